This design comes from an exercise in tuning for small area on the open sky130 flow, not from production work.
The RTL was checked by simulation tests, not by an equivalence proof against the original design.
The runs stand in the order in which they began. Some may have run side by side, so a run need not build on the results above it, and the first need not be the original design.
Not every run is shown, and edits may drop behaviour that the tests do not exercise.
Power is estimated from default activity; no workload was simulated.

--- design/flow/config.mk ---
export PLATFORM = sky130hd
export DESIGN_NAME = lcd_spi_responder
export DESIGN_NICKNAME = lcd_spi_responder
export VERILOG_FILES = /design/flow/design.v
export SDC_FILE = /design/flow/constraint.sdc
export NUM_CORES = 4
export LEC_CHECK = 0
export CAP_MARGIN = 20
export CORE_MARGIN = 2
export CORE_UTILIZATION = 40
export SLEW_MARGIN = 20
--- design/flow/design.v ---
module lcd_spi_responder (
  input  logic       clock,
  input  logic       Reset,
  input  logic       sclk,
  input  logic       mosi,
  input  logic       sce,
  input  logic       dc,
  input  logic [8:0] rd_addr,
  output logic [7:0] rd_data,
  output logic       byte_valid,
  output logic [7:0] byte_data,
  output logic       byte_dc,
  output logic [6:0] cur_x,
  output logic [2:0] cur_y,
  output logic       pd,
  output logic       v_mode,
  output logic       h_mode,
  output logic [1:0] disp_mode,
  output logic [6:0] vop,
  output logic [2:0] bias,
  output logic       cmd_err,
  output logic [7:0] abort_cnt
);
  localparam int unsigned RAM_DEPTH = 504;
  localparam logic [6:0]  X_LAST    = 7'd83;
  localparam logic [2:0]  Y_LAST    = 3'd5;
  logic [2:0] sclk_q;
  logic [1:0] mosi_q;
  logic [1:0] dc_q;
  logic [1:0] sce_q;
  logic       sclk_rise;
  logic       mosi_s;
  logic       dc_s;
  logic       sce_s;
  logic [6:0] shift_q, shift_d;
  logic [2:0] bitcnt_q, bitcnt_d;
  logic       byte_valid_q, byte_valid_d;
  logic [7:0] byte_data_q, byte_data_d;
  logic       byte_dc_q, byte_dc_d;
  logic [7:0] abort_q, abort_d;
  logic [6:0] cur_x_q, cur_x_d;
  logic [2:0] cur_y_q, cur_y_d;
  logic       pd_q, pd_d;
  logic       v_mode_q, v_mode_d;
  logic       h_mode_q, h_mode_d;
  logic [1:0] disp_q, disp_d;
  logic [6:0] vop_q, vop_d;
  logic [2:0] bias_q, bias_d;
  logic       cmd_err_q, cmd_err_d;
  logic [7:0] ram_q [0:RAM_DEPTH-1];
  logic [7:0] rd_data_q;
  logic [8:0] wr_addr;
  logic       ram_we;
  assign sclk_rise = sclk_q[1] & ~sclk_q[2];
  assign mosi_s    = mosi_q[1];
  assign dc_s      = dc_q[1];
  assign sce_s     = sce_q[1];
  assign wr_addr = 9'(cur_y_q) * 9'd84 + 9'(cur_x_q);
  assign ram_we  = byte_valid_q & byte_dc_q;
  function automatic logic [9:0] advance(input logic [6:0] x, input logic [2:0] y,
                                         input logic vert);
    logic [6:0] nx;
    logic [2:0] ny;
    nx = x;
    ny = y;
    if (!vert) begin
      if (x == X_LAST) begin
        nx = 7'd0;
        ny = (y == Y_LAST) ? 3'd0 : y + 3'd1;
      end else begin
        nx = x + 7'd1;
      end
    end else begin
      if (y == Y_LAST) begin
        ny = 3'd0;
        nx = (x == X_LAST) ? 7'd0 : x + 7'd1;
      end else begin
        ny = y + 3'd1;
      end
    end
    advance = {nx, ny};
  endfunction
  always_comb begin
    shift_d      = shift_q;
    bitcnt_d     = bitcnt_q;
    byte_valid_d = 1'b0;
    byte_data_d  = byte_data_q;
    byte_dc_d    = byte_dc_q;
    abort_d      = abort_q;
    if (sce_s) begin
      shift_d  = '0;
      bitcnt_d = 3'd0;
      if (bitcnt_q != 3'd0 && abort_q != 8'hFF) begin
        abort_d = abort_q + 8'd1;
      end
    end else if (sclk_rise) begin
      shift_d  = {shift_q[5:0], mosi_s};
      bitcnt_d = bitcnt_q + 3'd1;
      if (bitcnt_q == 3'd7) begin
        byte_valid_d = 1'b1;
        byte_data_d  = {shift_q, mosi_s};
        byte_dc_d    = dc_s;
      end
    end
  end
  always_comb begin
    cur_x_d   = cur_x_q;
    cur_y_d   = cur_y_q;
    pd_d      = pd_q;
    v_mode_d  = v_mode_q;
    h_mode_d  = h_mode_q;
    disp_d    = disp_q;
    vop_d     = vop_q;
    bias_d    = bias_q;
    cmd_err_d = 1'b0;
    if (byte_valid_q) begin
      if (byte_dc_q) begin
        {cur_x_d, cur_y_d} = advance(cur_x_q, cur_y_q, v_mode_q);
      end else if (byte_data_q == 8'h00) begin
        cmd_err_d = 1'b0;
      end else if (byte_data_q[7:3] == 5'b00100) begin
        {pd_d, v_mode_d, h_mode_d} = byte_data_q[2:0];
      end else if (!h_mode_q) begin
        if (byte_data_q[7:3] == 5'b00001 && !byte_data_q[1]) begin
          disp_d = {byte_data_q[2], byte_data_q[0]};
        end else if (byte_data_q[7:3] == 5'b01000 && byte_data_q[2:0] <= Y_LAST) begin
          cur_y_d = byte_data_q[2:0];
        end else if (byte_data_q[7] && byte_data_q[6:0] <= X_LAST) begin
          cur_x_d = byte_data_q[6:0];
        end else begin
          cmd_err_d = 1'b1;
        end
      end else begin
        if (byte_data_q[7:3] == 5'b00010) begin
          bias_d = byte_data_q[2:0];
        end else if (byte_data_q[7]) begin
          vop_d = byte_data_q[6:0];
        end else if (byte_data_q[7:2] == 6'b000001) begin
          cmd_err_d = 1'b0;
        end else begin
          cmd_err_d = 1'b1;
        end
      end
    end
  end
  always_ff @(posedge clock) begin
    if (Reset) begin
      sclk_q       <= '0;
      mosi_q       <= '0;
      dc_q         <= '0;
      sce_q        <= '0;
      shift_q      <= '0;
      bitcnt_q     <= '0;
      byte_valid_q <= 1'b0;
      byte_data_q  <= '0;
      byte_dc_q    <= 1'b0;
      abort_q      <= '0;
      cur_x_q      <= '0;
      cur_y_q      <= '0;
      pd_q         <= 1'b0;
      v_mode_q     <= 1'b0;
      h_mode_q     <= 1'b0;
      disp_q       <= '0;
      vop_q        <= '0;
      bias_q       <= '0;
      cmd_err_q    <= 1'b0;
    end else begin
      sclk_q       <= {sclk_q[1:0], sclk};
      mosi_q       <= {mosi_q[0], mosi};
      dc_q         <= {dc_q[0], dc};
      sce_q        <= {sce_q[0], sce};
      shift_q      <= shift_d;
      bitcnt_q     <= bitcnt_d;
      byte_valid_q <= byte_valid_d;
      byte_data_q  <= byte_data_d;
      byte_dc_q    <= byte_dc_d;
      abort_q      <= abort_d;
      cur_x_q      <= cur_x_d;
      cur_y_q      <= cur_y_d;
      pd_q         <= pd_d;
      v_mode_q     <= v_mode_d;
      h_mode_q     <= h_mode_d;
      disp_q       <= disp_d;
      vop_q        <= vop_d;
      bias_q       <= bias_d;
      cmd_err_q    <= cmd_err_d;
    end
  end
  always_ff @(posedge clock) begin
    if (ram_we) begin
      ram_q[wr_addr] <= byte_data_q;
    end
  end
  always_ff @(posedge clock) begin
    if (Reset) begin
      rd_data_q <= '0;
    end else if (rd_addr < 9'(RAM_DEPTH)) begin
      rd_data_q <= ram_q[rd_addr];
    end else begin
      rd_data_q <= '0;
    end
  end
  assign rd_data    = rd_data_q;
  assign byte_valid = byte_valid_q;
  assign byte_data  = byte_data_q;
  assign byte_dc    = byte_dc_q;
  assign cur_x      = cur_x_q;
  assign cur_y      = cur_y_q;
  assign pd         = pd_q;
  assign v_mode     = v_mode_q;
  assign h_mode     = h_mode_q;
  assign disp_mode  = disp_q;
  assign vop        = vop_q;
  assign bias       = bias_q;
  assign cmd_err    = cmd_err_q;
  assign abort_cnt  = abort_q;
endmodule
--- design/flow/run.sh ---
#!/bin/bash
# synth_recipe.tcl (not shown) runs the flow's synth.tcl, then flattens the netlist and writes it again
# the make line also repeats each setting of config.mk as NAME=value (left out here)
make -C /OpenROAD-flow-scripts/flow DESIGN_CONFIG=/design/flow/config.mk WORK_HOME=/design/flow/orfs CLKGATE_MAP_FILE= SYNTH_SCRIPT=/design/flow/synth_recipe.tcl finish
--- design/flow/constraint.sdc ---
create_clock -name core_clock -period 8.0 [get_ports {clock}]
set_input_delay 1.6000 -clock core_clock [delete_from_list [all_inputs] [get_ports {clock}]]
set_output_delay 1.6000 -clock core_clock [all_outputs]
set_load 0.01 [all_outputs]
==> results.cfg, run 1 <==
[logic_synthesis]
synth_warnings = 1
syn_area_um2 = 160000
synth.top_cell.area_share_pct = 75.6
synthTopCellsByArea = edfxtp_1 (76%), mux4_2 (14%), mux2i_1 (1.8%), nor2_1 (1.5%), dfxtp_1 (0.89%)
synth_flop_cell = edfxtp_1
synthesis.nets = 7791
netlist_instances = 7758
synthArstFlopShare_pct = 0
syn_avg_cell_area_um2 = 20.6
synth_edf_count = 4032
yosysSeqAreaShare_pct = 76.5
synth.largest_area_cell = edfxtp_1
synth.distinct_cells = 73
synth_seq_cells = 4103

[sta]
whs_ns = 0.440
finalHoldViolations = 0
final.min_clock_period_ns = 5.62
tightest_slew_ns = 1.29
finalSetupTns_ns = 0
fin_worst_skew_ns = 0.0539
slew_headroom_pct = 14.3
fmax_mhz = 178
rsz0062_at_grt = false
setup_viol = 0
fin_crit_sh_pct = 70.3
slew_viol_final = 0

[clock_tree]
cts_resized = 0
insertion_delay_ns = 0.98
clkSinkCount = 4103
ctsHoldBuffers = 0
cts_tree = done
cts_max_path_buffers = 4
htree_levels = 5
numCtsBuffers = 414
post_cts_buffers = 0
clock-root-buffer = clkbuf_16
clkSlewWorstSetupHoldPaths_ns = 0.06

[routing]
drt_first_pass_iters = 6
wl_met2_um = 222000
wire_per_inst_um = 34.5
drc = 0
wl_met3_um = 46000
top_layer = met5
finalWirelength_um = 468000
vias_per_cell = 6.06
vias = 82312
drt-initial-drc-count = 11554
postRouteAntennaNets = 0
met1_length_um = 180000

[grt]
grt_max_degree = 232
gr-usage-all-layers_pct = 22.6
grt_pass1_wl_um = 650000
antenna_found_initial = 30
grt_overflow = 0
grt_pass1_vias = 81402

[run_status]
status = no timing/DRC/antenna violations

[setup_path]
arrival_ns = 6.44
worstPathCellList = buf_8 > buf_12 > or2_2 > buf_4 > o22ai_1 > a2111oi_0 > o21ai_0 > o311ai_0 > nor3_1 > a21oi_1 > o211ai_1
crit_cells = 11
startpoint_type = input port
critPathMaxFanout = 87
critPathKind = in2reg
critPathBufInv = 3
end_kind = flip-flop
ff2ff_path_depth = 11
crit_path_top_delay_cell = a2111oi_0
critPathMaxStageDelay_ns = 0.78
critPathTopFamily = compound AO/OA/AOI/OAI gates
required_ns = 8.82

[power]
intPower_uw = 34500
comb_power_share_pct = 4.1
clockPowerShare_pct = 42.9
p_leak_uw = 0.0566
sw_frac_of_total_pct = 21.3
p_sw_uw = 9320
ir_drop_v = 0.000188
p_seq_share_pct = 53.1
p_per_area_nw_per_um2 = 243

[final_layout]
final_cell_mix = edfxtp_1 (4032), mux4_2 (971), nor2_1 (615)
final_common_cell = edfxtp_1
drive_gt1_share_pct = 22.0
syn2layout_area_growth_pct = 12.4
nNetsFinal = 7995
nFillCells = 33358

[hold_path]
hold_path_depth = 1
hp-class = reg2reg

[placement]
place.gp.congestion = 0.866
io_buffers = 66
dp_hpwl_um = 284000

[floorplan]
rows = 232
num_io_pins = 67
die_x_um = 637
die_h_um = 637
core_area_um2 = 399000
start_util_pct = 40.2
dieArea_um2 = 405000

[flow_run]
cap_violations = 0
==> synthesized netlist by cell type, drive strengths merged, types with 6 or more instances <==
library cell	instances
inv	20
edfxtp	4032
nor4	18
mux4	978
a311o	6
mux2	24
a32oi	6
nand4	19
a31oi	25
xor2	8
mux2i	293
ha	17
o2111ai	9
o22ai	53
buf	282
and3	30
xnor2	11
a221oi	26
a2111oi	15
a21oi	131
o31ai	6
a311oi	11
or3	12
nand3	87
dfxtp	71
nor2b	37
a211oi	26
nand2	344
nor2	626
a22oi	87
and2	10
o211ai	19
nor3	36
nand2b	16
clkbuf	186
a22o	13
o21ai	65
o221ai	45
==> routing by layer <==
metal	vias to the layer above	track usage [%]
met5	-	0
met4	8	8.74
met3	815	4.67
met2	4754	36.2
met1	44233	30.6
li1	32502	-
==> registers in the layout, summed over array words and instances, names as in the netlist, 2 cells and up <==
name and cells:
rd_data_q 8, mosi_q 2, dc_q 2, shift_q 7, bias_q 3, ram_q 4032, sclk_q 3, disp_q 2
abort_q 8, cur_y_q 3, byte_data_q 8, vop_q 7, sce_q 2, cur_x_q 7, bitcnt_q 3
==> worst paths after layout <==
check                       end  startpoint  slack (ns)
hold / removal        mosi_q[1]   mosi_q[0]        0.44
setup reg to reg  ram_q[234][1]  cur_y_q[0]        2.91
setup / recovery   rd_data_q[3]  rd_addr[2]        2.38
hold reg to reg       mosi_q[1]   mosi_q[0]        0.44
==> metrics by stage <==
| step | std cells | utilization, % | setup slack [ns] | power, uW | cell area, um^2 |
|---|---|---|---|---|---|
| floorplan | 7758 | - | 2.08 | 24800 | 160000 |
| global placement | 12807 | 41.8 | 0.912 | 25500 | 167000 |
| detailed placement | 12809 | 41.8 | 1.69 | 25500 | 167000 |
| CTS | 13554 | 45.1 | 2.71 | 44000 | 180000 |
| global route | 13558 | 45.1 | 2.68 | 44800 | 180000 |
| finish | 13579 | 45.1 | 2.38 | 43800 | 180000 |
==> power by group through the flow <==
stage	Combinational (uW)	Sequential [uW]	Clock, uW
2_1_floorplan	1100	23700	0
3_3_place_gp	1770	23700	0
3_5_place_dp	1770	23700	0
4_1_cts	1780	23300	19000
5_1_grt	1830	23200	19700
6_report	1780	23300	18800
==> kinds of logic after synthesis <==
family | count (synthesis) | share of synthesized area (%)
AOI/OAI and AO/OA | 573 | 2.45
muxes | 1295 | 15.8
xor gates and xnor gates | 19 | 0.104
buffers and inverters | 488 | 1.69
and+or+nand+nor | 1261 | 3.34
adders and majority gates | 19 | 0.152
DFF | 4103 | 76.5
==> area by class of cell <==
| cell class | instances | area, um^2 | share of cell area, % |
|---|---|---|---|
| Sequential cell | 4103 | 123000 | 68.1 |
| Inverter | 20 | 92.6 | 0.0514 |
| Clock inverter | 235 | 2060 | 1.15 |
| Clock buffer | 510 | 10900 | 6.05 |
| Tap cell | 5265 | 6590 | 3.66 |
| Timing Repair Buffer | 256 | 2570 | 1.43 |
| Multi-Input combinational cell | 3167 | 35200 | 19.6 |
| Antenna cell | 23 | 57.6 | 0.0320 |
==> run 2: changes to the inputs <==
--- a/design/flow/design.v
+++ b/design/flow/design.v
@@ -53,2 +53,7 @@
   logic       ram_we;
+  logic [4:0] phase_q;
+  logic [8:0] pend_addr_q;
+  logic [7:0] pend_data_q;
+  logic [4:0] rd_slot;
+  logic [8:0] rd_phys;
   assign sclk_rise = sclk_q[1] & ~sclk_q[2];
@@ -189,5 +194,27 @@
   always_ff @(posedge clock) begin
+    phase_q <= phase_q + 5'd1;
     if (ram_we) begin
-      ram_q[wr_addr] <= byte_data_q;
-    end
+      pend_addr_q <= wr_addr;
+      pend_data_q <= byte_data_q;
+    end
+  end
+  for (genvar r = 0; r < 17; r++) begin : g_ring
+    localparam int unsigned BASE = (r < 15) ? r * 32 : (r == 15) ? 480 : 496;
+    localparam int unsigned LEN  = (r < 15) ? 32 : (r == 15) ? 16 : 8;
+    localparam int unsigned LB   = (r < 15) ? 5 : (r == 15) ? 4 : 3;
+    logic hit;
+    assign hit = (pend_addr_q >> LB) == 9'(BASE >> LB)
+              && pend_addr_q[LB-1:0] == phase_q[LB-1:0];
+    always_ff @(posedge clock) begin
+      for (int s = 0; s < LEN - 1; s++) begin
+        ram_q[BASE + s] <= ram_q[BASE + s + 1];
+      end
+      ram_q[BASE + LEN - 1] <= hit ? pend_data_q : ram_q[BASE];
+    end
+  end
+  assign rd_slot = rd_addr[4:0] - phase_q;
+  always_comb begin
+    if (rd_addr < 9'd480)      rd_phys = {rd_addr[8:5], rd_slot};
+    else if (rd_addr < 9'd496) rd_phys = {rd_addr[8:4], rd_slot[3:0]};
+    else                       rd_phys = {rd_addr[8:3], rd_slot[2:0]};
   end
@@ -196,6 +223,8 @@
       rd_data_q <= '0;
-    end else if (rd_addr < 9'(RAM_DEPTH)) begin
-      rd_data_q <= ram_q[rd_addr];
+    end else if (rd_addr >= 9'(RAM_DEPTH)) begin
+      rd_data_q <= '0;
+    end else if (rd_addr == pend_addr_q) begin
+      rd_data_q <= pend_data_q;
     end else begin
-      rd_data_q <= '0;
+      rd_data_q <= ram_q[rd_phys];
     end
==> results.cfg, run 2 <==
[run_status]
status = aborted with a tool error
outcome.stop_stage = global routing (5_1_grt)
error = [ERROR GRT-0116] Global routing finished with congestion. Check the congestion regions in the DRC Viewer.

[logic_synthesis]
synthesis.nets = 10509
ys_top_cells_by_count = dfxtp_1 (4108), nand2_1 (557), a22oi_1 (553)
synth.distinct_cells = 95
syn_avg_cell_area_um2 = 11.7
synthArstFlopShare_pct = 0
synth_most_common_cell = dfxtp_1
synth_seq_cells = 4125
synthTopCellsByArea = dfxtp_1 (67%), a22oi_1 (3.4%), nand3_1 (2.1%), a32oi_1 (2.1%), nand2_1 (1.7%)
synth_edf_count = 17
yosysSeqAreaShare_pct = 67.3
netlist_instances = 10474
synth.largest_area_cell = dfxtp_1
synth_warnings = 2
syn_area_um2 = 123000
synth_flop_cell = dfxtp_1
synth.top_cell.area_share_pct = 66.9

[floorplan]
start_util_pct = 40.2
die_h_um = 558
num_io_pins = 67
rows = 203
die_x_um = 558

[placement]
post_dp_cell_area_um2 = 145000
io_buffers = 66
dp_hpwl_um = 885000
place.gp.congestion = 1.41

[clock_tree]
clkSinkCount = 4125
post_cts_buffers = 0
cts_resized = 0
htree_levels = 5
numCtsBuffers = 406
cts_max_path_buffers = 4
ctsHoldBuffers = 0
clock-root-buffer = clkbuf_16

[grt]
gr-usage-all-layers_pct = 81.4
grt_overflow = 485
grt_pass1_wl_um = 1670000
grt_pass1_vias = 141247
grt_max_degree = 55
-- run 2: power by group through the flow --
stage | combinational, uW | clock [uW] | sequential, uW
2_1_floorplan | 604 | 0 | 21000
3_3_place_gp | 2500 | 0 | 21000
3_5_place_dp | 2490 | 0 | 21000
4_1_cts | 2490 | 19900 | 20600
-- run 2: how the worst min path moves through the flow --
stage | endpoint | slack [ns] | cells past startpoint
after floorplan | ram_q[242][1] | 0.32 | 0
after detailed placement | ram_q[435][0] | 0.33 | 0
after global placement | ram_q[281][7] | 0.33 | 0
after CTS | ram_q[103][5] | 0.32 | 0
-- run 2: layer usage --
layer	GRT usage, %	GRT overflow
met5	60.0	4
met3	76.2	74
met1	82.2	42
met4	77.1	176
met2	88.6	189
-- run 2: logic make-up after synthesis --
family | after synthesis | synth area share (%)
buf+inv | 799 | 2.62
flops | 4125 | 67.3
mux | 241 | 2.12
compound gates | 2693 | 16.9
xor+xnor | 40 | 0.303
simple gates | 2556 | 10.6
fa+ha+maj | 20 | 0.216
-- run 2: stage by stage --
step	hold slack [ns]	worst slack (ns)	std cells
after CTS	0.317	0.374	16456
after floorplan	0.323	2.47	10474
after detailed placement	0.327	-0.614	15717
after global placement	0.328	-1.12	15695
==> run 3: changes to the inputs <==
--- a/design/flow/design.v
+++ b/design/flow/design.v
@@ -220,2 +220,29 @@
   end
+  logic [7:0]   rd_lo;
+  logic [62:0]  rd_hi;
+  logic [503:0] rd_sel;
+  logic [7:0]   rd_part_n [0:167];
+  logic [7:0]   rd_word;
+  always_comb begin
+    rd_lo = '0;
+    rd_hi = '0;
+    rd_lo[rd_phys[2:0]] = 1'b1;
+    rd_hi[rd_phys[8:3]] = 1'b1;
+  end
+  for (genvar i = 0; i < RAM_DEPTH; i++) begin : g_sel
+    lcd_ram_nor2 u_sel (.a_n(~rd_lo[i % 8]), .b_n(~rd_hi[i / 8]), .y(rd_sel[i]));
+  end
+  for (genvar j = 0; j < 168; j++) begin : g_rd
+    lcd_ram_aoi3 u_aoi (
+      .s0(rd_sel[3*j]), .s1(rd_sel[3*j+1]), .s2(rd_sel[3*j+2]),
+      .d0(ram_q[3*j]), .d1(ram_q[3*j+1]), .d2(ram_q[3*j+2]),
+      .y_n(rd_part_n[j])
+    );
+  end
+  always_comb begin
+    rd_word = '0;
+    for (int j = 0; j < 168; j++) begin
+      rd_word = rd_word | ~rd_part_n[j];
+    end
+  end
   always_ff @(posedge clock) begin
@@ -228,3 +255,3 @@
     end else begin
-      rd_data_q <= ram_q[rd_phys];
+      rd_data_q <= rd_word;
     end
@@ -246 +273,19 @@
 endmodule
+module lcd_ram_aoi3 (
+  input  logic       s0,
+  input  logic       s1,
+  input  logic       s2,
+  input  logic [7:0] d0,
+  input  logic [7:0] d1,
+  input  logic [7:0] d2,
+  output logic [7:0] y_n
+);
+  assign y_n = ~(({8{s0}} & d0) | ({8{s1}} & d1) | ({8{s2}} & d2));
+endmodule
+module lcd_ram_nor2 (
+  input  logic a_n,
+  input  logic b_n,
+  output logic y
+);
+  assign y = ~(a_n | b_n);
+endmodule
--- a/design/flow/config.mk
+++ b/design/flow/config.mk
@@ -7,5 +7,9 @@
 export LEC_CHECK = 0
-export CAP_MARGIN = 20
+export CAP_MARGIN = 10
 export CORE_MARGIN = 2
-export CORE_UTILIZATION = 40
-export SLEW_MARGIN = 20
+export CORE_UTILIZATION = 55
+export CTS_BUF_LIST = sky130_fd_sc_hd__clkbuf_8
+export CTS_CLUSTER_DIAMETER = 60
+export CTS_CLUSTER_SIZE = 14
+export SLEW_MARGIN = 10
+export SYNTH_HIERARCHICAL = 1
==> results.cfg, run 3 <==
[setup_path]
startpoint_type = input port
arrival_ns = 8.26
critPathMaxStageDelay_ns = 1.12
crit_path_top_delay_cell = a222oi_1
required_ns = 8.91
r2r_start = phase_q[2]
critPathMaxFanout = 10
cp-startpoint = rd_addr[0]
end_kind = flip-flop
critPathKind = in2reg

[clock_tree]
cts_resized = 0
clkSlewWorstSetupHoldPaths_ns = 0.09
post_cts_buffers = 0
ctsHoldBuffers = 0
insertion_delay_ns = 1.09
htree_levels = 5
cts_tree = done
numCtsBuffers = 346
cts_max_path_buffers = 4
clock-root-buffer = clkbuf_8
clkSinkCount = 4125

[power]
clockPowerShare_pct = 32.8
ir_drop_v = 0.000175
intPower_uw = 24600
p_sw_uw = 6480
p_per_area_nw_per_um2 = 262
sw_frac_of_total_pct = 20.9
p_seq_share_pct = 66.1
p_leak_uw = 0.0437
comb_power_share_pct = 1.1

[sta]
setup_viol = 0
slew_headroom_pct = 15.9
finalHoldViolations = 0
final.min_clock_period_ns = 7.35
fin_crit_sh_pct = 91.9
fin_worst_skew_ns = 0.0614
whs_ns = 0.303
tightest_slew_ns = 1.26
rsz0062_at_grt = false
slew_viol_final = 0
finalSetupTns_ns = 0
fmax_mhz = 136

[logic_synthesis]
synth_seq_cells = 4125
synth.top_cell.area_share_pct = 76.5
ys_top_cells_by_count = dfxtp_1 (4108), a222oi_1 (1344), nor2_1 (568)
synthAdderAreaFrac_pct = 0.293
synth_most_common_cell = dfxtp_1
synth_xor_area_share_pct = 0.293
synthMuxAreaShare_pct = 1.66
synth_warnings = 10
synth.largest_area_cell = dfxtp_1
synth_flop_cell = dfxtp_1
synthesis.nets = 7498
synth_comb_area_leader = compound AO/OA/AOI/OAI gates
yosys.area_share.simple_pct = 5.83
yosysSeqAreaShare_pct = 77.0
synth_compound_area_share_pct = 13.1
syn_area_um2 = 107000
synthTopCellsByArea = dfxtp_1 (77%), a222oi_1 (13%), nand4_1 (2.1%), nor2_1 (2.0%), clkbuf_2 (1.6%)
synth_edf_count = 17
synth.distinct_cells = 63
syn_avg_cell_area_um2 = 14.4
synthArstFlopShare_pct = 0
netlist_instances = 7459

[final_layout]
syn2layout_area_growth_pct = 10.4
top_register = ram_q
design_area_um2 = 119000
stdcell_count = 10593
final_cell_mix = dfxtp_1 (4108), a222oi_1 (1344), nor2_1 (567)
largest_register_ffs = 4032
nNetsFinal = 8050
final_common_cell = dfxtp_1
drive_gt1_share_pct = 13.0
layout_top_registers = ram_q x4032, pend_addr_q x9

[routing]
wire_per_inst_um = 29.7
postRouteAntennaNets = 0
vias = 67929
finalWirelength_um = 315000
drt-initial-drc-count = 11731
drc = 0
drt_first_pass_iters = 13
vias_per_cell = 6.41

[grt]
grt_overflow = 0
gr-usage-all-layers_pct = 30.7
grt_max_degree = 56
grt_pass1_vias = 65708
antenna_found_initial = 22
grt_pass1_wl_um = 447000

[floorplan]
rows = 162
dieArea_um2 = 199000
die_h_um = 446
die_x_um = 446
start_util_pct = 55.2
num_io_pins = 67
core_area_um2 = 195000

[hold_path]
min_from = ram_q[61][6]
hp-class = reg2reg

[run_status]
status = no timing/DRC/antenna violations

[placement]
dp_cells = 10205
dp_hpwl_um = 229000
place.gp.congestion = 0.926
io_buffers = 66
post_dp_cell_area_um2 = 114000

[flow_run]
cap_violations = 0
==> run 3: metrics by stage <==
step           total power, uW  util [%]  setup WS [ns]
3_3_place_gp             21300      58.4         -0.368
5_1_grt                  32000      61.0          0.606
6_report                 31100      61.0          0.650
2_1_floorplan            21100         -           2.10
3_5_place_dp             21300      58.4         -0.271
4_1_cts                  31200      61.0          0.898
==> run 3: modules after synthesis, one instance, submodules excluded <==
module / flops+latches / area, um^2 / cells inside / times used
lcd_ram_aoi3: 0 / 90.1 / 10 / 168
lcd_ram_nor2: 0 / 3.75 / 1 / 504
lcd_spi_responder: 4125 / 90400 / 5275 / 1
==> run 3: path summary, 6_finish.rpt <==
path	to	slack (ns)	cells past startpoint
min	ram_q[60][6]	0.30	0
max reg2reg	rd_data_q[6]	1.39	21
min reg2reg	ram_q[60][6]	0.30	0
max	rd_data_q[6]	0.65	25
==> run 3: layout make-up <==
| cell class | instances | area [um^2] |
|---|---|---|
| tap | 2542 | 3180 |
| clock inverter | 15 | 93.8 |
| inverter | 25 | 93.8 |
| sequential | 4125 | 82700 |
| antenna | 19 | 47.5 |
| clock buffer | 354 | 4870 |
| multi-input combinational | 2924 | 22800 |
| timing repair buffer | 589 | 4820 |
| fill | 15247 | 75900 |
==> run 3: critical path, delay by kind of cell <==
| kind | cells | cell delay, ns |
|---|---|---|
| and+or+nand+nor | 10 | 2.51 |
| AOI/OAI and AO/OA | 5 | 1.88 |
| adders and majority gates | 3 | 0.78 |
| buffers and inverters | 5 | 1.07 |
| xor gates and xnor gates | 2 | 0.37 |
==> run 3: power by group through the flow <==
stage | sequential, uW | clock (uW) | combinational, uW
after CTS | 20500 | 10400 | 332
final | 20500 | 10200 | 342
after global placement | 21000 | 0 | 332
after detailed placement | 21000 | 0 | 332
after global routing | 20500 | 11200 | 343
after floorplan | 21000 | 0 | 113
==> run 3: routing by layer <==
metal  share of wire, %  up-vias  track usage, %  wire (um)
met4                3.1        6            10.2       9840
met3                8.1      543            5.68      25500
met1                 44    34050            43.7     138000
li1                   -    30154               -          -
met2                 45     3176            47.5     141000
met5              0.012        -               0         38
==> run 3: cells by family (layout without fill, tap and decap cells) <==
| kind of cell | after synthesis | count (layout) |
|---|---|---|
| compound gates | 1436 | 1436 |
| fa+ha+maj | 24 | 24 |
| flops | 4125 | 4125 |
| other cells | 0 | 19 |
| simple gates | 1268 | 1268 |
| mux | 160 | 160 |
| xor+xnor | 36 | 36 |
| buf+inv | 410 | 983 |
==> run 4: changes to the inputs <==
--- a/design/flow/design.v
+++ b/design/flow/design.v
@@ -56,4 +56,2 @@
   logic [7:0] pend_data_q;
-  logic [4:0] rd_slot;
-  logic [8:0] rd_phys;
   assign sclk_rise = sclk_q[1] & ~sclk_q[2];
@@ -214,8 +212,2 @@
   end
-  assign rd_slot = rd_addr[4:0] - phase_q;
-  always_comb begin
-    if (rd_addr < 9'd480)      rd_phys = {rd_addr[8:5], rd_slot};
-    else if (rd_addr < 9'd496) rd_phys = {rd_addr[8:4], rd_slot[3:0]};
-    else                       rd_phys = {rd_addr[8:3], rd_slot[2:0]};
-  end
   logic [7:0]   rd_lo;
@@ -225,8 +217,5 @@
   logic [7:0]   rd_word;
-  always_comb begin
-    rd_lo = '0;
-    rd_hi = '0;
-    rd_lo[rd_phys[2:0]] = 1'b1;
-    rd_hi[rd_phys[8:3]] = 1'b1;
-  end
+  lcd_ram_rd_decode u_rd_decode (
+    .rd_addr(rd_addr), .phase(phase_q), .lo(rd_lo), .hi(rd_hi)
+  );
   for (genvar i = 0; i < RAM_DEPTH; i++) begin : g_sel
@@ -291 +280,47 @@
 endmodule
+module lcd_ram_rd_decode (
+  input  logic [8:0]  rd_addr,
+  input  logic [4:0]  phase,
+  output logic [7:0]  lo,
+  output logic [62:0] hi
+);
+  logic [7:0]   rd_a8;
+  logic [3:0]   rd_a4;
+  logic [15:0]  rd_r16;
+  logic [3:0]   rd_d4;
+  logic [1:0]   rd_d2;
+  logic         rd_borrow;
+  always_comb begin
+    rd_a8 = '0;
+    rd_a4 = '0;
+    rd_r16 = '0;
+    rd_a8[rd_addr[2:0]] = 1'b1;
+    rd_a4[rd_addr[4:3]] = 1'b1;
+    rd_r16[rd_addr[8:5]] = 1'b1;
+    lo = '0;
+    rd_borrow = 1'b0;
+    for (int j = 0; j < 8; j++) begin
+      for (int k = 0; k < 8; k++) begin
+        if (phase[2:0] == 3'(j - k)) lo[k] = lo[k] | rd_a8[j];
+      end
+      if (phase[2:0] > 3'(j)) rd_borrow = rd_borrow | rd_a8[j];
+    end
+    rd_d4 = '0;
+    for (int j = 0; j < 4; j++) begin
+      for (int m = 0; m < 4; m++) begin
+        if (phase[4:3] == 2'(j - m))
+          rd_d4[m] = rd_d4[m] | (rd_a4[j] & ~rd_borrow);
+        if (phase[4:3] == 2'(j - m - 1))
+          rd_d4[m] = rd_d4[m] | (rd_a4[j] & rd_borrow);
+      end
+    end
+    rd_d2[1] = rd_addr[3] ^ phase[3] ^ rd_borrow;
+    rd_d2[0] = ~rd_d2[1];
+    for (int g = 0; g < 60; g++) begin
+      hi[g] = rd_r16[g / 4] & rd_d4[g % 4];
+    end
+    hi[60] = rd_r16[15] & ~rd_addr[4] & rd_d2[0];
+    hi[61] = rd_r16[15] & ~rd_addr[4] & rd_d2[1];
+    hi[62] = rd_r16[15] & rd_addr[4] & ~rd_addr[3];
+  end
+endmodule
==> results.cfg, run 4 <==
[logic_synthesis]
synth_flop_cell = dfxtp_1
synthTopCellsByArea = dfxtp_1 (76%), a222oi_1 (12%), nand4_1 (2.1%), nor2_1 (1.9%), clkbuf_2 (1.6%)
synth_compound_area_share_pct = 13.3
synthAdderAreaFrac_pct = 0.273
synth.top_cell.area_share_pct = 76.0
synthMuxAreaShare_pct = 1.70
synthesis.nets = 7598
synth.largest_area_cell = dfxtp_1
syn_area_um2 = 108000
synth_edf_count = 17
synth_comb_area_leader = compound AO/OA/AOI/OAI gates
netlist_instances = 7560
synth_seq_cells = 4125
synth_warnings = 11
syn_avg_cell_area_um2 = 14.3
ys_top_cells_by_count = dfxtp_1 (4108), a222oi_1 (1344), nor2_1 (562)
yosysSeqAreaShare_pct = 76.5
yosys.area_share.simple_pct = 5.89
synth.distinct_cells = 76
synth_most_common_cell = dfxtp_1
synth_xor_area_share_pct = 0.275
synthArstFlopShare_pct = 0

[sta]
finalHoldViolations = 0
rsz0062_at_grt = false
slew_viol_final = 0
fin_crit_sh_pct = 93.2
slew_headroom_pct = 7.55
finalSetupTns_ns = 0
tightest_slew_ns = 1.37
fin_worst_skew_ns = 0.0853
final.min_clock_period_ns = 7.46
setup_viol = 0
fmax_mhz = 134

[power]
p_total_uw = 31100
sw_frac_of_total_pct = 20.8
comb_power_share_pct = 0.8
p_sw_uw = 6450
p_per_area_nw_per_um2 = 266
clockPowerShare_pct = 33.1
ir_drop_v = 0.000193
p_leak_uw = 0.0421
p_seq_share_pct = 66.1
intPower_uw = 24600

[clock_tree]
clkSlewWorstSetupHoldPaths_ns = 0.09
numCtsBuffers = 348
htree_levels = 5
clkSinkCount = 4125
clock-root-buffer = clkbuf_8
post_cts_buffers = 0
ctsHoldBuffers = 0
cts_tree = done
insertion_delay_ns = 1.12
cts_max_path_buffers = 4
cts_resized = 0

[grt]
grt_max_degree = 57
grt_pass1_vias = 65491
grt_pass1_wl_um = 453000
gr-usage-all-layers_pct = 31.1
grt_overflow = 0
antenna_found_initial = 22

[hold_path]
hold_path_depth = 0
hp-class = reg2reg

[setup_path]
critPathMaxStageDelay_ns = 1.20
critPathMaxFanout = 17
critPathTopFamily = simple AND/OR/NAND/NOR gates
critPathKind = in2reg
critPathBufInv = 5
startpoint_type = input port
arrival_ns = 8.44
crit_path_top_delay_cell = nor4_1
crit_cells = 17
ff2ff_path_depth = 13
end_kind = flip-flop
required_ns = 8.99
worstPathCellList = clkdlybuf4s50_1 > inv_1 > ha_1 > xnor2_1 > nor4_1 > a41oi_1 > o221ai_1 > inv_4 > buf_4 > buf_4 > nor2_1 > a222oi_1 > nand4_1 > nor4_1 > nand3_1 > nor3_1 > a211oi_1

[floorplan]
dieArea_um2 = 200000
start_util_pct = 55.4
core_area_um2 = 195000
die_x_um = 448
num_io_pins = 67
die_h_um = 448
rows = 162

[placement]
place.gp.congestion = 0.932
io_buffers = 66
dp_hpwl_um = 230000

[final_layout]
final_common_cell = dfxtp_1
layout_top_registers = ram_q x4032, pend_addr_q x9
final_cell_mix = dfxtp_1 (4108), a222oi_1 (1344), nor2_1 (562)
syn2layout_area_growth_pct = 8.01
nNetsFinal = 7791
top_register = ram_q
largest_register_ffs = 4032
drive_gt1_share_pct = 9.28

[routing]
finalWirelength_um = 320000
vias = 67593
drt_first_pass_iters = 14
vias_per_cell = 6.49
drc = 0
drt-initial-drc-count = 11882
postRouteAntennaNets = 0
wire_per_inst_um = 30.7

[run_status]
status = no timing/DRC/antenna violations

[flow_run]
cap_violations = 0
==> run 4: changes by cell type after synthesis, moves of 4 or more <==
| cell | delta |
|---|---|
| inv_1 | +65 |
| nand2_1 | -56 |
| nor3b_1 | +31 |
| a21boi_0 | +26 |
| mux2_1 | -16 |
| mux2_2 | +11 |
| nor3b_2 | +8 |
| a21oi_1 | +7 |
| mux2_4 | +6 |
| nor2_1 | -6 |
| o21ai_0 | +6 |
| clkbuf_1 | -4 |
| nor4_2 | +4 |
==> run 4: Yosys stat by module (local to each module, per instance) <==
module             times used  cell area, um^2  cells  flops+latches
lcd_ram_aoi3              168             90.1     10              0
lcd_ram_rd_decode           1             1520    212              0
lcd_ram_nor2              504             3.75      1              0
lcd_spi_responder           1            89700   5164           4125
==> run 4: cell families after synthesis <==
family / after synthesis
AND/OR/NAND/NOR: 1248
AO/OA/AOI/OAI: 1489
XOR/XNOR: 34
adder cells (fa/ha/maj): 23
flip-flops: 4125
buffers and inverters: 478
multiplexers: 163
==> run 4: power groups by stage <==
stage                     Combinational, uW  Clock (uW)  Sequential [uW]
after floorplan                        95.3           0            21000
after global placement                  244           0            21000
after detailed placement                247           0            21000
after CTS                               247       10500            20500
after global routing                    258       11200            20500
final                                   255       10300            20500
==> run 4: final cells by class <==
class                   count  area (um^2)
diodes                     14         35.0
clock buffers             357         4910
clock inverters            18          134
fillers                 15308        78300
inverters                  91          362
multi-input cells        2957        23300
flip-flops and latches   4125        82700
well taps                2624         3280
repair buffers            230         2160
==> run 4: metrics by stage <==
step	hold WS [ns]	setup WS (ns)	util (%)	cell area, um^2	cells
detailed placement	0.335	-0.353	57.3	112000	10026
global route	0.308	0.578	59.9	117000	10407
floorplan	0.330	2.67	-	108000	7560
global placement	0.331	-0.497	57.3	112000	10025
CTS	0.301	0.801	59.9	117000	10401
finish	0.302	0.545	59.9	117000	10416
==> run 4: path summary, 6_finish.rpt <==
| kind | startpoint | to | slack [ns] |
|---|---|---|---|
| hold / removal | ram_q[46][7] | ram_q[45][7] | 0.30 |
| setup reg to reg | phase_q[0] | rd_data_q[6] | 1.84 |
| setup / recovery | rd_addr[0] | rd_data_q[6] | 0.54 |
| hold reg to reg | ram_q[46][7] | ram_q[45][7] | 0.30 |
==> run 4: layer usage <==
metal | global-route usage [%] | share of wire (%)
met5 | 0 | 0.0078
met4 | 9.66 | 3.1
met3 | 5.85 | 8.6
met2 | 47.6 | 44
met1 | 44.6 | 44
==> run 5: changes to the inputs <==
--- a/design/flow/design.v
+++ b/design/flow/design.v
@@ -215,3 +215,3 @@
   logic [503:0] rd_sel;
-  logic [7:0]   rd_part_n [0:167];
+  logic [7:0]   rd_part [0:41];
   logic [7:0]   rd_word;
@@ -223,7 +223,10 @@
   end
-  for (genvar j = 0; j < 168; j++) begin : g_rd
-    lcd_ram_aoi3 u_aoi (
-      .s0(rd_sel[3*j]), .s1(rd_sel[3*j+1]), .s2(rd_sel[3*j+2]),
-      .d0(ram_q[3*j]), .d1(ram_q[3*j+1]), .d2(ram_q[3*j+2]),
-      .y_n(rd_part_n[j])
+  for (genvar j = 0; j < 42; j++) begin : g_rd
+    lcd_ram_rd12 u_rd12 (
+      .sel(rd_sel[12*j +: 12]),
+      .d0(ram_q[12*j]),   .d1(ram_q[12*j+1]), .d2(ram_q[12*j+2]),
+      .d3(ram_q[12*j+3]), .d4(ram_q[12*j+4]), .d5(ram_q[12*j+5]),
+      .d6(ram_q[12*j+6]), .d7(ram_q[12*j+7]), .d8(ram_q[12*j+8]),
+      .d9(ram_q[12*j+9]), .d10(ram_q[12*j+10]), .d11(ram_q[12*j+11]),
+      .y(rd_part[j])
     );
@@ -232,4 +235,4 @@
     rd_word = '0;
-    for (int j = 0; j < 168; j++) begin
-      rd_word = rd_word | ~rd_part_n[j];
+    for (int j = 0; j < 42; j++) begin
+      rd_word = rd_word | rd_part[j];
     end
@@ -280,2 +283,14 @@
 endmodule
+module lcd_ram_rd12 (
+  input  logic [11:0] sel,
+  input  logic [7:0]  d0, d1, d2, d3, d4, d5, d6, d7, d8, d9, d10, d11,
+  output logic [7:0]  y
+);
+  logic [7:0] p0_n, p1_n, p2_n, p3_n;
+  lcd_ram_aoi3 u_p0 (.s0(sel[0]), .s1(sel[1]), .s2(sel[2]),   .d0(d0), .d1(d1), .d2(d2),   .y_n(p0_n));
+  lcd_ram_aoi3 u_p1 (.s0(sel[3]), .s1(sel[4]), .s2(sel[5]),   .d0(d3), .d1(d4), .d2(d5),   .y_n(p1_n));
+  lcd_ram_aoi3 u_p2 (.s0(sel[6]), .s1(sel[7]), .s2(sel[8]),   .d0(d6), .d1(d7), .d2(d8),   .y_n(p2_n));
+  lcd_ram_aoi3 u_p3 (.s0(sel[9]), .s1(sel[10]), .s2(sel[11]), .d0(d9), .d1(d10), .d2(d11), .y_n(p3_n));
+  assign y = ~(p0_n & p1_n & p2_n & p3_n);
+endmodule
 module lcd_ram_rd_decode (
==> results.cfg, run 5 <==
[logic_synthesis]
synthAdderAreaFrac_pct = 0.272
syn_avg_cell_area_um2 = 14.3
synth_compound_area_share_pct = 13.3
synthArstFlopShare_pct = 0
synth.largest_area_cell = dfxtp_1
synthMuxAreaShare_pct = 1.78
yosys.area_share.simple_pct = 5.94
synth.top_cell.area_share_pct = 75.8
synthesis.nets = 7602
syn_area_um2 = 108000
synth_warnings = 11
synth_seq_cells = 4125
synth_comb_area_leader = compound AO/OA/AOI/OAI gates
synth_flop_cell = dfxtp_1
netlist_instances = 7564
synth.distinct_cells = 79
synth_xor_area_share_pct = 0.291
ys_top_cells_by_count = dfxtp_1 (4108), a222oi_1 (1344), nor2_1 (569)
synth_most_common_cell = dfxtp_1
yosysSeqAreaShare_pct = 76.3
synthTopCellsByArea = dfxtp_1 (76%), a222oi_1 (12%), nand4_1 (2.1%), nor2_1 (2.0%), clkbuf_2 (1.6%)
synth_edf_count = 17

[power]
p_per_area_nw_per_um2 = 267
p_total_uw = 31100
p_leak_uw = 0.0419
ir_drop_v = 0.000191

[routing]
vias = 66182
finalWirelength_um = 295000
wire_per_inst_um = 28.5
drc = 0
postRouteAntennaNets = 0
drt-initial-drc-count = 11375
vias_per_cell = 6.39
drt_first_pass_iters = 13

[setup_path]
startpoint_type = input port
required_ns = 8.92
end_kind = flip-flop
arrival_ns = 8.33
critPathKind = in2reg
critPathMaxFanout = 17

[floorplan]
start_util_pct = 55.5
rows = 162
die_x_um = 448
num_io_pins = 67
core_area_um2 = 195000
dieArea_um2 = 201000
die_h_um = 448

[clock_tree]
clkSlewWorstSetupHoldPaths_ns = 0.09
htree_levels = 5
clkSinkCount = 4125
cts_max_path_buffers = 4
insertion_delay_ns = 1.08
cts_resized = 0
numCtsBuffers = 348
cts_tree = done
clock-root-buffer = clkbuf_8
ctsHoldBuffers = 0
post_cts_buffers = 0

[flow_run]
cap_violations = 0

[placement]
io_buffers = 66
place.gp.congestion = 0.906
dp_hpwl_um = 206000

[sta]
finalHoldViolations = 0
slew_headroom_pct = 18.6
tightest_slew_ns = 1.21
fin_crit_sh_pct = 92.6
fin_worst_skew_ns = 0.0354
setup_viol = 0
slew_viol_final = 0
fmax_mhz = 135
rsz0062_at_grt = false
final.min_clock_period_ns = 7.41

[final_layout]
nFillCells = 15480
seq_area_um2 = 82700
fin_util_pct = 59.6
drive_gt1_share_pct = 8.55
layout_top_registers = ram_q x4032, pend_addr_q x9
nNetsFinal = 7723
multi_input_area_um2 = 23400
final_common_cell = dfxtp_1
syn2layout_area_growth_pct = 7.40
top_register = ram_q
final_cell_mix = dfxtp_1 (4108), a222oi_1 (1344), nor2_1 (569)
largest_register_ffs = 4032

[grt]
top_usage_layer = met2
grt_util_met2_pct = 43.7
grt_overflow = 0
grt_pass1_wl_um = 428000
grt_pass1_vias = 64698
grt_use_met3_pct = 5.04
grt_max_degree = 56
use_met1_pct = 41.3
antenna_found_initial = 20
gr-usage-all-layers_pct = 28.6

[run_status]
status = no timing/DRC/antenna violations

[hold_path]
hp-class = reg2reg
-- run 5: cell types whose count changed after synthesis, sizes merged, moves of 4 or more --
cell / delta
a211oi: +6
a21oi: -5
buf: +4
mux2i: +6
nor2: +8
nor4: +4
o21ai: -4
xnor2: +4
-- run 5: cells by family after synthesis --
group / Yosys count
AO/OA/AOI/OAI: 1484
XOR/XNOR: 36
adder cells (fa/ha/maj): 23
buffers and inverters: 486
flip-flops: 4125
multiplexers: 169
AND/OR/NAND/NOR: 1241
-- run 5: final timing paths --
check | startpoint | endpoint | slack (ns) | cells after the start
worst max-delay path | rd_addr[0] | rd_data_q[4] | 0.59 | 19
worst min-delay path | ram_q[309][2] | ram_q[308][2] | 0.33 | 0
worst max register to register | phase_q[2] | rd_data_q[4] | 1.94 | 14
worst min register to register | ram_q[309][2] | ram_q[308][2] | 0.33 | 0
-- run 5: Yosys stat by module (local to each module, per instance) --
module / copies in the design / cells inside
lcd_ram_aoi3: 168 / 10
lcd_ram_nor2: 504 / 1
lcd_ram_rd12: 42 / 8
lcd_ram_rd_decode: 1 / 212
lcd_spi_responder: 1 / 4832
-- run 5: power by group --
part           switching (uW)  internal (uW)  leakage, uW
sequential               2.03          20500       0.0332
combinational             188           55.4      0.00603
clock                    6230           4080      0.00268
-- run 5: layout make-up --
cell class / instances / area share (%)
diodes: 16 / 0.0344
clock inverters: 21 / 0.158
multi-input cells: 2953 / 20.1
clock buffers: 356 / 4.21
repair buffers: 163 / 1.30
flip-flops and latches: 4125 / 71.0
well taps: 2624 / 2.82
inverters: 94 / 0.320
-- run 5: critical path, cell delays in order --
cell and delay (ns):
clkdlybuf4s50_1 0.81, inv_1 0.15, ha_1 0.29, xnor2_1 0.14
buf_4 0.19, xnor2_1 0.30, nor2_1 0.09, a211oi_1 0.24
a21oi_1 0.11, inv_4 0.45, buf_4 0.35, buf_4 0.40
nor2_1 0.24, a222oi_1 0.53, nand4_1 0.36, nor4_1 1.04
nand4_1 0.59, nor3_1 0.30, a211oi_1 0.10
-- run 5: through the flow --
stage / setup WS (ns) / hold WS (ns) / cell area [um^2] / TNS [ns] / cells
finish: 0.592 / 0.326 / 116000 / 0 / 10352
global route: 0.596 / 0.333 / 116000 / 0 / 10347
CTS: 0.848 / 0.323 / 116000 / 0 / 10336
detailed placement: -0.333 / 0.335 / 111000 / -0.438 / 9959
global placement: -0.588 / 0.331 / 111000 / -1.20 / 9958
floorplan: 2.69 / 0.330 / 108000 / 0 / 7564
-- run 5: metal layers --
metal  vias up  share of wire, %
li1      29664                 -
met1     33074                45
met2      2891                44
met3       543               7.9
met4        10               3.3
met5         -             0.024
==> run 6: changes to the inputs <==
--- a/design/flow/config.mk
+++ b/design/flow/config.mk
@@ -9,6 +9,6 @@
 export CORE_MARGIN = 2
-export CORE_UTILIZATION = 55
+export CORE_UTILIZATION = 68
 export CTS_BUF_LIST = sky130_fd_sc_hd__clkbuf_8
 export CTS_CLUSTER_DIAMETER = 60
-export CTS_CLUSTER_SIZE = 14
+export CTS_CLUSTER_SIZE = 17
 export SLEW_MARGIN = 10
==> results.cfg, run 6 <==
[logic_synthesis]
syn_avg_cell_area_um2 = 14.3
synth_most_common_cell = dfxtp_1
synth_seq_cells = 4125
synth.distinct_cells = 79
ys_top_cells_by_count = dfxtp_1 (4108), a222oi_1 (1344), nor2_1 (569)
synth.largest_area_cell = dfxtp_1
synth_warnings = 11
synth_flop_cell = dfxtp_1
syn_area_um2 = 108000
synthesis.nets = 7602
yosysSeqAreaShare_pct = 76.3
netlist_instances = 7564
synthArstFlopShare_pct = 0
synth.top_cell.area_share_pct = 75.8
synthTopCellsByArea = dfxtp_1 (76%), a222oi_1 (12%), nand4_1 (2.1%), nor2_1 (2.0%), clkbuf_2 (1.6%)
synth_edf_count = 17

[final_layout]
largest_register_ffs = 4032
nNetsFinal = 7666
design_area_um2 = 115000
syn2layout_area_growth_pct = 6.07
stdcell_count = 9736
drive_gt1_share_pct = 7.92
final_common_cell = dfxtp_1
top_register = ram_q
final_cell_mix = dfxtp_1 (4108), a222oi_1 (1344), nor2_1 (569)
layout_top_registers = ram_q x4032, pend_addr_q x9
nFillCells = 10538

[setup_path]
r2r_start = phase_q[1]
required_ns = 8.94
critPathKind = in2reg
end_kind = flip-flop
r2r-end = rd_data_q[7]
critPathMaxFanout = 9
arrival_ns = 8.19
startpoint_type = input port
ff2ff_path_depth = 14
reg2reg_slack_ns = 1.97

[routing]
drc = 0
postRouteAntennaNets = 0
wire_per_inst_um = 28.7
drt-initial-drc-count = 11717
finalWirelength_um = 279000
vias = 66508
vias_per_cell = 6.83
drt_first_pass_iters = 14

[clock_tree]
cts_max_path_buffers = 4
ctsHoldBuffers = 0
clkSinkCount = 4125
insertion_delay_ns = 1.06
post_cts_buffers = 0
numCtsBuffers = 294
clock-root-buffer = clkbuf_8
cts_resized = 0
cts_tree = done
htree_levels = 5
clkSlewWorstSetupHoldPaths_ns = 0.10

[hold_path]
hp-class = reg2reg
hold_path_depth = 0
min_from = ram_q[45][7]
min_to = ram_q[44][7]

[sta]
fmax_mhz = 138
finalHoldViolations = 0
slew_viol_final = 0
rsz0062_at_grt = false
tightest_slew_ns = 1.32
final.min_clock_period_ns = 7.25
fin_crit_sh_pct = 90.6
setup_viol = 0
slew_headroom_pct = 11.4
fin_worst_skew_ns = 0.0536

[placement]
post_dp_cell_area_um2 = 111000
place.gp.congestion = 0.920
dp_hpwl_um = 196000
io_buffers = 66
dp_cells = 9404

[power]
sw_frac_of_total_pct = 20.4
clockPowerShare_pct = 31.4
p_sw_uw = 6180
comb_power_share_pct = 0.8
p_per_area_nw_per_um2 = 263
intPower_uw = 24100
p_leak_uw = 0.0415
p_seq_share_pct = 67.9
ir_drop_v = 0.000235

[floorplan]
num_io_pins = 67
start_util_pct = 68.5
dieArea_um2 = 163000
rows = 146
die_h_um = 403
core_area_um2 = 158000
die_x_um = 403

[run_status]
status = no timing/DRC/antenna violations

[grt]
antenna_found_initial = 19
grt_overflow = 0
grt_max_degree = 56
grt_pass1_wl_um = 407000
grt_pass1_vias = 64050
gr-usage-all-layers_pct = 33.4

[flow_run]
cap_violations = 0
[run 6: cell counts after synthesis]
Identical to the previous run, type by type.
[run 6: cell type report]
class | instances | area (um^2) | area share [%]
clock inverters | 16 | 115 | 0.100
repair buffers | 160 | 1510 | 1.32
inverters | 94 | 373 | 0.324
multi-input cells | 2953 | 23400 | 20.4
flip-flops and latches | 4125 | 82700 | 71.9
well taps | 2072 | 2590 | 2.25
clock buffers | 306 | 4210 | 3.66
diodes | 10 | 25.0 | 0.0218
[run 6: power groups by stage]
stage          clock (uW)  combinational [uW]  sequential, uW
6_report             9490                 238           20500
5_1_grt             10400                 238           20500
4_1_cts              9610                 227           20500
3_5_place_dp            0                 227           21000
3_3_place_gp            0                 226           21000
2_1_floorplan           0                95.3           21000
[run 6: worst max-delay path by stage]
stage	from	end	slack [ns]
floorplan	rd_addr[0]	rd_data_q[6]	2.69
global route	rd_addr[0]	rd_data_q[7]	0.69
detailed placement	rd_addr[0]	rd_data_q[7]	-0.11
CTS	rd_addr[0]	rd_data_q[7]	0.97
global placement	rd_addr[0]	rd_data_q[3]	-0.71
finish	rd_addr[0]	rd_data_q[7]	0.75
[run 6: cells by family after synthesis]
group / count (synthesis) / synth area share (%)
buffers and inverters: 486 / 2.13
XOR/XNOR: 36 / 0.291
flip-flops: 4125 / 76.3
adder cells (fa/ha/maj): 23 / 0.272
AND/OR/NAND/NOR: 1241 / 5.94
AO/OA/AOI/OAI: 1484 / 13.3
multiplexers: 169 / 1.78
[run 6: Yosys stat by module (local to each module, per instance)]
module             area, um^2  flip-flops and latches  times used
lcd_ram_rd_decode        1520                       0           1
lcd_ram_aoi3             90.1                       0         168
lcd_ram_rd12             50.0                       0          42
lcd_ram_nor2             3.75                       0         504
lcd_spi_responder       87800                    4125           1
[run 6: worst max-delay path, cell delays in order]
cell	delay, ns
clkdlybuf4s50_1	0.80
inv_1	0.15
ha_1	0.29
or3b_4	0.41
a2111oi_4	0.38
o21ai_2	0.16
a21oi_2	0.32
buf_4	0.34
nor3b_1	0.14
inv_1	0.34
nor2_1	0.24
a222oi_1	0.49
nand4_1	0.27
nor4_1	1.11
nand4_1	0.68
nor3_1	0.33
a211oi_1	0.11
[run 6: layer usage]
layer,wire length (um),track usage [%]
met5,92,0
met4,12300,14.1
met3,25700,6.11
met2,122000,50.3
met1,119000,47.6
[run 6: per-stage QoR]
stage / hold slack [ns] / util [%] / setup slack, ns / TNS, ns / total power, uW
4_1_cts: 0.315 / 72.6 / 0.967 / 0 / 30400
3_5_place_dp: 0.334 / 69.9 / -0.112 / -0.112 / 21200
6_report: 0.318 / 72.6 / 0.751 / 0 / 30300
3_3_place_gp: 0.331 / 69.8 / -0.708 / -1.93 / 21200
5_1_grt: 0.322 / 72.6 / 0.692 / 0 / 31100
2_1_floorplan: 0.330 / - / 2.69 / 0 / 21100
==> run 7: changes to the inputs <==
--- a/design/flow/config.mk
+++ b/design/flow/config.mk
@@ -12,3 +12,3 @@
 export CTS_CLUSTER_DIAMETER = 60
-export CTS_CLUSTER_SIZE = 17
+export CTS_CLUSTER_SIZE = 19
 export SLEW_MARGIN = 10
==> results.cfg, run 7 <==
[clock_tree]
htree_levels = 4
clkSinkCount = 4125
post_cts_buffers = 0
cts_resized = 0
clock-root-buffer = clkbuf_8
clkSlewWorstSetupHoldPaths_ns = 0.12
ctsHoldBuffers = 0
cts_max_path_buffers = 3
cts_tree = done
numCtsBuffers = 237
insertion_delay_ns = 1.03

[final_layout]
final_cell_mix = dfxtp_1 (4108), a222oi_1 (1344), nor2_1 (569)
syn2layout_area_growth_pct = 5.32
nFillCells = 10657
multi_input_area_um2 = 23400
final_common_cell = dfxtp_1
fin_util_pct = 72.1
seq_area_um2 = 82700
largest_register_ffs = 4032
top_register = ram_q
nNetsFinal = 7609
drive_gt1_share_pct = 7.19
layout_top_registers = ram_q x4032, pend_addr_q x9

[power]
clockPowerShare_pct = 29.2
comb_power_share_pct = 0.8
p_per_area_nw_per_um2 = 257
intPower_uw = 23400
sw_frac_of_total_pct = 20.4
ir_drop_v = 0.000206
p_sw_uw = 5980
p_seq_share_pct = 70.0
p_leak_uw = 0.0411

[floorplan]
core_area_um2 = 158000
rows = 146
start_util_pct = 68.5
num_io_pins = 67
die_x_um = 403
die_h_um = 403
dieArea_um2 = 163000

[logic_synthesis]
synth_most_common_cell = dfxtp_1
synthesis.nets = 7602
synth_edf_count = 17
synth_xor_area_share_pct = 0.291
synth_seq_cells = 4125
syn_area_um2 = 108000
synth.top_cell.area_share_pct = 75.8
ys_top_cells_by_count = dfxtp_1 (4108), a222oi_1 (1344), nor2_1 (569)
yosys.area_share.simple_pct = 5.94
synthMuxAreaShare_pct = 1.78
synth.largest_area_cell = dfxtp_1
synth_flop_cell = dfxtp_1
synth.distinct_cells = 79
synthArstFlopShare_pct = 0
netlist_instances = 7564
synthTopCellsByArea = dfxtp_1 (76%), a222oi_1 (12%), nand4_1 (2.1%), nor2_1 (2.0%), clkbuf_2 (1.6%)
syn_avg_cell_area_um2 = 14.3
synth_comb_area_leader = compound AO/OA/AOI/OAI gates
synth_compound_area_share_pct = 13.3
synth_warnings = 11
yosysSeqAreaShare_pct = 76.3
synthAdderAreaFrac_pct = 0.272

[placement]
place.gp.congestion = 0.920
dp_hpwl_um = 196000
io_buffers = 66

[setup_path]
r2r_start = phase_q[1]
critPathKind = in2reg
ff2ff_path_depth = 14
required_ns = 8.89
r2r-end = rd_data_q[3]
critPathMaxFanout = 9
cp-startpoint = rd_addr[0]
reg2reg_slack_ns = 1.87
arrival_ns = 8.23
end_kind = flip-flop
startpoint_type = input port

[flow_run]
cap_violations = 0

[sta]
finalSetupTns_ns = 0
finalHoldViolations = 0
tightest_slew_ns = 1.35
slew_viol_final = 0
fmax_mhz = 136
rsz0062_at_grt = false
slew_headroom_pct = 9.88
final.min_clock_period_ns = 7.34
fin_worst_skew_ns = 0.0444
fin_crit_sh_pct = 91.8
setup_viol = 0

[routing]
wire_per_inst_um = 28.7
drt-initial-drc-count = 11715
vias_per_cell = 6.81
drt_first_pass_iters = 12
postRouteAntennaNets = 0
vias = 65969
finalWirelength_um = 277000
drc = 0

[run_status]
status = no timing/DRC/antenna violations

[grt]
gr-usage-all-layers_pct = 33.1
antenna_found_initial = 20
grt_pass1_wl_um = 404000
grt_pass1_vias = 63420
grt_max_degree = 56
grt_overflow = 0

[hold_path]
min_from = ram_q[241][7]
min_to = ram_q[240][7]
hold_path_depth = 0
hp-class = reg2reg
## run 7: cell counts after synthesis
No cell type changed its count.
## run 7: stage by stage
step	hold slack (ns)	setup WS [ns]	total power [uW]	area, um^2	cells
6_report	0.322	0.657	29300	114000	9680
5_1_grt	0.336	0.654	30200	114000	9678
4_1_cts	0.322	0.962	29400	114000	9670
3_5_place_dp	0.334	-0.112	21200	111000	9404
3_3_place_gp	0.331	-0.708	21200	111000	9400
2_1_floorplan	0.330	2.69	21100	108000	7564
## run 7: final cells by class
class                   count  area share (%)
well taps                2072            2.27
repair buffers            160            1.33
clock buffers             242            2.92
multi-input cells        2953            20.5
inverters                  94           0.326
diodes                     10          0.0219
clock inverters            24           0.159
flip-flops and latches   4125            72.5
## run 7: logic make-up (layout without fill, tap and decap cells)
family,after synthesis,count (layout)
compound gates,1484,1484
buf+inv,486,520
simple gates,1241,1241
flops,4125,4125
mux,169,169
fa+ha+maj,23,23
other cells,0,10
xor+xnor,36,36
## run 7: how the worst max path moves through the flow
| stage | cells past startpoint | endpoint |
|---|---|---|
| finish | 17 | rd_data_q[3] |
| global route | 17 | rd_data_q[7] |
| CTS | 17 | rd_data_q[7] |
| detailed placement | 17 | rd_data_q[7] |
| global placement | 17 | rd_data_q[3] |
| floorplan | 15 | rd_data_q[6] |
## run 7: critical path, stage by stage
cell             delay (ns)
clkdlybuf4s50_1        0.79
inv_1                  0.15
ha_1                   0.29
or3b_4                 0.41
a2111oi_4              0.39
o21ai_2                0.16
a21oi_2                0.52
buf_4                  0.38
nor3b_1                0.19
inv_1                  0.24
nor2_1                 0.21
a222oi_1               0.61
nand4_1                0.36
nor4_1                 0.76
nand4_1                0.68
nor3_1                 0.34
a211oi_1               0.11
## run 7: Yosys stat by module (local to each module, per instance)
module             flip-flops and latches  copies in the design  cells inside  cell area, um^2
lcd_ram_aoi3                            0                   168            10             90.1
lcd_ram_nor2                            0                   504             1             3.75
lcd_ram_rd12                            0                    42             8             50.0
lcd_ram_rd_decode                       0                     1           212             1520
lcd_spi_responder                    4125                     1          4832            87800
## run 7: power by group through the flow
stage	logic (uW)	registers, uW	clock network [uW]
detailed placement	227	21000	0
global route	238	20500	9400
floorplan	95.3	21000	0
global placement	226	21000	0
CTS	227	20500	8670
finish	237	20500	8570
## run 7: metal layers
layer | vias up | wire length (um) | track usage [%] | part of all wire (%)
met5 | - | 70 | 0 | 0.025
met4 | 10 | 12000 | 13.7 | 4.3
met3 | 572 | 25000 | 5.83 | 9.0
met2 | 3244 | 122000 | 49.9 | 44
met1 | 32733 | 119000 | 47.6 | 43
li1 | 29410 | - | - | -
==> run 8: changes to the inputs <==
--- a/design/flow/design.v
+++ b/design/flow/design.v
@@ -212,4 +212,4 @@
   end
-  logic [7:0]   rd_lo;
-  logic [62:0]  rd_hi;
+  logic [7:0]   rd_lo_n;
+  logic [62:0]  rd_hi_n;
   logic [503:0] rd_sel;
@@ -218,6 +218,6 @@
   lcd_ram_rd_decode u_rd_decode (
-    .rd_addr(rd_addr), .phase(phase_q), .lo(rd_lo), .hi(rd_hi)
+    .rd_addr(rd_addr), .phase(phase_q), .lo_n(rd_lo_n), .hi_n(rd_hi_n)
   );
   for (genvar i = 0; i < RAM_DEPTH; i++) begin : g_sel
-    lcd_ram_nor2 u_sel (.a_n(~rd_lo[i % 8]), .b_n(~rd_hi[i / 8]), .y(rd_sel[i]));
+    lcd_ram_nor2 u_sel (.a_n(rd_lo_n[i % 8]), .b_n(rd_hi_n[i / 8]), .y(rd_sel[i]));
   end
@@ -298,44 +298,26 @@
   input  logic [4:0]  phase,
-  output logic [7:0]  lo,
-  output logic [62:0] hi
+  output logic [7:0]  lo_n,
+  output logic [62:0] hi_n
 );
-  logic [7:0]   rd_a8;
-  logic [3:0]   rd_a4;
-  logic [15:0]  rd_r16;
-  logic [3:0]   rd_d4;
-  logic [1:0]   rd_d2;
-  logic         rd_borrow;
+  logic [7:0] lo;
+  logic [62:0] hi;
+  logic [3:0] lo4;
+  logic       borrow;
+  logic [2:0] hi3;
+  logic [3:0] d4;
+  logic [15:0] r16;
+  assign lo4 = {1'b0, rd_addr[2:0]} - {1'b0, phase[2:0]};
+  assign borrow = lo4[3];
+  assign hi3 = {1'b0, rd_addr[4:3]} - {1'b0, phase[4:3]} - {2'b0, borrow};
   always_comb begin
-    rd_a8 = '0;
-    rd_a4 = '0;
-    rd_r16 = '0;
-    rd_a8[rd_addr[2:0]] = 1'b1;
-    rd_a4[rd_addr[4:3]] = 1'b1;
-    rd_r16[rd_addr[8:5]] = 1'b1;
-    lo = '0;
-    rd_borrow = 1'b0;
-    for (int j = 0; j < 8; j++) begin
-      for (int k = 0; k < 8; k++) begin
-        if (phase[2:0] == 3'(j - k)) lo[k] = lo[k] | rd_a8[j];
-      end
-      if (phase[2:0] > 3'(j)) rd_borrow = rd_borrow | rd_a8[j];
-    end
-    rd_d4 = '0;
-    for (int j = 0; j < 4; j++) begin
-      for (int m = 0; m < 4; m++) begin
-        if (phase[4:3] == 2'(j - m))
-          rd_d4[m] = rd_d4[m] | (rd_a4[j] & ~rd_borrow);
-        if (phase[4:3] == 2'(j - m - 1))
-          rd_d4[m] = rd_d4[m] | (rd_a4[j] & rd_borrow);
-      end
-    end
-    rd_d2[1] = rd_addr[3] ^ phase[3] ^ rd_borrow;
-    rd_d2[0] = ~rd_d2[1];
-    for (int g = 0; g < 60; g++) begin
-      hi[g] = rd_r16[g / 4] & rd_d4[g % 4];
-    end
-    hi[60] = rd_r16[15] & ~rd_addr[4] & rd_d2[0];
-    hi[61] = rd_r16[15] & ~rd_addr[4] & rd_d2[1];
-    hi[62] = rd_r16[15] & rd_addr[4] & ~rd_addr[3];
+    lo = '0; lo[lo4[2:0]] = 1'b1;
+    d4 = '0; d4[hi3[1:0]] = 1'b1;
+    r16 = '0; r16[rd_addr[8:5]] = 1'b1;
+    for (int g = 0; g < 60; g++) hi[g] = r16[g / 4] & d4[g % 4];
+    hi[60] = r16[15] & ~rd_addr[4] & ~(rd_addr[3] ^ phase[3] ^ borrow);
+    hi[61] = r16[15] & ~rd_addr[4] & (rd_addr[3] ^ phase[3] ^ borrow);
+    hi[62] = r16[15] & rd_addr[4] & ~rd_addr[3];
   end
+  assign lo_n = ~lo;
+  assign hi_n = ~hi;
 endmodule
--- a/design/flow/config.mk
+++ b/design/flow/config.mk
@@ -12,3 +12,3 @@
 export CTS_CLUSTER_DIAMETER = 60
-export CTS_CLUSTER_SIZE = 19
+export CTS_CLUSTER_SIZE = 17
 export SLEW_MARGIN = 10
==> results.cfg, run 8 <==
[logic_synthesis]
synth.top_cell.area_share_pct = 76.4
synthArstFlopShare_pct = 0
synth_flop_cell = dfxtp_1
netlist_instances = 7445
synth_most_common_cell = dfxtp_1
synthesis.nets = 7489
synth.distinct_cells = 70
syn_area_um2 = 108000
synth_edf_count = 17
synthTopCellsByArea = dfxtp_1 (76%), a222oi_1 (12%), nand4_1 (2.1%), nor2_1 (2.0%), clkbuf_2 (1.6%)
syn_avg_cell_area_um2 = 14.5
synth_seq_cells = 4125
yosysSeqAreaShare_pct = 76.9
synth.largest_area_cell = dfxtp_1
synth_warnings = 11
ys_top_cells_by_count = dfxtp_1 (4108), a222oi_1 (1344), nor2_1 (580)

[placement]
io_buffers = 66
dp_slack_ns = -0.102
place.gp.congestion = 0.942
post_dp_cell_area_um2 = 110000
dp_hpwl_um = 201000

[grt]
antenna_found_initial = 16
use_met1_pct = 47.1
grt_overflow = 0
top_usage_layer = met2
grt_max_degree = 56
gr-usage-all-layers_pct = 34.2
grt_pass1_vias = 63800
grt_pass1_wl_um = 413000
grt_util_met2_pct = 53.5
grt_use_met3_pct = 5.61

[clock_tree]
cts_max_path_buffers = 4
htree_levels = 5
numCtsBuffers = 293
clkSinkCount = 4125
cts_tree = done
cts_resized = 0
ctsHoldBuffers = 0
post_cts_buffers = 0
insertion_delay_ns = 1.03
clkSlewWorstSetupHoldPaths_ns = 0.10
clock-root-buffer = clkbuf_8

[floorplan]
dieArea_um2 = 162000
die_x_um = 402
die_h_um = 402
num_io_pins = 67
start_util_pct = 68.2
core_area_um2 = 158000
rows = 146

[final_layout]
layout_top_registers = ram_q x4032, pend_addr_q x9
top_register = ram_q
seq_area_um2 = 82700
final_cell_mix = dfxtp_1 (4108), a222oi_1 (1344), nor2_1 (578)
design_area_um2 = 114000
drive_gt1_share_pct = 7.65
multi_input_area_um2 = 23000
final_common_cell = dfxtp_1
nNetsFinal = 7562
syn2layout_area_growth_pct = 6.04
largest_register_ffs = 4032
nFillCells = 10559

[sta]
fmax_mhz = 139
slew_headroom_pct = 9.65
setup_viol = 0
slew_viol_final = 0
fin_crit_sh_pct = 89.7
final.min_clock_period_ns = 7.18
finalSetupTns_ns = 0
tightest_slew_ns = 1.34
fin_worst_skew_ns = 0.0450
rsz0062_at_grt = false
finalHoldViolations = 0
worst_slack_ns = 0.821

[setup_path]
startpoint_type = input port
critPathKind = in2reg
arrival_ns = 8.01
critPathMaxFanout = 8
end_kind = flip-flop
reg2reg_slack_ns = 1.39
required_ns = 8.83

[power]
sw_frac_of_total_pct = 20.5
comb_power_share_pct = 0.9
clockPowerShare_pct = 31.2
intPower_uw = 24000
p_sw_uw = 6190
p_per_area_nw_per_um2 = 265
ir_drop_v = 0.000227
p_leak_uw = 0.0414
p_seq_share_pct = 68.0

[routing]
drt-initial-drc-count = 12065
drt_first_pass_iters = 14
postRouteAntennaNets = 0
vias_per_cell = 6.87
wire_per_inst_um = 29.6
vias = 66040
finalWirelength_um = 284000
drc = 0

[flow_run]
cap_violations = 0

[hold_path]
hp-class = reg2reg

[run_status]
status = no timing/DRC/antenna violations
-- run 8: layout make-up --
class | instances | share of cell area [%]
clock inverter | 13 | 0.0800
sequential | 4125 | 72.5
multi-input combinational | 2910 | 20.1
antenna | 9 | 0.0197
tap | 2072 | 2.27
timing repair buffer | 161 | 1.30
inverter | 27 | 0.0888
clock buffer | 302 | 3.64
-- run 8: per-module statistics from Yosys (local to each module, per instance) --
| module | flops+latches | cells | times used | cell area, um^2 |
|---|---|---|---|---|
| lcd_spi_responder | 4125 | 4761 | 1 | 87600 |
| lcd_ram_rd_decode | 0 | 164 | 1 | 967 |
| lcd_ram_aoi3 | 0 | 10 | 168 | 90.1 |
| lcd_ram_rd12 | 0 | 8 | 42 | 50.0 |
| lcd_ram_nor2 | 0 | 1 | 504 | 3.75 |
-- run 8: power groups by stage --
stage | clock network, uW | registers, uW | logic [uW]
after CTS | 9530 | 20500 | 259
after global routing | 10200 | 20500 | 270
final | 9420 | 20500 | 270
after floorplan | 0 | 21000 | 100
after detailed placement | 0 | 21000 | 259
after global placement | 0 | 21000 | 257
-- run 8: cell families after synthesis --
logic type	share of synthesized area, %
compound gates	13.0
xor+xnor	0.331
fa+ha+maj	0.358
buf+inv	1.87
flops	76.9
mux	1.73
simple gates	5.81
-- run 8: stage by stage --
| step | power (uW) | utilization, % | hold slack (ns) | std cells |
|---|---|---|---|---|
| finish | 30200 | 72.3 | 0.321 | 9619 |
| global route | 31100 | 72.3 | 0.322 | 9616 |
| CTS | 30300 | 72.3 | 0.315 | 9610 |
| detailed placement | 21300 | 69.6 | 0.334 | 9295 |
| global placement | 21300 | 69.6 | 0.331 | 9293 |
| floorplan | 21100 | - | 0.330 | 7445 |
-- run 8: per-layer routing --
metal,vias up,wire length [um],part of all wire (%)
met1,32795,117000,41
met4,4,14500,5.1
met3,677,23600,8.3
met5,-,28,0.0098
li1,29151,-,-
met2,3413,129000,45
-- run 8: final timing paths --
check / start / to / cells after the start
setup / recovery: rd_addr[1] / rd_data_q[4] / 19
hold / removal: ram_q[259][0] / ram_q[258][0] / 0
setup reg to reg: phase_q[1] / rd_data_q[4] / 19
hold reg to reg: ram_q[259][0] / ram_q[258][0] / 0
-- run 8: critical path, cell delays in order --
cell and delay [ns]:
clkdlybuf4s50_1 0.47, ha_1 0.31, nor2b_1 0.13, o21ai_0 0.17, nand2b_1 0.10, fa_1 0.56
inv_1 0.06, ha_1 0.19, nor2_1 0.20, xor2_1 0.43, nor2_1 0.31, nand3_1 0.53
nor2_1 0.28, a222oi_1 0.51, nand4_1 0.24, nor4_1 0.82, nand4_1 0.62, nor3_1 0.34
a211oi_1 0.10
==> run 9: changes to the inputs <==
--- a/design/flow/config.mk
+++ b/design/flow/config.mk
@@ -12,3 +12,3 @@
 export CTS_CLUSTER_DIAMETER = 60
-export CTS_CLUSTER_SIZE = 17
+export CTS_CLUSTER_SIZE = 19
 export SLEW_MARGIN = 10
==> results.cfg, run 9 <==
[grt]
antenna_found_initial = 17
gr-usage-all-layers_pct = 34.0
top_usage_layer = met2
use_met1_pct = 46.8
grt_overflow = 0
grt_pass1_wl_um = 411000
grt_max_degree = 56
grt_pass1_vias = 63469
grt_use_met3_pct = 5.77
grt_util_met2_pct = 53.0

[clock_tree]
cts_max_path_buffers = 3
post_cts_buffers = 0
htree_levels = 4
cts_resized = 0
clock-root-buffer = clkbuf_8
cts_tree = done
ctsHoldBuffers = 0
clkSinkCount = 4125
clkSlewWorstSetupHoldPaths_ns = 0.11
insertion_delay_ns = 1.05
numCtsBuffers = 237

[final_layout]
syn2layout_area_growth_pct = 5.38
top_register = ram_q
nNetsFinal = 7506
drive_gt1_share_pct = 7.05
largest_register_ffs = 4032
nFillCells = 10619
layout_top_registers = ram_q x4032, pend_addr_q x9
final_common_cell = dfxtp_1
final_cell_mix = dfxtp_1 (4108), a222oi_1 (1344), nor2_1 (578)

[logic_synthesis]
synth.distinct_cells = 70
synthesis.nets = 7489
synth_edf_count = 17
synth_flop_cell = dfxtp_1
synth_most_common_cell = dfxtp_1
synth.top_cell.area_share_pct = 76.4
synthArstFlopShare_pct = 0
netlist_instances = 7445
syn_avg_cell_area_um2 = 14.5
synth.largest_area_cell = dfxtp_1
yosysSeqAreaShare_pct = 76.9
synth_seq_cells = 4125
ys_top_cells_by_count = dfxtp_1 (4108), a222oi_1 (1344), nor2_1 (580)
synthTopCellsByArea = dfxtp_1 (76%), a222oi_1 (12%), nand4_1 (2.1%), nor2_1 (2.0%), clkbuf_2 (1.6%)
synth_warnings = 11
syn_area_um2 = 108000

[power]
p_leak_uw = 0.0411
p_total_uw = 29400
p_per_area_nw_per_um2 = 259
ir_drop_v = 0.000219

[flow_run]
cap_violations = 0

[placement]
dp_hpwl_um = 201000
io_buffers = 66
place.gp.congestion = 0.942

[routing]
drt_first_pass_iters = 12
wire_per_inst_um = 29.6
vias_per_cell = 6.86
finalWirelength_um = 284000
postRouteAntennaNets = 0
drt-initial-drc-count = 11864
vias = 65699
drc = 0

[sta]
fmax_mhz = 141
rsz0062_at_grt = false
whs_ns = 0.318
fin_worst_skew_ns = 0.0506
tightest_slew_ns = 1.23
slew_viol_final = 0
slew_headroom_pct = 17.3
fin_crit_sh_pct = 88.9
finalSetupTns_ns = 0
final.min_clock_period_ns = 7.11
finalHoldViolations = 0
setup_viol = 0

[floorplan]
dieArea_um2 = 162000
start_util_pct = 68.2
core_area_um2 = 158000
die_x_um = 402
num_io_pins = 67
die_h_um = 402
rows = 146

[setup_path]
end_kind = flip-flop
startpoint_type = input port
critPathTopFamily = simple AND/OR/NAND/NOR gates
required_ns = 8.87
crit_path_top_delay_cell = nor4_1
worstPathCellList = clkdlybuf4s50_1 > ha_1 > nor2b_1 > o21ai_0 > nand2b_1 > fa_1 > inv_1 > ha_1 > nor2_1 > xnor2_1 > nor2_2 > nand2_1 > nor2_1 > a222oi_1 > nand4_1 > nor4_1 > nand3_1 > nor3_1 > a211oi_1
critPathKind = in2reg
arrival_ns = 7.98
critPathMaxStageDelay_ns = 0.90
critPathMaxFanout = 8
critPathBufInv = 2

[run_status]
status = no timing/DRC/antenna violations

[hold_path]
hp-class = reg2reg
run 9: cell counts after synthesis:
Identical to the previous run, type by type.
run 9: path summary, 6_finish.rpt:
kind	start	to	slack [ns]	cells past startpoint
worst max register to register	phase_q[1]	rd_data_q[3]	1.41	19
worst min-delay path	ram_q[2][0]	ram_q[1][0]	0.32	0
worst max-delay path	rd_addr[1]	rd_data_q[3]	0.89	19
worst min register to register	ram_q[2][0]	ram_q[1][0]	0.32	0
run 9: per-module statistics from Yosys, one instance, submodules excluded:
module             times used  flip-flops and latches
lcd_ram_rd12               42                       0
lcd_ram_rd_decode           1                       0
lcd_spi_responder           1                    4125
lcd_ram_nor2              504                       0
lcd_ram_aoi3              168                       0
run 9: cells by family (layout without fill, tap and decap cells):
logic type	count (synthesis)	count (layout)	synth area share (%)
flip-flops	4125	4125	76.9
AO/OA/AOI/OAI	1433	1433	13.0
AND/OR/NAND/NOR	1249	1249	5.81
buffers and inverters	410	455	1.87
multiplexers	160	160	1.73
XOR/XNOR	39	39	0.331
adder cells (fa/ha/maj)	29	29	0.358
other	0	9	0
run 9: layout make-up:
class / instances / area (um^2) / share of cell area (%)
antenna: 9 / 22.5 / 0.0199
clock buffer: 247 / 3400 / 3.00
clock inverter: 20 / 130 / 0.115
inverter: 27 / 101 / 0.0893
multi-input combinational: 2910 / 23000 / 20.2
sequential: 4125 / 82700 / 72.9
tap: 2072 / 2590 / 2.29
timing repair buffer: 161 / 1480 / 1.30
run 9: where the power goes:
part / leakage, uW / internal (uW) / switching, uW / total, uW
Sequential: 0.0332 / 20500 / 2.24 / 20500
Clock: 0.00186 / 2780 / 5830 / 8620
Combinational: 0.00597 / 50.7 / 220 / 271
Total: 0.0411 / 23400 / 6050 / 29400
run 9: per-layer routing:
metal	share of wire, %	wire length, um
met5	0.034	97
met4	5.0	14100
met3	8.3	23400
met2	45	129000
met1	41	117000
run 9: stage by stage:
| stage | cells | area [um^2] | setup slack (ns) | util (%) |
|---|---|---|---|---|
| floorplan | 7445 | 108000 | 1.13 | - |
| CTS | 9562 | 113000 | 1.03 | 71.9 |
| detailed placement | 9295 | 110000 | -0.102 | 69.6 |
| global placement | 9293 | 110000 | -0.880 | 69.6 |
| finish | 9571 | 113000 | 0.890 | 71.9 |
| global route | 9564 | 113000 | 0.795 | 71.9 |
run 9: worst reg2reg max path: stages, from the launching register on:
cell and delay (ns):
dfxtp_1 0.47, inv_1 0.07, ha_1 0.27, nor2b_1 0.13
o21ai_0 0.18, nand2b_1 0.11, fa_1 0.56, inv_1 0.06
ha_1 0.18, nor2_1 0.20, xnor2_1 0.32, nor2_2 0.23
nand2_1 0.59, nor2_1 0.40, a222oi_1 0.50, nand4_1 0.34
nor4_1 0.91, nand3_1 0.52, nor3_1 0.30, a211oi_1 0.10
==> run 10: changes to the inputs <==
==> design/flow/flow/run.sh (new file) <==
#!/bin/bash
# The standard layout (standard.sh), with two options changed:
#  - port buffers use the smallest buffer cell instead of the default delay buffer;
#  - clock tree synthesis inserts no dummy loads.
# make's output goes to flow_make.log; each ORFS step's own log is copied here
# as orfs_<step>.log when the flow ends.
set -uo pipefail
export BUFFER_PORTS_ARGS="-buffer_cell sky130_fd_sc_hd__buf_1"
export CTS_ARGS="-sink_clustering_enable -repair_clock_nets -dont_use_dummy_load -buf_list sky130_fd_sc_hd__clkbuf_8 -sink_clustering_size 19 -sink_clustering_max_diameter 60"
bash standard.sh > flow_make.log 2>&1
rc=$?
for f in orfs/logs/*/*/*/*.log; do
  [ -f "$f" ] && cp "$f" "orfs_$(basename "$f")"
done
exit $rc
==> design/flow/standard.sh (new file) <==
#!/bin/bash
# synth_recipe.tcl (not shown) runs the flow's synth.tcl, then flattens the netlist and writes it again
# the make line also repeats each setting of config.mk as NAME=value (left out here)
make -C /OpenROAD-flow-scripts/flow DESIGN_CONFIG=/design/flow/config.mk WORK_HOME=/design/flow/orfs CLKGATE_MAP_FILE= SYNTH_SCRIPT=/design/flow/synth_recipe.tcl "${@:-finish}"
removed: design/flow/run.sh
==> results.cfg, run 10 <==
[logic_synthesis]
synthTopCellsByArea = dfxtp_1 (76%), a222oi_1 (12%), nand4_1 (2.1%), nor2_1 (2.0%), clkbuf_2 (1.6%)
synth_most_common_cell = dfxtp_1
synth.largest_area_cell = dfxtp_1
netlist_instances = 7445
synth_seq_cells = 4125
synthArstFlopShare_pct = 0
syn_area_um2 = 108000
synth.distinct_cells = 70
synthesis.nets = 7489
yosysSeqAreaShare_pct = 76.9
syn_avg_cell_area_um2 = 14.5
synth_warnings = 11
synth.top_cell.area_share_pct = 76.4
ys_top_cells_by_count = dfxtp_1 (4108), a222oi_1 (1344), nor2_1 (580)
synth_edf_count = 17
synth_flop_cell = dfxtp_1

[grt]
grt_max_degree = 56
gr-usage-all-layers_pct = 34.5
antenna_found_initial = 15
grt_pass1_vias = 63812
grt_pass1_wl_um = 415000
grt_overflow = 0

[run_status]
violatedChecks = max-capacitance violations, max-slew violations
status = failed layout checks

[setup_path]
crit_path_frequent_cell = nor2_1
critPathMaxStageDelay_ns = 1.16
crit_path_top_delay_cell = nor4_1
required_ns = 8.87
r2r_start = phase_q[1]
cp-startpoint = rd_addr[1]
critPathTopFamily = simple AND/OR/NAND/NOR gates
ff2ff_path_depth = 19
critPathMaxFanout = 8
critPathKind = in2reg
critPathBufInv = 2
reg2reg_slack_ns = 1.06
timing.critical_path.to = rd_data_q[7]
crit_cells = 19
worstPathCellList = buf_1 > ha_1 > nor2b_1 > o21ai_0 > nand2b_1 > fa_1 > inv_1 > ha_1 > nor2_1 > xor2_1 > nor2_1 > nand2_1 > nor2_1 > a222oi_1 > nand4_1 > nor4_1 > nand4_1 > nor3_1 > a211oi_1
startpoint_type = input port
arrival_ns = 8.07
end_kind = flip-flop
r2r-end = rd_data_q[7]

[clock_tree]
ctsHoldBuffers = 0
numCtsBuffers = 237
htree_levels = 4
post_cts_buffers = 0
clkSlewWorstSetupHoldPaths_ns = 0.11
insertion_delay_ns = 1.03
cts_max_path_buffers = 3
cts_resized = 0
cts_tree = done
clock-root-buffer = clkbuf_8
clkSinkCount = 4125

[power]
ir_drop_v = 0.000214
p_leak_uw = 0.0408
p_per_area_nw_per_um2 = 259

[placement]
dp_slack_ns = -0.172
dp_hpwl_um = 203000
place.gp.congestion = 0.960
io_buffers = 66

[sta]
slew_headroom_pct = -1.30
fin_worst_skew_ns = 0.0660
worst_slack_ns = 0.807
slew_viol_final = 2
fmax_mhz = 139
fin_crit_sh_pct = 89.9
rsz0062_at_grt = false
final.min_clock_period_ns = 7.19
setup_viol = 0
tightest_slew_ns = 1.51
finalSetupTns_ns = 0
finalHoldViolations = 0

[routing]
vias_per_cell = 6.93
vias = 66063
postRouteAntennaNets = 0
drt_first_pass_iters = 13
drt-initial-drc-count = 12407
finalWirelength_um = 287000
wire_per_inst_um = 30.1
drc = 0

[floorplan]
core_area_um2 = 158000
rows = 146
die_h_um = 402
start_util_pct = 68.2
num_io_pins = 67
die_x_um = 402
dieArea_um2 = 162000

[final_layout]
top_register = ram_q
syn2layout_area_growth_pct = 4.75
nFillCells = 10781
drive_gt1_share_pct = 6.75
layout_top_registers = ram_q x4032, pend_addr_q x9
largest_register_ffs = 4032
final_cell_mix = dfxtp_1 (4108), a222oi_1 (1344), nor2_1 (578)
final_common_cell = dfxtp_1
nNetsFinal = 7501

[hold_path]
min_from = ram_q[81][2]
hold_path_depth = 0
hp-class = reg2reg

[flow_run]
cap_violations = 1
-- run 10: cell count changes in the layout (fill, tap and decap cells not counted), sizes merged --
| cell | previous run | this run |
|---|---|---|
| buf | 96 | 155 |
| clkbuf | 247 | 238 |
| clkdlybuf4s50 | 65 | 0 |
| clkinv | 6 | 1 |
| clkinvlp | 3 | 0 |
| diode | 9 | 12 |
| inv | 38 | 26 |
-- run 10: modules after synthesis, one instance, submodules excluded --
module,area [um^2],copies in the design,flip-flops and latches,cells
lcd_ram_rd_decode,967,1,0,164
lcd_ram_rd12,50.0,42,0,8
lcd_ram_aoi3,90.1,168,0,10
lcd_ram_nor2,3.75,504,0,1
lcd_spi_responder,87600,1,4125,4761
-- run 10: area by class of cell --
class	instances	area, um^2	area share (%)
Clock buffer	237	3260	2.89
Timing Repair Buffer	156	1050	0.932
Inverter	27	101	0.0899
Tap cell	2072	2590	2.30
Sequential cell	4125	82700	73.4
Antenna cell	12	30.0	0.0266
Multi-Input combinational cell	2910	23000	20.4
-- run 10: routing by layer --
metal / global-route usage (%) / share of wire [%] / up-vias
li1: - / - / 29017
met1: 45.7 / 40 / 32766
met2: 55.0 / 46 / 3523
met3: 6.20 / 8.7 / 747
met4: 16.9 / 5.4 / 10
met5: 0 / 0.024 / -
-- run 10: where the power goes --
| part | internal (uW) | switching (uW) | total [uW] |
|---|---|---|---|
| Sequential | 20500 | 2.12 | 20500 |
| Combinational | 49.5 | 221 | 271 |
| Clock | 2650 | 5720 | 8370 |
| Total | 23200 | 5950 | 29200 |
-- run 10: logic make-up (layout without fill, tap and decap cells) --
logic type                 count (synthesis)  after routing  synth area share, %
DFF                                     4125           4125                 76.9
AOI/OAI and AO/OA                       1433           1433                 13.0
and+or+nand+nor                         1249           1249                 5.81
buffers and inverters                    410            420                 1.87
muxes                                    160            160                 1.73
xor gates and xnor gates                  39             39                0.331
adders and majority gates                 29             29                0.358
other                                      0             12                    0
-- run 10: worst reg2reg max path: cells and delay by family (launching register included) --
family | cells | cell delay [ns]
compound gates | 3 | 0.82
xor+xnor | 1 | 0.44
flops | 1 | 0.45
simple gates | 10 | 3.88
buf+inv | 2 | 0.16
fa+ha+maj | 3 | 1.11
-- run 10: worst min path at each step --
stage | to | slack, ns
floorplan | ram_q[101][6] | 0.33
global placement | ram_q[401][4] | 0.33
detailed placement | ram_q[320][5] | 0.33
CTS | ram_q[384][2] | 0.31
global route | ram_q[80][2] | 0.32
finish | ram_q[80][2] | 0.31
-- run 10: through the flow --
step | total power, uW | area, um^2 | hold slack, ns | util (%) | std cells
final | 29200 | 113000 | 0.306 | 71.5 | 9539
after global routing | 30000 | 113000 | 0.320 | 71.4 | 9528
after CTS | 29300 | 113000 | 0.313 | 71.4 | 9527
after detailed placement | 21300 | 109000 | 0.334 | 69.4 | 9290
after global placement | 21300 | 109000 | 0.330 | 69.3 | 9287
after floorplan | 21100 | 108000 | 0.330 | - | 7445
==> run 11: changes to the inputs <==
--- a/design/flow/config.mk
+++ b/design/flow/config.mk
@@ -7,3 +7,3 @@
 export LEC_CHECK = 0
-export CAP_MARGIN = 10
+export CAP_MARGIN = 15
 export CORE_MARGIN = 2
@@ -13,3 +13,3 @@
 export CTS_CLUSTER_SIZE = 19
-export SLEW_MARGIN = 10
+export SLEW_MARGIN = 15
 export SYNTH_HIERARCHICAL = 1
==> results.cfg, run 11 <==
[setup_path]
critPathKind = in2reg
critPathMaxFanout = 8
required_ns = 8.83
end_kind = flip-flop
arrival_ns = 8.06
startpoint_type = input port
ff2ff_path_depth = 20

[clock_tree]
cts_tree = done
clkSinkCount = 4125
clkSlewWorstSetupHoldPaths_ns = 0.11
insertion_delay_ns = 0.98
ctsHoldBuffers = 0
clock-root-buffer = clkbuf_8
htree_levels = 4
cts_max_path_buffers = 3
post_cts_buffers = 0
numCtsBuffers = 237
cts_resized = 0

[power]
p_per_area_nw_per_um2 = 259
p_total_uw = 29200
p_leak_uw = 0.0408
ir_drop_v = 0.000212

[logic_synthesis]
synth_seq_cells = 4125
synth.top_cell.area_share_pct = 76.4
synth.largest_area_cell = dfxtp_1
synth_flop_cell = dfxtp_1
netlist_instances = 7445
ys_top_cells_by_count = dfxtp_1 (4108), a222oi_1 (1344), nor2_1 (580)
synth.distinct_cells = 70
syn_area_um2 = 108000
synthTopCellsByArea = dfxtp_1 (76%), a222oi_1 (12%), nand4_1 (2.1%), nor2_1 (2.0%), clkbuf_2 (1.6%)
syn_avg_cell_area_um2 = 14.5
synthesis.nets = 7489
synth_warnings = 11
synthArstFlopShare_pct = 0
synth_most_common_cell = dfxtp_1
yosysSeqAreaShare_pct = 76.9
synth_edf_count = 17

[routing]
wire_per_inst_um = 30.1
drt-initial-drc-count = 12549
vias_per_cell = 6.92
finalWirelength_um = 287000
drt_first_pass_iters = 14
postRouteAntennaNets = 0
drc = 0
vias = 66007

[grt]
grt_pass1_vias = 63677
grt_pass1_wl_um = 413000
gr-usage-all-layers_pct = 34.3
grt_max_degree = 56
grt_overflow = 0
antenna_found_initial = 13

[sta]
setup_viol = 0
tightest_slew_ns = 1.32
final.min_clock_period_ns = 7.23
finalHoldViolations = 0
slew_viol_final = 0
whs_ns = 0.311
slew_headroom_pct = 11.2
fin_worst_skew_ns = 0.0742
fmax_mhz = 138
fin_crit_sh_pct = 90.4
rsz0062_at_grt = false

[final_layout]
stdcell_count = 9537
nNetsFinal = 7500
syn2layout_area_growth_pct = 4.77
design_area_um2 = 113000
drive_gt1_share_pct = 6.79
nFillCells = 10733
final_cell_mix = dfxtp_1 (4108), a222oi_1 (1344), nor2_1 (578)
top_register = ram_q
final_common_cell = dfxtp_1
largest_register_ffs = 4032
layout_top_registers = ram_q x4032, pend_addr_q x9

[placement]
io_buffers = 66
place.gp.congestion = 0.960
dp_cells = 9289
dp_hpwl_um = 203000
post_dp_cell_area_um2 = 109000

[floorplan]
core_area_um2 = 158000
dieArea_um2 = 162000
die_x_um = 402
die_h_um = 402
num_io_pins = 67
start_util_pct = 68.2
rows = 146

[run_status]
status = no timing/DRC/antenna violations

[flow_run]
cap_violations = 0

[hold_path]
hold_path_depth = 0
hp-class = reg2reg
==> run 11: stage by stage <==
stage          worst slack [ns]  TNS, ns  utilization, %
5_1_grt                   0.692        0            71.4
3_3_place_gp             -0.400   -0.973            69.3
6_report                  0.769        0            71.5
4_1_cts                   0.928        0            71.4
2_1_floorplan              1.13        0               -
3_5_place_dp             -0.135   -0.135            69.4
==> run 11: worst paths after layout <==
check | start | slack (ns) | endpoint
max | rd_addr[1] | 0.77 | rd_data_q[3]
min | ram_q[92][5] | 0.31 | ram_q[91][5]
max reg2reg | phase_q[1] | 1.04 | rd_data_q[3]
min reg2reg | ram_q[92][5] | 0.31 | ram_q[91][5]
==> run 11: cell type report <==
class                           count  area (um^2)  area share, %
Sequential cell                  4125        82700           73.4
Multi-Input combinational cell   2910        23000           20.4
Clock buffer                      237         3260           2.89
Timing Repair Buffer              155         1050          0.927
Antenna cell                       11         27.5         0.0244
Tap cell                         2072         2590           2.30
Inverter                           27          101         0.0899
==> run 11: logic make-up after synthesis <==
group,synth area share [%]
muxes,1.73
DFF,76.9
buffers and inverters,1.87
and+or+nand+nor,5.81
adders and majority gates,0.358
AOI/OAI and AO/OA,13.0
xor gates and xnor gates,0.331
==> run 11: power by group <==
group / internal, uW / switching, uW / leakage, uW
Clock: 2650 / 5710 / 0.00170
Sequential: 20500 / 2.08 / 0.0332
Combinational: 49.5 / 222 / 0.00582
Total: 23200 / 5930 / 0.0408
==> run 11: per-layer routing <==
| metal | share of wire (%) | global-route usage (%) | vias up | wire (um) |
|---|---|---|---|---|
| li1 | - | - | 29050 | - |
| met2 | 46 | 55.2 | 3637 | 133000 |
| met4 | 5.3 | 16.0 | 2 | 15100 |
| met5 | 0.0045 | 0 | - | 13 |
| met3 | 9.1 | 6.26 | 668 | 26100 |
| met1 | 39 | 45.3 | 32650 | 113000 |
==> run 11: Yosys stat by module (local to each module, per instance) <==
module / copies in the design / cells inside / cell area, um^2 / flops+latches
lcd_ram_nor2: 504 / 1 / 3.75 / 0
lcd_ram_rd12: 42 / 8 / 50.0 / 0
lcd_ram_rd_decode: 1 / 164 / 967 / 0
lcd_ram_aoi3: 168 / 10 / 90.1 / 0
lcd_spi_responder: 1 / 4761 / 87600 / 4125
==> run 11: worst max-delay path: stages <==
cell and delay (ns):
buf_1 0.11, ha_1 0.29, nor2b_1 0.13, o21ai_0 0.17, nand2b_1 0.16, fa_1 0.65
inv_1 0.08, ha_1 0.18, nor2_1 0.19, xor2_1 0.45, nor2_1 0.16, buf_4 0.20
nand2_1 0.46, nor2_1 0.36, a222oi_1 0.51, nand4_1 0.30, nor4_1 1.03, nand4_1 0.57
nor3_1 0.31, a211oi_1 0.10
==> run 12: changes to the inputs <==
--- a/design/flow/config.mk
+++ b/design/flow/config.mk
@@ -9,3 +9,3 @@
 export CORE_MARGIN = 2
-export CORE_UTILIZATION = 68
+export CORE_UTILIZATION = 72
 export CTS_BUF_LIST = sky130_fd_sc_hd__clkbuf_8
==> results.cfg, run 12 <==
[hold_path]
min_from = ram_q[278][7]
hp-class = reg2reg

[logic_synthesis]
yosysSeqAreaShare_pct = 76.9
synth_most_common_cell = dfxtp_1
synth_comb_area_leader = compound AO/OA/AOI/OAI gates
synthesis.nets = 7489
netlist_instances = 7445
synthMuxAreaShare_pct = 1.73
ys_top_cells_by_count = dfxtp_1 (4108), a222oi_1 (1344), nor2_1 (580)
synth.distinct_cells = 70
yosys.area_share.simple_pct = 5.81
synth.top_cell.area_share_pct = 76.4
synth_compound_area_share_pct = 13.0
synth.largest_area_cell = dfxtp_1
synthTopCellsByArea = dfxtp_1 (76%), a222oi_1 (12%), nand4_1 (2.1%), nor2_1 (2.0%), clkbuf_2 (1.6%)
synthArstFlopShare_pct = 0
synth_xor_area_share_pct = 0.331
syn_area_um2 = 108000
synth_edf_count = 17
syn_avg_cell_area_um2 = 14.5
synth_warnings = 11
synth_flop_cell = dfxtp_1
synth_seq_cells = 4125
synthAdderAreaFrac_pct = 0.358

[final_layout]
drive_gt1_share_pct = 6.84
design_area_um2 = 113000
final_common_cell = dfxtp_1
nNetsFinal = 7513
syn2layout_area_growth_pct = 4.62
stdcell_count = 9403
final_cell_mix = dfxtp_1 (4108), a222oi_1 (1344), nor2_1 (579)
layout_top_registers = ram_q x4032, pend_addr_q x9
largest_register_ffs = 4032
top_register = ram_q

[setup_path]
crit_path_top_delay_cell = nor4_1
worstPathCellList = buf_1 > ha_1 > nor2b_1 > o21ai_0 > nand2b_1 > fa_1 > inv_1 > ha_1 > nor2_1 > xnor2_1 > nor2_1 > nand2_1 > nor2_1 > a222oi_1 > nand4_1 > nor4_1 > nand4_1 > nor3_1 > a211oi_1
r2r_start = phase_q[1]
critPathTopFamily = simple AND/OR/NAND/NOR gates
critPathKind = in2reg
startpoint_type = input port
required_ns = 8.80
critPathMaxStageDelay_ns = 1.08
critPathBufInv = 2
arrival_ns = 8.10
critPathMaxFanout = 8
crit_path_frequent_cell = nor2_1
cp-startpoint = rd_addr[1]
end_kind = flip-flop

[floorplan]
start_util_pct = 72.7
rows = 141
die_x_um = 391
dieArea_um2 = 153000
num_io_pins = 67
core_area_um2 = 148000
die_h_um = 391

[sta]
slew_headroom_pct = 6.89
fmax_mhz = 137
tightest_slew_ns = 1.39
fin_worst_skew_ns = 0.101
worst_slack_ns = 0.699
rsz0062_at_grt = false
setup_viol = 0
whs_ns = 0.292
final.min_clock_period_ns = 7.30
fin_crit_sh_pct = 91.3
finalHoldViolations = 0
slew_viol_final = 0

[grt]
grt_pass1_vias = 63547
grt_pass1_wl_um = 401000
grt_overflow = 0
gr-usage-all-layers_pct = 35.0
antenna_found_initial = 13
grt_max_degree = 56

[placement]
dp_hpwl_um = 193000
dp_slack_ns = -0.0427
post_dp_cell_area_um2 = 109000
io_buffers = 66
dp_cells = 9161
place.gp.congestion = 0.943

[routing]
drc = 0
postRouteAntennaNets = 0
wire_per_inst_um = 29.1
vias = 65745
finalWirelength_um = 274000
drt-initial-drc-count = 12526
vias_per_cell = 6.99
drt_first_pass_iters = 14

[power]
comb_power_share_pct = 0.9
p_per_area_nw_per_um2 = 258
p_seq_share_pct = 70.5
intPower_uw = 23200
p_leak_uw = 0.0408
p_sw_uw = 5890
sw_frac_of_total_pct = 20.2
clockPowerShare_pct = 28.5
ir_drop_v = 0.000226

[clock_tree]
clock-root-buffer = clkbuf_8
ctsHoldBuffers = 0
clkSlewWorstSetupHoldPaths_ns = 0.11
numCtsBuffers = 236
insertion_delay_ns = 0.99
cts_tree = done
post_cts_buffers = 0
clkSinkCount = 4125
htree_levels = 4
cts_resized = 0
cts_max_path_buffers = 3

[run_status]
status = no timing/DRC/antenna violations

[flow_run]
cap_violations = 0
==> run 12: cell counts after synthesis <==
Identical to the previous run, type by type.
==> run 12: kinds of logic (layout without fill, tap and decap cells) <==
family / count (synthesis) / in the layout
AOI/OAI and AO/OA: 1433 / 1433
and+or+nand+nor: 1249 / 1249
other: 0 / 6
muxes: 160 / 160
adders and majority gates: 29 / 29
xor gates and xnor gates: 39 / 39
buffers and inverters: 410 / 432
DFF: 4125 / 4125
==> run 12: worst reg2reg max path, delay by kind of cell, from the launching register on <==
family / cells / cell delay (ns)
and+or+nand+nor: 10 / 3.98
adders and majority gates: 3 / 1.10
DFF: 1 / 0.47
xor gates and xnor gates: 1 / 0.33
AOI/OAI and AO/OA: 3 / 0.81
buffers and inverters: 2 / 0.17
==> run 12: cell type report <==
class | instances | area, um^2
sequential | 4125 | 82700
fill | 9313 | 35400
multi-input combinational | 2910 | 23000
clock buffer | 236 | 3250
tap | 1930 | 2410
timing repair buffer | 169 | 1140
inverter | 27 | 101
antenna | 6 | 15.0
==> run 12: path summary, 6_finish.rpt <==
| path | to | slack, ns | cells after the start |
|---|---|---|---|
| worst min-delay path | ram_q[277][7] | 0.29 | 0 |
| worst max-delay path | rd_data_q[6] | 0.70 | 19 |
| worst min register to register | ram_q[277][7] | 0.29 | 0 |
| worst max register to register | rd_data_q[6] | 1.01 | 19 |
==> run 12: power groups by stage <==
stage | combinational [uW] | sequential (uW) | clock, uW
2_1_floorplan | 100 | 21000 | 0
3_3_place_gp | 249 | 21000 | 0
3_5_place_dp | 253 | 21000 | 0
4_1_cts | 254 | 20500 | 8400
5_1_grt | 265 | 20500 | 9120
6_report | 267 | 20500 | 8310
==> run 12: per-stage QoR <==
step | util, % | total power, uW | TNS, ns
after floorplan | - | 21100 | 0
after global placement | 73.9 | 21300 | -0.431
after detailed placement | 73.9 | 21300 | -0.0427
after CTS | 76.1 | 29200 | 0
after global routing | 76.1 | 29900 | 0
final | 76.1 | 29100 | 0
==> run 12: per-module statistics from Yosys, one instance, submodules excluded <==
module | times used | cell area (um^2)
lcd_ram_aoi3 | 168 | 90.1
lcd_ram_nor2 | 504 | 3.75
lcd_ram_rd12 | 42 | 50.0
lcd_ram_rd_decode | 1 | 967
lcd_spi_responder | 1 | 87600
==> run 12: per-layer routing <==
metal / GRT usage (%) / up-vias / share of wire, %
met2: 54.4 / 3558 / 45
met5: 0 / - / 0.011
met4: 14.0 / 4 / 4.4
met3: 6.77 / 592 / 9.9
met1: 48.6 / 32560 / 41
li1: - / 29031 / -
==> run 13: changes to the inputs <==
--- a/design/flow/design.v
+++ b/design/flow/design.v
@@ -301,4 +301,28 @@
 );
-  logic [7:0] lo;
-  logic [62:0] hi;
+  logic [3:0]  d4;
+  logic [15:0] r16;
+  logic [2:0]  r15;
+  lcd_ram_rd_decode_core u_core (
+    .rd_addr(rd_addr), .phase(phase), .lo_n(lo_n), .d4(d4), .r16(r16), .r15(r15)
+  );
+  for (genvar g = 0; g < 60; g++) begin : g_hi
+    lcd_ram_nand2 u_hi (.a(r16[g / 4]), .b(d4[g % 4]), .y_n(hi_n[g]));
+  end
+  assign hi_n[62:60] = ~r15;
+endmodule
+module lcd_ram_nand2 (
+  input  logic a,
+  input  logic b,
+  output logic y_n
+);
+  assign y_n = ~(a & b);
+endmodule
+module lcd_ram_rd_decode_core (
+  input  logic [8:0]  rd_addr,
+  input  logic [4:0]  phase,
+  output logic [7:0]  lo_n,
+  output logic [3:0]  d4,
+  output logic [15:0] r16,
+  output logic [2:0]  r15
+);
   logic [3:0] lo4;
@@ -306,4 +330,3 @@
   logic [2:0] hi3;
-  logic [3:0] d4;
-  logic [15:0] r16;
+  logic       h3;
   assign lo4 = {1'b0, rd_addr[2:0]} - {1'b0, phase[2:0]};
@@ -311,13 +334,11 @@
   assign hi3 = {1'b0, rd_addr[4:3]} - {1'b0, phase[4:3]} - {2'b0, borrow};
+  assign h3 = rd_addr[3] ^ phase[3] ^ borrow;
   always_comb begin
-    lo = '0; lo[lo4[2:0]] = 1'b1;
-    d4 = '0; d4[hi3[1:0]] = 1'b1;
-    r16 = '0; r16[rd_addr[8:5]] = 1'b1;
-    for (int g = 0; g < 60; g++) hi[g] = r16[g / 4] & d4[g % 4];
-    hi[60] = r16[15] & ~rd_addr[4] & ~(rd_addr[3] ^ phase[3] ^ borrow);
-    hi[61] = r16[15] & ~rd_addr[4] & (rd_addr[3] ^ phase[3] ^ borrow);
-    hi[62] = r16[15] & rd_addr[4] & ~rd_addr[3];
+    for (int k = 0; k < 8; k++) lo_n[k] = ~(lo4[2:0] == 3'(k));
+    for (int m = 0; m < 4; m++) d4[m] = hi3[1:0] == 2'(m);
+    for (int i = 0; i < 16; i++) r16[i] = rd_addr[8:5] == 4'(i);
+    r15[0] = r16[15] & ~rd_addr[4] & ~h3;
+    r15[1] = r16[15] & ~rd_addr[4] & h3;
+    r15[2] = r16[15] & rd_addr[4] & ~rd_addr[3];
   end
-  assign lo_n = ~lo;
-  assign hi_n = ~hi;
 endmodule
--- a/design/flow/config.mk
+++ b/design/flow/config.mk
@@ -9,3 +9,3 @@
 export CORE_MARGIN = 2
-export CORE_UTILIZATION = 72
+export CORE_UTILIZATION = 68
 export CTS_BUF_LIST = sky130_fd_sc_hd__clkbuf_8
==> results.cfg, run 13 <==
[grt]
antenna_found_initial = 11
gr-usage-all-layers_pct = 32.2
grt_overflow = 0
grt_pass1_wl_um = 393000
grt_max_degree = 56
grt_pass1_vias = 62542

[sta]
finalHoldViolations = 0
fin_worst_skew_ns = 0.0727
slew_viol_final = 0
tightest_slew_ns = 1.25
final.min_clock_period_ns = 6.57
finalSetupTns_ns = 0
fmax_mhz = 152
setup_viol = 0
rsz0062_at_grt = false
slew_headroom_pct = 16.3
worst_slack_ns = 1.43
fin_crit_sh_pct = 82.1

[logic_synthesis]
synth_warnings = 11
synthesis.nets = 7445
syn_area_um2 = 107000
syn_avg_cell_area_um2 = 14.5
netlist_instances = 7408

[final_layout]
top_register = ram_q
layout_top_registers = ram_q x4032, pend_addr_q x9
design_area_um2 = 113000
final_cell_mix = dfxtp_1 (4108), a222oi_1 (1344), nor2_1 (571)
syn2layout_area_growth_pct = 5.00
largest_register_ffs = 4032
fin_util_pct = 72.0
final_common_cell = dfxtp_1
nNetsFinal = 7492
drive_gt1_share_pct = 7.07

[hold_path]
hp-class = reg2reg
min_to = ram_q[502][4]
min_from = ram_q[503][4]
hold_path_depth = 0

[clock_tree]
numCtsBuffers = 237
ctsHoldBuffers = 0
insertion_delay_ns = 0.99
htree_levels = 4
clkSlewWorstSetupHoldPaths_ns = 0.11
cts_resized = 0
post_cts_buffers = 0
cts_max_path_buffers = 3
clock-root-buffer = clkbuf_8
cts_tree = done
clkSinkCount = 4125

[routing]
drc = 0
postRouteAntennaNets = 0
vias_per_cell = 6.81
wire_per_inst_um = 28.0
vias = 64791
drt_first_pass_iters = 13
drt-initial-drc-count = 11651
finalWirelength_um = 266000

[floorplan]
die_h_um = 401
core_area_um2 = 157000
rows = 145
die_x_um = 401
dieArea_um2 = 161000
num_io_pins = 67
start_util_pct = 68.6

[placement]
post_dp_cell_area_um2 = 109000
io_buffers = 66
dp_hpwl_um = 186000
dp_slack_ns = 0.499
place.gp.congestion = 0.906

[setup_path]
end_kind = flip-flop
ff2ff_path_depth = 20
critPathMaxStageDelay_ns = 0.66
r2r_start = phase_q[1]
critPathKind = in2reg
worstPathCellList = buf_1 > ha_1 > nor2b_1 > o21ai_0 > nand2b_1 > fa_1 > inv_1 > ha_1 > nor2_1 > xor2_1 > nor2_4 > buf_16 > nand2_1 > nor2_1 > a222oi_1 > nand4_1 > nor4_1 > nand4_1 > nor3_1 > a211oi_1
arrival_ns = 7.44
crit_path_top_delay_cell = nand4_1
required_ns = 8.87
critPathMaxFanout = 9
reg2reg_slack_ns = 1.67
r2r-end = rd_data_q[7]
startpoint_type = input port

[power]
ir_drop_v = 0.000216
p_per_area_nw_per_um2 = 259
p_total_uw = 29100
p_leak_uw = 0.0408

[flow_run]
cap_violations = 0

[run_status]
status = no timing/DRC/antenna violations
==> run 13: how the worst max path moves through the flow <==
stage | from | end | slack (ns)
finish | rd_addr[1] | rd_data_q[7] | 1.43
global route | rd_addr[1] | rd_data_q[5] | 1.25
CTS | rd_addr[1] | rd_data_q[7] | 1.57
detailed placement | rd_addr[1] | rd_data_q[7] | 0.50
global placement | rd_addr[1] | rd_data_q[5] | 0.50
floorplan | rd_addr[1] | rd_data_q[0] | 2.89
==> run 13: stage by stage <==
stage | hold slack, ns | instances
2_1_floorplan | 0.330 | 7408
3_3_place_gp | 0.331 | 9272
3_5_place_dp | 0.335 | 9274
4_1_cts | 0.302 | 9511
5_1_grt | 0.302 | 9515
6_report | 0.305 | 9520
==> run 13: worst max-delay path: cells and delay by family <==
kind	cells	cell delay, ns
simple gates	10	3.12
buf+inv	3	0.44
compound gates	3	0.82
fa+ha+maj	3	1.04
xor+xnor	1	0.40
==> run 13: final cells by class <==
type	count	area (um^2)
antenna	9	22.5
clock buffer	237	3260
fill	10556	43900
inverter	25	93.8
multi-input combinational	2883	22800
sequential	4125	82700
tap	2058	2570
timing repair buffer	183	1250
==> run 13: power by group <==
part	internal, uW	switching (uW)	total (uW)
clock	2650	5690	8340
sequential	20500	2.16	20500
combinational	43.7	222	266
total	23200	5910	29100
==> run 13: routing by layer <==
| metal | GRT usage (%) | part of all wire, % |
|---|---|---|
| met1 | 45.1 | 43 |
| met2 | 50.2 | 45 |
| met3 | 5.89 | 8.3 |
| met4 | 12.0 | 3.9 |
| met5 | 0 | 0.0071 |
==> run 14: changes to the inputs <==
==> design/flow/run.sh (new file) <==
#!/bin/bash
# synth_recipe.tcl (not shown) runs the flow's synth.tcl, then flattens the netlist and writes it again
# the make line also repeats each setting of config.mk as NAME=value (left out here)
make -C /OpenROAD-flow-scripts/flow DESIGN_CONFIG=/design/flow/config.mk WORK_HOME=/design/flow/orfs CLKGATE_MAP_FILE= SYNTH_SCRIPT=/design/flow/synth_recipe.tcl finish
removed: design/flow/flow/run.sh
removed: design/flow/standard.sh
==> results.cfg, run 14 <==
[floorplan]
die_h_um = 401
rows = 145
dieArea_um2 = 161000
start_util_pct = 68.6
die_x_um = 401
num_io_pins = 67
core_area_um2 = 157000

[grt]
use_met1_pct = 46.3
antenna_found_initial = 15
gr-usage-all-layers_pct = 33.8
grt_pass1_vias = 62711
grt_use_met3_pct = 6.20
top_usage_layer = met2
grt_pass1_wl_um = 406000
grt_max_degree = 56
grt_util_met2_pct = 52.2
grt_overflow = 0

[routing]
vias_per_cell = 6.81
vias = 65083
drt-initial-drc-count = 12312
drc = 0
postRouteAntennaNets = 0
wire_per_inst_um = 29.4
drt_first_pass_iters = 13
finalWirelength_um = 281000

[clock_tree]
post_cts_buffers = 0
cts_max_path_buffers = 3
numCtsBuffers = 236
clock-root-buffer = clkbuf_8
clkSinkCount = 4125
htree_levels = 4
clkSlewWorstSetupHoldPaths_ns = 0.11
insertion_delay_ns = 0.99
cts_tree = done
ctsHoldBuffers = 0
cts_resized = 0

[hold_path]
hp-class = reg2reg
min_from = ram_q[262][5]

[logic_synthesis]
syn_avg_cell_area_um2 = 14.5
synthesis.nets = 7445
netlist_instances = 7408
synth_warnings = 11
syn_area_um2 = 107000

[setup_path]
r2r_start = phase_q[1]
end_kind = flip-flop
startpoint_type = input port
crit_path_top_delay_cell = nor4_1
worstPathCellList = clkdlybuf4s50_1 > ha_1 > nor2b_1 > o21ai_0 > nand2b_1 > fa_1 > inv_1 > ha_1 > nor2_1 > xor2_1 > nor2_4 > buf_4 > nand2_1 > buf_4 > nor2_1 > a222oi_1 > nand4_1 > nor4_1 > nand4_1 > nor3_1 > a211oi_1
required_ns = 8.84
critPathBufInv = 4
critPathMaxFanout = 13
critPathMaxStageDelay_ns = 0.96
critPathTopFamily = simple AND/OR/NAND/NOR gates
arrival_ns = 8.13
critPathKind = in2reg
cp-startpoint = rd_addr[1]

[power]
ir_drop_v = 0.000204
p_per_area_nw_per_um2 = 258
p_leak_uw = 0.0412
p_total_uw = 29300

[flow_run]
cap_violations = 0

[final_layout]
syn2layout_area_growth_pct = 5.75
top_register = ram_q
final_common_cell = dfxtp_1
final_cell_mix = dfxtp_1 (4108), a222oi_1 (1344), nor2_1 (571)
nNetsFinal = 7513
stdcell_count = 9563
drive_gt1_share_pct = 7.60
largest_register_ffs = 4032
layout_top_registers = ram_q x4032, pend_addr_q x9

[sta]
fin_crit_sh_pct = 91.1
setup_viol = 0
fin_worst_skew_ns = 0.0400
tightest_slew_ns = 1.30
slew_headroom_pct = 13.3
fmax_mhz = 137
slew_viol_final = 0
final.min_clock_period_ns = 7.29
rsz0062_at_grt = false
finalHoldViolations = 0

[placement]
dp_hpwl_um = 202000
dp_cells = 9296
place.gp.congestion = 0.976
io_buffers = 66

[run_status]
status = no timing/DRC/antenna violations
run 14: cell count changes in the layout (fill, tap and decap cells not counted), sizes merged:
cell,change
buf,-42
clkinvlp,+8
clkdlybuf4s50,+65
inv,+10
clkinv,+3
clkbuf,+2
diode,-4
bufinv,+1
run 14: path summary, 6_finish.rpt:
kind                         to  slack [ns]  cells past startpoint
hold / removal    ram_q[261][5]        0.32                      0
setup / recovery   rd_data_q[3]        0.71                     21
setup reg to reg   rd_data_q[3]        1.39                     21
hold reg to reg   ram_q[261][5]        0.32                      0
run 14: layer usage:
metal  part of all wire (%)  wire length, um
met2                     44           125000
met4                    5.6            15700
met3                    8.8            24800
met1                     41           116000
met5                 0.0092               26
run 14: report_power, final:
group | switching, uW | internal, uW
registers | 2.07 | 20500
logic | 224 | 50.8
clock network | 5770 | 2740
total | 6000 | 23300
run 14: layout make-up:
| class | instances | area (um^2) |
|---|---|---|
| flip-flops and latches | 4125 | 82700 |
| fillers | 10554 | 43100 |
| multi-input cells | 2883 | 22800 |
| clock buffers | 240 | 3300 |
| well taps | 2058 | 2570 |
| repair buffers | 205 | 1850 |
| clock inverters | 22 | 158 |
| inverters | 25 | 93.8 |
| diodes | 5 | 12.5 |
run 14: metrics by stage:
stage | hold slack, ns | utilization (%) | setup TNS, ns | setup slack (ns) | cell area, um^2
2_1_floorplan | 0.330 | - | 0 | 2.89 | 107000
3_3_place_gp | 0.331 | 70.3 | -0.290 | -0.264 | 110000
3_5_place_dp | 0.334 | 70.3 | 0 | 0.0718 | 110000
4_1_cts | 0.329 | 72.5 | 0 | 1.13 | 114000
5_1_grt | 0.318 | 72.5 | 0 | 0.690 | 114000
6_report | 0.325 | 72.5 | 0 | 0.709 | 114000

==> afterwards: timing with drivers on the ports <==
The flow's constraints put no driver on any port. The routed layouts listed below were extracted and timed again, unchanged, in two steps.
Step 1 (the two cells are an assumption about what drives the block):
set clk [get_ports {clock}]
set_driving_cell -lib_cell sky130_fd_sc_hd__clkbuf_16 $clk
set_driving_cell -lib_cell sky130_fd_sc_hd__buf_2 [delete_from_list [all_inputs] $clk]
Step 2 moves the port delays by t, midway between the first and last clock arrival at a register: inputs arrive t later, outputs are due t later. That takes back most of the time a late clock gives input paths.
Slacks: ideal ports / drivers / drivers and shift; pairs: ideal ports / drivers.
run	t, ns	setup WS [ns]	worst setup path at the end	cell pins on the clock port's net
run 1	1.066	2.378 / 2.439 / 1.374	input to register	1
run 3	1.145	0.650 / 0.717 / -0.428	input to register	1
run 4	1.163	0.545 / 0.600 / -0.563	input to register	1
run 5	1.147	0.592 / 0.647 / -0.500	input to register	1
run 6	1.113	0.751 / 0.810 / -0.303	input to register	1
run 7	1.081	0.657 / 0.714 / -0.367	input to register	1
run 8	1.093	0.821 / 0.793 / -0.300	input to register	1
run 9	1.104	0.890 / 0.867 / -0.238	input to register	1
run 10	1.075	0.807 / 0.864 / -0.211	input to register	1
run 11	1.026	0.769 / 0.827 / -0.198	input to register	1
run 12	1.022	0.699 / 0.747 / -0.275	input to register	1
run 13	1.040	1.435 / 1.494 / 0.454	input to register	1
run 14	1.049	0.709 / 0.756 / -0.293	input to register	1
For run 9, which loses most, drivers alone change the setup slack by -0.023 ns; drivers and shift together by -1.128 ns.
